Background: an optimization exercise with open tools, aiming at small area and a short achievable clock period. Do not read the settings as production practice.
RTL that was checked went through simulation tests only; none was proved equivalent to the original.
Order is by start time. A run may have started before the one above it ended, and the first run may already hold edits.
Some runs may be left out. An edit can pass the tests and still lose a function that they never use.
The RTL of run 2 was laid out without a check of its function.
Power figures rest on the tool's default switching activity, not on a simulated workload.

==> flow/design.v <==
package riscv_pipe_pkg;
	typedef logic [32-1:0] word_t;
	typedef logic [5-1:0] reg_addr_t;
	typedef enum logic [6:0] {
		OPC_OP     = 7'b0110011,	 
		OPC_OP_IMM = 7'b0010011,	 
		OPC_LUI    = 7'b0110111
	} opcode_e;
	typedef enum logic [3:0] {
		ALU_ADD    = 4'd0,
		ALU_SUB    = 4'd1,
		ALU_SLT    = 4'd2,
		ALU_SLTU   = 4'd3,
		ALU_XOR    = 4'd4,
		ALU_OR     = 4'd5,
		ALU_AND    = 4'd6,
		ALU_SRL    = 4'd7,
		ALU_SLL    = 4'd8,
		ALU_SRA    = 4'd9,
		ALU_PASS_B = 4'd10	 
	} alu_op_e;
	typedef struct packed {
		logic [6:0] funct7;
		reg_addr_t  rs2;
		reg_addr_t  rs1;
		logic [2:0] funct3;
		reg_addr_t  rd;
		logic [6:0] opcode;	 
	} instr_t;
	typedef struct packed {
		logic      valid;
		alu_op_e   alu_op;
		logic      use_imm;
		reg_addr_t rs1;
		reg_addr_t rs2;
		reg_addr_t rd;
		word_t     rs1_data;
		word_t     rs2_data;
		word_t     imm;
	} ex_ctrl_t;
	typedef struct packed {
		logic      valid;
		reg_addr_t rd;
		word_t     data;
	} wb_t;
endpackage
module reg_file (
	input  logic                    clk,
	input  logic                    reset,
	input  riscv_pipe_pkg::reg_addr_t rs1,
	input  riscv_pipe_pkg::reg_addr_t rs2,
	output riscv_pipe_pkg::word_t   rs1_data,
	output riscv_pipe_pkg::word_t   rs2_data,
	input  riscv_pipe_pkg::wb_t     wb
);
	riscv_pipe_pkg::word_t regs [0:32-1];
	logic  wr_en;
	assign wr_en = wb.valid && (wb.rd != '0);	 
	always_ff @(posedge clk) begin
		if (reset) begin
			for (int i = 0; i < 32; i++) begin
				regs[i] <= '0;
			end
		end else if (wr_en) begin
			regs[wb.rd] <= wb.data;
		end
	end
	assign rs1_data = (wr_en && wb.rd == rs1) ? wb.data : regs[rs1];
	assign rs2_data = (wr_en && wb.rd == rs2) ? wb.data : regs[rs2];
endmodule
module alu (
	input  riscv_pipe_pkg::word_t   a,
	input  riscv_pipe_pkg::word_t   b,
	input  riscv_pipe_pkg::alu_op_e op,
	output riscv_pipe_pkg::word_t   result
);
	logic [5-1:0] shamt;
	logic                lt_signed;
	logic                lt_unsigned;
	assign shamt       = b[5-1:0];
	assign lt_signed   = $signed(a) < $signed(b);
	assign lt_unsigned = a < b;
	always_comb begin
		case (op)
			riscv_pipe_pkg::ALU_ADD:    result = a + b;
			riscv_pipe_pkg::ALU_SUB:    result = a - b;
			riscv_pipe_pkg::ALU_SLT:    result = {{(32-1){1'b0}}, lt_signed};
			riscv_pipe_pkg::ALU_SLTU:   result = {{(32-1){1'b0}}, lt_unsigned};
			riscv_pipe_pkg::ALU_XOR:    result = a ^ b;
			riscv_pipe_pkg::ALU_OR:     result = a | b;
			riscv_pipe_pkg::ALU_AND:    result = a & b;
			riscv_pipe_pkg::ALU_SRL:    result = a >> shamt;
			riscv_pipe_pkg::ALU_SLL:    result = a << shamt;
			riscv_pipe_pkg::ALU_SRA:    result = $signed(a) >>> shamt;	 
			riscv_pipe_pkg::ALU_PASS_B: result = b;
			default:    result = '0;
		endcase
	end
endmodule
module decode_stage (
	input  logic                     clk,
	input  logic                     reset,
	input  logic                     instr_valid,
	input  riscv_pipe_pkg::instr_t   instr,
	input  riscv_pipe_pkg::wb_t      wb,
	output riscv_pipe_pkg::ex_ctrl_t ex_ctrl
);
	logic     fd_valid;
	riscv_pipe_pkg::instr_t   fd_instr;
	riscv_pipe_pkg::ex_ctrl_t dec;
	logic     legal;
	riscv_pipe_pkg::word_t    rs1_data;
	riscv_pipe_pkg::word_t    rs2_data;
	function automatic riscv_pipe_pkg::alu_op_e funct3_op(input logic [2:0] funct3, input logic alt);
		riscv_pipe_pkg::alu_op_e op;
		case (funct3)
			3'b000:  op = alt ? riscv_pipe_pkg::ALU_SUB : riscv_pipe_pkg::ALU_ADD;
			3'b001:  op = riscv_pipe_pkg::ALU_SLL;
			3'b010:  op = riscv_pipe_pkg::ALU_SLT;
			3'b011:  op = riscv_pipe_pkg::ALU_SLTU;
			3'b100:  op = riscv_pipe_pkg::ALU_XOR;
			3'b101:  op = alt ? riscv_pipe_pkg::ALU_SRA : riscv_pipe_pkg::ALU_SRL;
			3'b110:  op = riscv_pipe_pkg::ALU_OR;
			default: op = riscv_pipe_pkg::ALU_AND;
		endcase
		funct3_op = op;
	endfunction
	always_ff @(posedge clk) begin
		if (reset) begin
			fd_valid <= 1'b0;
		end else begin
			fd_valid <= instr_valid;
		end
	end
	always_ff @(posedge clk) begin
		if (instr_valid) begin
			fd_instr <= instr;
		end
	end
	reg_file u_reg_file (
		.clk      (clk),
		.reset    (reset),
		.rs1      (fd_instr.rs1),
		.rs2      (fd_instr.rs2),
		.rs1_data (rs1_data),
		.rs2_data (rs2_data),
		.wb       (wb)
	);
	always_comb begin
		legal       = 1'b0;
		dec.use_imm = 1'b0;
		dec.alu_op  = riscv_pipe_pkg::ALU_ADD;
		dec.imm     = {{(32-12){fd_instr.funct7[6]}}, fd_instr.funct7, fd_instr.rs2};	 
		case (fd_instr.opcode)
			riscv_pipe_pkg::OPC_OP: begin
				legal = (fd_instr.funct7 == 7'b0000000) ||
					(fd_instr.funct7 == 7'b0100000 &&
					(fd_instr.funct3 == 3'b000 || fd_instr.funct3 == 3'b101));
				dec.alu_op = funct3_op(fd_instr.funct3, fd_instr.funct7[5]);
			end
			riscv_pipe_pkg::OPC_OP_IMM: begin
				dec.use_imm = 1'b1;
				case (fd_instr.funct3)
					3'b001:  legal = (fd_instr.funct7 == 7'b0000000);
					3'b101:  legal = (fd_instr.funct7 == 7'b0000000) ||
						(fd_instr.funct7 == 7'b0100000);
					default: legal = 1'b1;	 
				endcase
				dec.alu_op = funct3_op(fd_instr.funct3,
					fd_instr.funct3 == 3'b101 && fd_instr.funct7[5]);
			end
			riscv_pipe_pkg::OPC_LUI: begin
				legal       = 1'b1;
				dec.use_imm = 1'b1;
				dec.alu_op  = riscv_pipe_pkg::ALU_PASS_B;
				dec.imm     = {fd_instr.funct7, fd_instr.rs2, fd_instr.rs1,
					fd_instr.funct3, 12'b0};
			end
			default: legal = 1'b0;	 
		endcase
		dec.valid    = fd_valid && legal;
		dec.rs1      = fd_instr.rs1;
		dec.rs2      = fd_instr.rs2;
		dec.rd       = fd_instr.rd;
		dec.rs1_data = rs1_data;
		dec.rs2_data = rs2_data;
	end
	always_ff @(posedge clk) begin
		if (reset) begin
			ex_ctrl <= '0;
		end else begin
			ex_ctrl <= dec;
		end
	end
endmodule
module execute_stage (
	input  logic                     clk,
	input  logic                     reset,
	input  riscv_pipe_pkg::ex_ctrl_t ex_ctrl,
	output riscv_pipe_pkg::wb_t      mem_res,
	output riscv_pipe_pkg::wb_t      wb
);
	riscv_pipe_pkg::word_t opnd_a;
	riscv_pipe_pkg::word_t rs2_fwd;
	riscv_pipe_pkg::word_t opnd_b;
	riscv_pipe_pkg::word_t alu_result;
	function automatic riscv_pipe_pkg::word_t forward(
		input riscv_pipe_pkg::reg_addr_t rs,
		input riscv_pipe_pkg::word_t     rf_data,
		input riscv_pipe_pkg::wb_t       mem_src,
		input riscv_pipe_pkg::wb_t       wb_src
	);
		riscv_pipe_pkg::word_t data;
		if (mem_src.valid && mem_src.rd != '0 && mem_src.rd == rs) begin
			data = mem_src.data;	 
		end else if (wb_src.valid && wb_src.rd != '0 && wb_src.rd == rs) begin
			data = wb_src.data;	 
		end else begin
			data = rf_data;
		end
		forward = data;
	endfunction
	assign opnd_a  = forward(ex_ctrl.rs1, ex_ctrl.rs1_data, mem_res, wb);
	assign rs2_fwd = forward(ex_ctrl.rs2, ex_ctrl.rs2_data, mem_res, wb);
	assign opnd_b  = ex_ctrl.use_imm ? ex_ctrl.imm : rs2_fwd;
	alu u_alu (
		.a      (opnd_a),
		.b      (opnd_b),
		.op     (ex_ctrl.alu_op),
		.result (alu_result)
	);
	always_ff @(posedge clk) begin
		if (reset) begin
			mem_res <= '0;
		end else begin
			mem_res.valid <= ex_ctrl.valid;
			mem_res.rd    <= ex_ctrl.rd;
			mem_res.data  <= alu_result;
		end
	end
	always_ff @(posedge clk) begin
		if (reset) begin
			wb <= '0;
		end else begin
			wb <= mem_res;
		end
	end
endmodule
module riscv_pipe (
	input  logic        clk,
	input  logic        reset,
	input  logic        instr_valid,
	input  logic [31:0] instr,
	output logic        wb_valid,
	output logic [4:0]  wb_rd,
	output logic [31:0] wb_data
);
	riscv_pipe_pkg::ex_ctrl_t ex_ctrl;
	riscv_pipe_pkg::wb_t      mem_res;
	riscv_pipe_pkg::wb_t      wb;
	riscv_pipe_pkg::instr_t   instr_s;
	assign instr_s  = instr;
	assign wb_valid = wb.valid;
	assign wb_rd    = wb.rd;
	assign wb_data  = wb.data;
	decode_stage u_decode (
		.clk         (clk),
		.reset       (reset),
		.instr_valid (instr_valid),
		.instr       (instr_s),
		.wb          (wb),	 
		.ex_ctrl     (ex_ctrl)
	);
	execute_stage u_execute (
		.clk     (clk),
		.reset   (reset),
		.ex_ctrl (ex_ctrl),
		.mem_res (mem_res),
		.wb      (wb)
	);
endmodule
==> flow/run.sh <==
#!/bin/bash
# synth_recipe.tcl (not shown) runs the flow's synth.tcl, then flattens the netlist and writes it again
# the make line also repeats each setting of config.mk as NAME=value (left out here)
make -C /OpenROAD-flow-scripts/flow DESIGN_CONFIG=/design/flow/config.mk WORK_HOME=/design/flow/orfs CLKGATE_MAP_FILE= SYNTH_SCRIPT=/design/flow/synth_recipe.tcl finish
==> flow/config.mk <==
export PLATFORM = sky130hd
export DESIGN_NAME = riscv_pipe
export DESIGN_NICKNAME = riscv_pipe
export VERILOG_FILES = /design/flow/design.v
export SDC_FILE = /design/flow/constraint.sdc
export NUM_CORES = 4
export LEC_CHECK = 0
export CAP_MARGIN = 20
export CORE_MARGIN = 2
export CORE_UTILIZATION = 40
export SLEW_MARGIN = 20
==> flow/constraint.sdc <==
create_clock -name core_clock -period 6.5 [get_ports {clk}]
set_input_delay 1.3000 -clock core_clock [delete_from_list [all_inputs] [get_ports {clk}]]
set_output_delay 1.3000 -clock core_clock [all_outputs]
set_load 0.01 [all_outputs]
==> results by group, run 1 <==
Cells and area
  • Fillers: between 15000 and 20000
  • Commonest non-fill, non-tap cells in the layout: edfxtp_1 (1056), and2_1 (1006), mux4_2 (641)
  • Fraction of layout cells with a size suffix above 1: 22.0%
  • Fin nets: between 5000 and 6000
  • Post-Layout Inst Area: 0.0799 mm^2
  • Most common cell after layout, fill and taps aside: edfxtp_1
  • Area grow syn2layout: 10.9%

Logic synthesis
  • Syn avg cell area: 13.2 um^2
  • Cell area after synthesis: between 0.07 and 0.08 mm^2
  • Warnings from Yosys: 4
  • Post-synthesis xor/xnor area fraction: 0.486%
  • Post-synthesis simple-gate area fraction: roughly 14%
  • Synthesis-stage register bit count: 1250
  • Seq/Total Area, Yosys: 49.4%
  • Post-synthesis cell type count: 114
  • Main synth FF type: edfxtp_1
  • Adder-cell area share of the yosys netlist: around 1.9%
  • Compound-Gate Fraction of Synth Area: 7.99%
  • Main combinational cell family by area after synthesis: multiplexers
  • Mux cell area share after synthesis: between 20% and 30%
  • Number of synthesized flops with an enable pin: between 1000 and 1500
  • Cells after synthesis: 5479
  • FFs w/ async S/R, synth: 0%

Detailed routing
  • Initial DRT Pass Iterations: 6
  • Total Wirelength: 254000 um
  • Top layer in use: met5
  • DRT antenna net count: 0
  • Met1 WL: around 97000 um
  • Violation count after the first detailed-route iteration: ~6700
  • Via count: roughly 50000
  • Routed wl met3: roughly 21000 um
  • Met2 Routed Length: ~120000 um
  • Post-route DRC: 0
  • Wirelength per Cell: around 32 um
  • Vias per inst: 6.31

Floorplan
  • Die footprint: between 0.15 and 0.2 mm^2
  • Die H: 429 um
  • Row count: 155
  • Core area: 0.179 mm^2
  • Initial core utilization: 40.3%
  • Number of I/O pins: 73
  • Die W: 429 um

Worst setup path
  • Max incr delay on CP: 0.72 ns
  • Worst r2r path cells: 20
  • CP Max Fanout: 13
  • Reg-to-reg startpoint: u_execute.wb[36]
  • Bufs and invs on worst path: 2
  • Slowest CP cell: a2111oi_0
  • R2R Setup Slk: 0.38 ns
  • Arr. time, crit path: 6.82 ns
  • Setup crit start kind: flop
  • CP Cell Sequence: or3_1, o311ai_4, nor2_4, mux2i_1, a211oi_1, a21oi_1, inv_1, ha_1, nor2b_1, or4_1, o21ai_1, o22ai_1, buf_4, a2111oi_0, o41a_1, o31ai_1, a31oi_1, o21ai_1, mux2i_1, o41a_1
  • CP Capture Type: flop
  • WP data required: between 7 and 8 ns
  • FF-to-FF End: u_execute.mem_res[30]
  • Crit path max-delay family: compound AO/OA/AOI/OAI gates
  • Crit path kind: reg2reg

Status
  • Status: no timing/DRC/antenna violations

STA
  • Final worst setup slack: roughly 0.38 ns
  • Final hold vios: 0
  • RSZ-0062 raised after global routing: no
  • Setup TNS Final: 0 ns
  • Final setup viols: 0
  • Final Slew Violations: 0
  • Slew @ Worst Pin: 1.16 ns
  • Rel. slew slack: roughly 22%
  • Setup Skew: 0.0460 ns
  • Min Tclk post-route: 6.12 ns
  • Fmax: roughly 160 MHz
  • Fin crit share: 94.1%

GRT
  • GRT Overall Usage: between 20% and 30%
  • First-pass GRT wire length: between 300000 and 400000 um
  • GRT overflow: 0
  • Vias in the first global route: 49200
  • Largest net degree at the start of global routing: 130
  • Initial antenna violation count: 13

Place
  • Placed inst area: 0.0754 mm^2
  • Worst slack, placed: 0.601 ns
  • Buffers added on ports: 72
  • Routability cong.: 1.01
  • Post-DP HPWL: 159000 um

Clock tree
  • CTS tree: done
  • Htree depth: 4
  • Clk buf depth: 3
  • Post-CTS Setup Inserts: 0
  • Worst-path clk slew: about 0.060 ns
  • Inserted Clock Buffers: 143
  • CTS Sinks: roughly 1300
  • Root buf cell: clkbuf_16
  • Hold_buf cts: 0
  • Post-CTS Resized: 0
  • Clock latency (worst-skew pair): 0.83 ns

Power and ir drop
  • Static leakage: 28.7 nW
  • Pwr Density: roughly 270 mW/mm^2
  • Maximum vdd drop: 277 uV

Min path
  • Min-Delay Startpoint: u_decode.fd_instr[10]
  • Worst Hold Class: reg2reg
  • Hold Path Depth: 1
  • Hold endpoint: u_decode.ex_ctrl[99]

Run
  • Max_cap viols: 0
area by class of cell:
| type | instances | area, um^2 | share of cell area, % |
|---|---|---|---|
| clock inverters | 77 | 652 | 0.815 |
| well taps | 2355 | 2950 | 3.69 |
| diodes | 6 | 15.0 | 0.0188 |
| inverters | 103 | 390 | 0.488 |
| multi-input cells | 3589 | 34100 | 42.6 |
| flip-flops and latches | 1250 | 35600 | 44.5 |
| repair buffers | 277 | 2420 | 3.03 |
| clock buffers | 188 | 3850 | 4.82 |
sequential cells by signal, indices dropped and copies added (netlist names):
register,count
u_decode.fd_instr,32
u_execute.mem_res,38
u_execute.wb,38
u_decode.ex_ctrl,117
u_decode.fd_valid,1
u_decode.u_reg_file.regs,1024
worst max path at each step:
stage	start	to	slack [ns]	cells after the start
finish	u_execute.wb[36]	u_execute.mem_res[30]	0.38	20
global route	u_execute.wb[36]	u_execute.mem_res[19]	0.09	20
CTS	u_execute.wb[35]	u_execute.mem_res[0]	0.58	22
detailed placement	u_execute.wb[35]	u_execute.mem_res[0]	0.60	22
global placement	u_execute.wb[35]	u_execute.mem_res[0]	0.56	22
floorplan	u_execute.mem_res[35]	u_execute.mem_res[30]	1.01	23
metrics by stage:
step	hold WS, ns	util, %	cells	total power [mW]
2_1_floorplan	0.414	-	5510	12.1
4_1_cts	0.460	44.7	7839	21.4
3_3_place_gp	0.444	42.2	7574	13.6
5_1_grt	0.477	44.7	7842	22.0
3_5_place_dp	0.442	42.2	7574	13.6
6_report	0.460	44.7	7845	21.4
worst reg2reg max path, stage by stage (launching register included):
cell and delay [ns]:
dfxtp_1 0.64, or3_1 0.35, o311ai_4 0.14, nor2_4 0.37
mux2i_1 0.24, a211oi_1 0.10, a21oi_1 0.32, inv_1 0.14
ha_1 0.50, nor2b_1 0.10, or4_1 0.40, o21ai_1 0.22
o22ai_1 0.11, buf_4 0.17, a2111oi_0 0.72, o41a_1 0.42
o31ai_1 0.16, a31oi_1 0.23, o21ai_1 0.12, mux2i_1 0.14
o41a_1 0.42
per-layer routing:
metal  track usage, %  vias to the layer above
met4             13.0                        4
met5                0                        -
met1             34.9                    25500
li1                 -                    20600
met3             4.79                      646
met2             45.0                     2769
power breakdown:
group / internal, mW / total, mW / switching (mW) / leakage [nW]
Combinational: 1.63 / 4.22 / 2.60 / 14.1
Sequential: 9.05 / 9.30 / 0.255 / 12.5
Clock: 4.39 / 7.87 / 3.48 / 2.21
Total: 15.1 / 21.4 / 6.34 / 28.7
cell usage after synthesis, drive strengths merged (41+ instances only):
| cell | instances | area, um^2 |
|---|---|---|
| mux4 | 641 | 14400 |
| mux2i | 170 | 1720 |
| a211oi | 132 | 1010 |
| o21ai | 149 | 761 |
| buf | 165 | 937 |
| a21oi | 188 | 963 |
| dfxtp | 194 | 3880 |
| a31oi | 48 | 384 |
| nor3 | 88 | 445 |
| and2 | 1006 | 6290 |
| nand3 | 49 | 245 |
| clkbuf | 403 | 1510 |
| nor2b | 71 | 444 |
| nand2 | 153 | 584 |
| ha | 104 | 1300 |
| nor2 | 265 | 1000 |
| or2 | 41 | 257 |
| inv | 101 | 382 |
| edfxtp | 1056 | 31700 |
cell families (layout without fill, tap and decap cells):
| logic type | after synthesis | count (layout) |
|---|---|---|
| and+or+nand+nor | 1758 | 1758 |
| DFF | 1250 | 1250 |
| AOI/OAI and AO/OA | 826 | 826 |
| xor gates and xnor gates | 40 | 40 |
| muxes | 827 | 827 |
| adders and majority gates | 106 | 106 |
| buffers and inverters | 671 | 645 |
| other | 1 | 38 |
==> run 2, diff against run 1 <==
==> flow/design.v (replaced) <==
package riscv_pipe_pkg;
	typedef logic [32-1:0] word_t;
	typedef logic [5-1:0] reg_addr_t;
	localparam logic [6:0] OPC_OP     = 7'b0110011;	 
	localparam logic [6:0] OPC_OP_IMM = 7'b0010011;	 
	localparam logic [6:0] OPC_LUI    = 7'b0110111;
endpackage
module reg_file (
	input  logic                      clk,
	input  logic                      reset,
	input  riscv_pipe_pkg::reg_addr_t rs1,
	input  riscv_pipe_pkg::reg_addr_t rs2,
	output riscv_pipe_pkg::word_t     rs1_data,
	output riscv_pipe_pkg::word_t     rs2_data,
	input  logic                      wr_valid,
	input  riscv_pipe_pkg::reg_addr_t wr_rd,
	input  riscv_pipe_pkg::word_t     wr_data
);
	riscv_pipe_pkg::word_t regs [1:32-1];
	logic [32-1:1] written;
	logic [32-1:1] we;
	logic [32-1:1] sel1;
	logic [32-1:1] sel2;
	always_comb begin
		for (int k = 1; k < 32; k++) begin
			we[k]   = wr_valid && (wr_rd == k);
			sel1[k] = written[k] && (rs1 == k);
			sel2[k] = written[k] && (rs2 == k);
		end
	end
	always_ff @(posedge clk) begin
		if (reset) begin
			written <= '0;
		end else begin
			written <= written | we;
		end
	end
	always_ff @(posedge clk) begin
		for (int k = 1; k < 32; k++) begin
			if (we[k]) begin
				regs[k] <= wr_data;
			end
		end
	end
	always_comb begin
		rs1_data = '0;
		rs2_data = '0;
		for (int k = 1; k < 32; k++) begin
			rs1_data = rs1_data | ({32{sel1[k]}} & regs[k]);
			rs2_data = rs2_data | ({32{sel2[k]}} & regs[k]);
		end
	end
endmodule
module alu (
	input  riscv_pipe_pkg::word_t a,
	input  riscv_pipe_pkg::word_t b,
	input  logic                  sub,	 
	input  logic                  arith,	 
	input  logic                  sel_add,
	input  logic                  sel_slt,
	input  logic                  sel_sltu,
	input  logic                  sel_xor,
	input  logic                  sel_or,
	input  logic                  sel_and,
	input  logic                  sel_sr,
	input  logic                  sel_sl,
	output riscv_pipe_pkg::word_t result
);
	logic [32+1:0]    t;
	riscv_pipe_pkg::word_t sum;
	logic                cout;
	logic                lt_u;
	logic                lt_s;
	logic [5-1:0] shamt;
	logic [32:0]      sr_ext;
	riscv_pipe_pkg::word_t sr;
	riscv_pipe_pkg::word_t sl;
	assign t     = {1'b0, a, 1'b1} + {1'b0, b ^ {32{sub}}, sub};
	assign sum   = t[32:1];
	assign cout  = t[32+1];
	assign lt_u  = ~cout;
	assign lt_s  = lt_u ^ a[32-1] ^ b[32-1];
	assign shamt = b[5-1:0];
	assign sr_ext = $signed({arith & a[32-1], a}) >>> shamt;
	assign sr     = sr_ext[32-1:0];
	assign sl    = a << shamt;
	assign result = ({32{sel_add}} & sum) |
		({32{sel_xor}} & (a ^ b)) |
		({32{sel_or}}  & (a | b)) |
		({32{sel_and}} & (a & b)) |
		({32{sel_sr}}  & sr) |
		({32{sel_sl}}  & sl) |
		{{(32-1){1'b0}}, (sel_slt & lt_s) | (sel_sltu & lt_u)};
endmodule
module riscv_pipe (
	input  logic        clk,
	input  logic        reset,
	input  logic        instr_valid,
	input  logic [31:0] instr,
	output logic        wb_valid,
	output logic [4:0]  wb_rd,
	output logic [31:0] wb_data
);
	logic        ir_valid;
	logic [31:0] ir;
	logic        id_valid;
	logic [31:7] id_ir;	 
	logic        id_lui;	 
	logic        id_imm;
	logic        ex_valid;
	logic [4:0]  ex_rd;
	riscv_pipe_pkg::word_t ex_a;
	riscv_pipe_pkg::word_t ex_b;
	logic        ex_sub, ex_arith;
	logic        ex_sel_add, ex_sel_slt, ex_sel_sltu, ex_sel_xor;
	logic        ex_sel_or, ex_sel_and, ex_sel_sr, ex_sel_sl;
	riscv_pipe_pkg::word_t alu_result;
	logic        wb_v;
	logic [4:0]  wb_r;
	riscv_pipe_pkg::word_t wb_d;
	always_ff @(posedge clk) begin
		ir_valid <= instr_valid && !reset;
		ir       <= instr;
	end
	logic is_op, is_opimm, is_lui, legal;
	always_comb begin
		is_op    = ir[6:0] == riscv_pipe_pkg::OPC_OP;
		is_opimm = ir[6:0] == riscv_pipe_pkg::OPC_OP_IMM;
		is_lui   = ir[6:0] == riscv_pipe_pkg::OPC_LUI;
		legal    = 1'b0;
		if (is_op) begin
			legal = (ir[31:25] == 7'b0000000) ||
				(ir[31:25] == 7'b0100000 && (ir[14:12] == 3'b000 || ir[14:12] == 3'b101));
		end else if (is_opimm) begin
			case (ir[14:12])
				3'b001:  legal = ir[31:25] == 7'b0000000;
				3'b101:  legal = ir[31:25] == 7'b0000000 || ir[31:25] == 7'b0100000;
				default: legal = 1'b1;
			endcase
		end else if (is_lui) begin
			legal = 1'b1;
		end
	end
	always_ff @(posedge clk) begin
		id_valid <= ir_valid && legal && !reset;
		id_ir    <= ir[31:7];
		id_lui   <= is_lui;
		id_imm   <= !is_op;
	end
	logic [4:0] id_rs1, id_rs2, id_rd;
	logic [2:0] id_f3;
	assign id_rs1 = id_ir[19:15];
	assign id_rs2 = id_ir[24:20];
	assign id_rd  = id_ir[11:7];
	assign id_f3  = id_ir[14:12];
	riscv_pipe_pkg::word_t rf1, rf2;
	reg_file u_reg_file (
		.clk      (clk),
		.reset    (reset),
		.rs1      (id_rs1),
		.rs2      (id_rs2),
		.rs1_data (rf1),
		.rs2_data (rf2),
		.wr_valid (wb_v),
		.wr_rd    (wb_r),
		.wr_data  (wb_d)
	);
	logic fwd1_a, fwd1_b, fwd2_a, fwd2_b;
	assign fwd1_a = ex_valid && ex_rd != '0 && ex_rd == id_rs1 && !id_lui;
	assign fwd1_b = ex_valid && ex_rd != '0 && ex_rd == id_rs2 && !id_imm;
	assign fwd2_a = wb_v && wb_r != '0 && wb_r == id_rs1;
	assign fwd2_b = wb_v && wb_r != '0 && wb_r == id_rs2;
	riscv_pipe_pkg::word_t imm, a_rf, b_rf;
	assign imm  = id_lui ? {id_ir[31:12], 12'b0} : {{20{id_ir[31]}}, id_ir[31:20]};
	assign a_rf = id_lui ? '0 : (fwd2_a ? wb_d : rf1);
	assign b_rf = id_imm ? imm : (fwd2_b ? wb_d : rf2);
	logic alt;
	assign alt = id_ir[30] && (!id_imm || id_f3 == 3'b101);
	always_ff @(posedge clk) begin
		ex_valid    <= id_valid && !reset;
		ex_rd       <= id_rd;
		ex_a        <= fwd1_a ? alu_result : a_rf;
		ex_b        <= fwd1_b ? alu_result : b_rf;
		ex_sub      <= !id_lui && (id_f3 == 3'b010 || id_f3 == 3'b011 || (id_f3 == 3'b000 && alt));
		ex_arith    <= alt;
		ex_sel_add  <= !id_lui && id_f3 == 3'b000;
		ex_sel_slt  <= !id_lui && id_f3 == 3'b010;
		ex_sel_sltu <= !id_lui && id_f3 == 3'b011;
		ex_sel_xor  <= !id_lui && id_f3 == 3'b100;
		ex_sel_or   <= id_lui || id_f3 == 3'b110;
		ex_sel_and  <= !id_lui && id_f3 == 3'b111;
		ex_sel_sr   <= !id_lui && id_f3 == 3'b101;
		ex_sel_sl   <= !id_lui && id_f3 == 3'b001;
	end
	alu u_alu (
		.a        (ex_a),
		.b        (ex_b),
		.sub      (ex_sub),
		.arith    (ex_arith),
		.sel_add  (ex_sel_add),
		.sel_slt  (ex_sel_slt),
		.sel_sltu (ex_sel_sltu),
		.sel_xor  (ex_sel_xor),
		.sel_or   (ex_sel_or),
		.sel_and  (ex_sel_and),
		.sel_sr   (ex_sel_sr),
		.sel_sl   (ex_sel_sl),
		.result   (alu_result)
	);
	always_ff @(posedge clk) begin
		wb_v <= ex_valid && !reset;
		wb_r <= ex_rd;
		wb_d <= alu_result;
	end
	assign wb_valid = wb_v;
	assign wb_rd    = wb_r;
	assign wb_data  = wb_d;
endmodule
==> run 2 against run 1 <==
Against the previous run:
- critical path type unchanged
- critical path depth down 10
- hold slack lost 0.13 ns
- final area down 21%
- total power is 23% lower
- die area is 23% lower
- first-iteration DRC count up 84%
==> results by group, run 2 <==
Floorplan
  • Number of I/O pins: 73
  • Row count: 136
  • Die footprint: 0.142 mm^2
  • Die H: 377 um
  • Initial core utilization: between 40% and 50%
  • Die W: 377 um
  • Core area: 0.138 mm^2

Detailed routing
  • DRT antenna net count: 0
  • Post-route DRC: 0
  • Violation count after the first detailed-route iteration: 12200
  • Initial DRT Pass Iterations: 12
  • Vias per inst: about 7.5
  • Via count: 48200
  • Wirelength per Cell: 42.3 um
  • Total Wirelength: 273000 um

Logic synthesis
  • Post-synth top area share: 53.5%
  • Main synth FF type: edfxtp_1
  • Adder-cell area share of the yosys netlist: 2.18%
  • Main combinational cell family by area after synthesis: compound AO/OA/AOI/OAI gates
  • Warnings from Yosys: 3
  • Seq/Total Area, Yosys: 61.0%
  • Mux cell area share after synthesis: 3.92%
  • Cell area after synthesis: 0.0557 mm^2
  • Post-synthesis xor/xnor area fraction: under 10%
  • Top post-synthesis cells by area: edfxtp_1 (53%), a22oi_1 (12%), dfxtp_1 (7.5%)
  • Count leader, synth: edfxtp_1
  • Post-synthesis cell type count: 86
  • Cell taking the most area after synthesis: edfxtp_1
  • Compound-Gate Fraction of Synth Area: a little under a fifth
  • Most instantiated cells after synthesis: edfxtp_1 (992), a22oi_1 (894), nand2_1 (404), clkbuf_1 (324), nor2_1 (260)
  • Cells after synthesis: about 4500
  • Synthesis-stage register bit count: between 1000 and 1500
  • Post-synthesis simple-gate area fraction: 9.64%
  • Syn avg cell area: roughly 12 um^2
  • Number of synthesized flops with an enable pin: approximately 1000
  • FFs w/ async S/R, synth: 0%

Status
  • Status: no timing/DRC/antenna violations

Clock tree
  • Post-CTS Setup Inserts: 0
  • Post-CTS Resized: 0
  • Inserted Clock Buffers: 119
  • Htree depth: 3
  • CTS tree: done
  • Clock latency (worst-skew pair): 0.75 ns
  • Clk buf depth: 3
  • CTS Sinks: 1202
  • Hold_buf cts: 0
  • Worst-path clk slew: around 0.070 ns
  • Root buf cell: clkbuf_16

STA
  • Fmax: 210 MHz
  • Final Slew Violations: 0
  • Rel. slew slack: between 10% and 20%
  • Slew @ Worst Pin: around 1.3 ns
  • Setup Skew: between 0.04 and 0.05 ns
  • Final hold vios: 0
  • Setup TNS Final: 0 ns
  • RSZ-0062 raised after global routing: no
  • Final setup viols: 0
  • Fin crit share: 73.4%
  • Min Tclk post-route: 4.77 ns

Cells and area
  • Top reg by flops: u_reg_file.regs
  • Commonest non-fill, non-tap cells in the layout: edfxtp_1 (992), a22oi_1 (894), nand2_1 (404)
  • Max reg flops: 992
  • Fraction of layout cells with a size suffix above 1: 12.9%
  • Fin nets: 4685
  • Area grow syn2layout: 13.4%
  • Most common cell after layout, fill and taps aside: edfxtp_1

GRT
  • First-pass GRT wire length: 365000 um
  • GRT Overall Usage: 37.2%
  • Largest net degree at the start of global routing: 53
  • Vias in the first global route: 44200
  • GRT overflow: 0
  • Initial antenna violation count: 11

Power and ir drop
  • Static leakage: roughly 23 nW
  • Maximum vdd drop: 230 uV
  • Pwr Density: around 260 mW/mm^2
  • Design Power: 16.4 mW

Worst setup path
  • CP Capture Type: flop
  • Crit path kind: reg2reg
  • Arr. time, crit path: 5.45 ns
  • WP data required: 7.18 ns
  • Setup crit start kind: flop
  • CP Max Fanout: 15

Run
  • Max_cap viols: 0

Min path
  • Worst Hold Class: reg2reg

Place
  • Buffers added on ports: 72
  • Post-DP HPWL: ~160000 um
  • Routability cong.: around 1.0
[run 2: stage by stage]
| stage | std cells | hold WS (ns) | area [um^2] | utilization [%] | setup slack [ns] |
|---|---|---|---|---|---|
| 3_3_place_gp | 6222 | 0.314 | 59200 | 42.9 | 2.27 |
| 6_report | 6453 | 0.327 | 63200 | 45.9 | 1.73 |
| 5_1_grt | 6449 | 0.335 | 63200 | 45.8 | 1.87 |
| 3_5_place_dp | 6226 | 0.314 | 59200 | 43.0 | 2.27 |
| 2_1_floorplan | 4528 | 0.310 | 55700 | - | 3.07 |
| 4_1_cts | 6449 | 0.330 | 63200 | 45.8 | 2.26 |
[run 2: cells by family after synthesis]
family	count (synthesis)
AO/OA/AOI/OAI	1409
flip-flops	1202
AND/OR/NAND/NOR	1137
buffers and inverters	482
multiplexers	131
adder cells (fa/ha/maj)	97
XOR/XNOR	70
[run 2: worst max-delay path, cell delays in order (launching register included)]
cell and delay [ns]:
dfxtp_1 0.96, and3b_1 0.36, and4b_2 0.89, buf_4 0.52, buf_4 0.32, a222oi_1 0.12, nand3_1 0.09, nor3_1 0.05
a31oi_1 0.88, a221oi_1 0.28, a21oi_1 0.21
[run 2: cell type report]
type	count	area (um^2)
Multi-Input combinational cell	2844	20200
Sequential cell	1202	34000
Clock buffer	145	3210
Timing Repair Buffer	277	2370
Clock inverter	78	718
Inverter	109	409
Fill cell	12300	74600
Tap cell	1794	2240
Antenna cell	4	10.0
[run 2: path summary, 6_finish.rpt]
check             depth (start not counted)  slack, ns  startpoint   endpoint
setup / recovery                         10       1.73   id_ir[22]    ex_b[6]
hold / removal                            0       0.33      ir[11]  id_ir[11]
setup reg to reg                         10       1.73   id_ir[22]    ex_b[6]
hold reg to reg                           0       0.33      ir[11]  id_ir[11]
[run 2: where the power goes]
part           internal (mW)  switching (mW)
clock network           3.89            3.20
registers               8.48           0.118
logic                  0.228           0.503
total                   12.6            3.82
[run 2: metal layers]
layer  track usage, %  wire (um)  vias up
li1                 -          -    18100
met1             45.2      89300    23100
met2             52.6     110000     5430
met3             17.0      49000     1534
met4             25.4      24600       10
met5            0.412        179        -
==> run 3, diff against run 2 <==
==> flow/design.v (replaced) <==
package riscv_pipe_pkg;
	typedef logic [32-1:0] word_t;
	typedef logic [5-1:0] reg_addr_t;
	localparam logic [6:0] OPC_OP     = 7'b0110011;	 
	localparam logic [6:0] OPC_OP_IMM = 7'b0010011;	 
	localparam logic [6:0] OPC_LUI    = 7'b0110111;
endpackage
module reg_file (
	input  logic                      clk,
	input  logic                      reset,
	input  logic [32-1:1]      sel1,
	input  logic [32-1:1]      sel2,
	output riscv_pipe_pkg::word_t     rs1_data,
	output riscv_pipe_pkg::word_t     rs2_data,
	input  logic                      wr_valid,
	input  riscv_pipe_pkg::reg_addr_t wr_rd,
	input  riscv_pipe_pkg::word_t     wr_data,
	output logic [32-1:1]      written_next	 
);
	riscv_pipe_pkg::word_t regs [1:32-1];
	logic [32-1:1] written;
	logic [32-1:1] we;
	always_comb begin
		for (int k = 1; k < 32; k++) begin
			we[k] = wr_valid && (wr_rd == k);
		end
	end
	assign written_next = written | we;
	always_ff @(posedge clk) begin
		if (reset) begin
			written <= '0;
		end else begin
			written <= written_next;
		end
	end
	always_ff @(posedge clk) begin
		for (int k = 1; k < 32; k++) begin
			if (we[k]) begin
				regs[k] <= wr_data;
			end
		end
	end
	always_comb begin
		rs1_data = '0;
		rs2_data = '0;
		for (int k = 1; k < 32; k++) begin
			rs1_data = rs1_data | ({32{sel1[k]}} & regs[k]);
			rs2_data = rs2_data | ({32{sel2[k]}} & regs[k]);
		end
	end
endmodule
module alu (
	input  riscv_pipe_pkg::word_t a,
	input  riscv_pipe_pkg::word_t b,	 
	input  logic                  sub,	 
	input  logic                  arith,	 
	input  logic [3:0]            sh_lo,
	input  logic [3:0]            sh_mid,
	input  logic [1:0]            sh_r,
	input  logic [1:0]            sh_l,
	input  logic                  sel_add,
	input  logic                  sel_slt,
	input  logic                  sel_sltu,
	input  logic                  sel_xor,
	input  logic                  sel_or,
	input  logic                  sel_and,
	output riscv_pipe_pkg::word_t result
);
	logic [32+1:0]    t;
	riscv_pipe_pkg::word_t sum;
	logic                cout;
	logic                lt_u;
	logic                lt_s;
	logic                fill;
	logic [32+14:0]   r0;	 
	logic [32+11:0]   r1;
	riscv_pipe_pkg::word_t r2;
	logic [32+14:0]   l0;	 
	logic [32+11:0]   l1;
	riscv_pipe_pkg::word_t l2;
	riscv_pipe_pkg::word_t sh;
	assign t     = {1'b0, a, 1'b1} + {1'b0, b, sub};
	assign sum   = t[32:1];
	assign cout  = t[32+1];
	assign lt_u  = ~cout;
	assign lt_s  = ~(lt_u ^ a[32-1] ^ b[32-1]);	 
	assign fill = arith & a[32-1];
	assign r0   = {{15{fill}}, a};
	assign l0   = {a, 15'b0};
	always_comb begin
		for (int i = 0; i < 32 + 12; i++) begin
			r1[i] = (sh_lo[0] & r0[i]) | (sh_lo[1] & r0[i+1]) |
				(sh_lo[2] & r0[i+2]) | (sh_lo[3] & r0[i+3]);
			l1[i] = (sh_lo[0] & l0[i+3]) | (sh_lo[1] & l0[i+2]) |
				(sh_lo[2] & l0[i+1]) | (sh_lo[3] & l0[i]);
		end
		for (int i = 0; i < 32; i++) begin
			r2[i] = (sh_mid[0] & r1[i]) | (sh_mid[1] & r1[i+4]) |
				(sh_mid[2] & r1[i+8]) | (sh_mid[3] & r1[i+12]);
			l2[i] = (sh_mid[0] & l1[i+12]) | (sh_mid[1] & l1[i+8]) |
				(sh_mid[2] & l1[i+4]) | (sh_mid[3] & l1[i]);
		end
		for (int i = 0; i < 32; i++) begin
			sh[i] = (sh_r[0] & r2[i]) | (sh_r[1] & (i < 16 ? r2[i+16] : fill)) |
				(sh_l[0] & l2[i]) | (sh_l[1] & (i >= 16 ? l2[i-16] : 1'b0));
		end
	end
	assign result = ({32{sel_add}} & sum) |
		({32{sel_xor}} & (a ^ b)) |
		({32{sel_or}}  & (a | b)) |
		({32{sel_and}} & (a & b)) |
		sh |
		{{(32-1){1'b0}}, (sel_slt & lt_s) | (sel_sltu & lt_u)};
endmodule
module riscv_pipe (
	input  logic        clk,
	input  logic        reset,
	input  logic        instr_valid,
	input  logic [31:0] instr,
	output logic        wb_valid,
	output logic [4:0]  wb_rd,
	output logic [31:0] wb_data
);
	logic        ir_valid;
	logic [31:0] ir;
	logic        id_valid;
	logic [31:7] id_ir;
	logic        id_lui;
	logic        id_imm;	 
	logic [32-1:1] id_sel1, id_sel2;	 
	logic        id_fwd1_a, id_fwd1_b;	 
	logic        id_fwd2_a, id_fwd2_b;	 
	logic        ex_valid;
	logic [4:0]  ex_rd;
	riscv_pipe_pkg::word_t ex_a;
	riscv_pipe_pkg::word_t ex_b;	 
	logic [3:0]  ex_sh_lo, ex_sh_mid;	 
	logic [1:0]  ex_sh_r, ex_sh_l;
	logic        ex_sub, ex_arith;
	logic        ex_sel_add, ex_sel_slt, ex_sel_sltu, ex_sel_xor;
	logic        ex_sel_or, ex_sel_and;
	riscv_pipe_pkg::word_t alu_result;
	logic        wb_v;	 
	logic [4:0]  wb_r;
	logic        wb_vn;	 
	logic [4:0]  wb_rn;
	riscv_pipe_pkg::word_t wb_d;	 
	riscv_pipe_pkg::word_t wb_dn;	 
	riscv_pipe_pkg::word_t wb_fwd;
	always_ff @(posedge clk) begin
		ir_valid <= instr_valid && !reset;
		ir       <= instr;
	end
	logic [4:0] ir_rs1, ir_rs2;
	assign ir_rs1 = ir[19:15];
	assign ir_rs2 = ir[24:20];
	logic is_op, is_opimm, is_lui, legal;
	always_comb begin
		is_op    = ir[6:0] == riscv_pipe_pkg::OPC_OP;
		is_opimm = ir[6:0] == riscv_pipe_pkg::OPC_OP_IMM;
		is_lui   = ir[6:0] == riscv_pipe_pkg::OPC_LUI;
		legal    = 1'b0;
		if (is_op) begin
			legal = (ir[31:25] == 7'b0000000) ||
				(ir[31:25] == 7'b0100000 && (ir[14:12] == 3'b000 || ir[14:12] == 3'b101));
		end else if (is_opimm) begin
			case (ir[14:12])
				3'b001:  legal = ir[31:25] == 7'b0000000;
				3'b101:  legal = ir[31:25] == 7'b0000000 || ir[31:25] == 7'b0100000;
				default: legal = 1'b1;
			endcase
		end else if (is_lui) begin
			legal = 1'b1;
		end
	end
	logic use_a, use_b, f1a, f1b, f2a, f2b;
	logic [32-1:1] written_next;
	logic [32-1:1] sel1_next, sel2_next;
	assign use_a = !is_lui && ir_rs1 != '0;
	assign use_b = is_op && ir_rs2 != '0;
	assign f1a   = use_a && id_valid && id_ir[11:7] == ir_rs1;
	assign f1b   = use_b && id_valid && id_ir[11:7] == ir_rs2;
	assign f2a   = use_a && !f1a && ex_valid && ex_rd == ir_rs1;
	assign f2b   = use_b && !f1b && ex_valid && ex_rd == ir_rs2;
	always_comb begin
		for (int k = 1; k < 32; k++) begin
			sel1_next[k] = use_a && !f1a && !f2a && written_next[k] && ir_rs1 == k;
			sel2_next[k] = use_b && !f1b && !f2b && written_next[k] && ir_rs2 == k;
		end
	end
	always_ff @(posedge clk) begin
		id_valid  <= ir_valid && legal && !reset;
		id_ir     <= ir[31:7];
		id_lui    <= is_lui;
		id_imm    <= !is_op;
		id_sel1   <= sel1_next;
		id_sel2   <= sel2_next;
		id_fwd1_a <= f1a;
		id_fwd1_b <= f1b;
		id_fwd2_a <= f2a;
		id_fwd2_b <= f2b;
	end
	logic [2:0] id_f3;
	assign id_f3 = id_ir[14:12];
	riscv_pipe_pkg::word_t rf1, rf2;
	reg_file u_reg_file (
		.clk          (clk),
		.reset        (reset),
		.sel1         (id_sel1),
		.sel2         (id_sel2),
		.rs1_data     (rf1),
		.rs2_data     (rf2),
		.wr_valid     (!wb_vn),
		.wr_rd        (~wb_rn),
		.wr_data      (wb_fwd),
		.written_next (written_next)
	);
	riscv_pipe_pkg::word_t imm, a_rd, b_rd;
	assign imm  = id_lui ? {id_ir[31:12], 12'b0} : {{20{id_ir[31]}}, id_ir[31:20]};
	assign a_rd = rf1 | ({32{id_fwd2_a}} & wb_fwd);
	assign b_rd = rf2 | ({32{id_fwd2_b}} & wb_fwd) | ({32{id_imm}} & imm);
	logic alt;
	assign alt = id_ir[30] && (!id_imm || id_f3 == 3'b101);
	logic sub, sel_sr, sel_sl;
	riscv_pipe_pkg::word_t b_next;
	assign sub    = !id_lui && (id_f3 == 3'b010 || id_f3 == 3'b011 || (id_f3 == 3'b000 && alt));
	assign b_next = (id_fwd1_b ? alu_result : b_rd) ^ {32{sub}};
	assign sel_sr = !id_lui && id_f3 == 3'b101;
	assign sel_sl = !id_lui && id_f3 == 3'b001;
	always_ff @(posedge clk) begin
		ex_valid    <= id_valid && !reset;
		ex_rd       <= id_ir[11:7];
		ex_a        <= id_fwd1_a ? alu_result : a_rd;
		ex_b        <= b_next;
		ex_sh_lo    <= 4'b0001 << b_next[1:0];
		ex_sh_mid   <= 4'b0001 << b_next[3:2];
		ex_sh_r     <= {sel_sr && b_next[4], sel_sr && !b_next[4]};
		ex_sh_l     <= {sel_sl && b_next[4], sel_sl && !b_next[4]};
		ex_sub      <= sub;
		ex_arith    <= alt;
		ex_sel_add  <= !id_lui && id_f3 == 3'b000;
		ex_sel_slt  <= !id_lui && id_f3 == 3'b010;
		ex_sel_sltu <= !id_lui && id_f3 == 3'b011;
		ex_sel_xor  <= !id_lui && id_f3 == 3'b100;
		ex_sel_or   <= id_lui || id_f3 == 3'b110;
		ex_sel_and  <= !id_lui && id_f3 == 3'b111;
	end
	alu u_alu (
		.a        (ex_a),
		.b        (ex_b),
		.sub      (ex_sub),
		.arith    (ex_arith),
		.sh_lo    (ex_sh_lo),
		.sh_mid   (ex_sh_mid),
		.sh_r     (ex_sh_r),
		.sh_l     (ex_sh_l),
		.sel_add  (ex_sel_add),
		.sel_slt  (ex_sel_slt),
		.sel_sltu (ex_sel_sltu),
		.sel_xor  (ex_sel_xor),
		.sel_or   (ex_sel_or),
		.sel_and  (ex_sel_and),
		.result   (alu_result)
	);
	always_ff @(posedge clk) begin
		wb_v <= ex_valid && !reset;
		wb_r <= ex_rd;
		wb_d  <= alu_result;
		wb_vn <= !(ex_valid && !reset);
		wb_rn <= ~ex_rd;
		wb_dn <= ~alu_result;
	end
	assign wb_fwd   = ~wb_dn;
	assign wb_valid = wb_v;
	assign wb_rd    = wb_r;
	assign wb_data  = wb_d;
endmodule
--- a/flow/config.mk
+++ b/flow/config.mk
@@ -9,3 +9,8 @@
 export CORE_MARGIN = 2
-export CORE_UTILIZATION = 40
+export CORE_UTILIZATION = 50
+export CTS_CLUSTER_DIAMETER = 100
+export CTS_CLUSTER_SIZE = 24
+export PLACE_DENSITY = 0.55
+export SETUP_SLACK_MARGIN = 3.9
 export SLEW_MARGIN = 20
+export TNS_END_PERCENT = 20
==> run 3 against run 2 <==
Against the previous run:
- core utilization rose by 12 points
- worst setup slack improved by 1.8 ns
- first-iteration DRC count rose by 8.5%
- count of clock-buffer cells in the layout fell by 32
- synthesized cell count fell by 2.1%
- total power fell by 6.4%
- critical path type unchanged
- largest cell class unchanged
==> results by group, run 3 <==
Power and ir drop
  • Static leakage: 21.9 nW
  • Pwr Density: 236 mW/mm^2
  • Design Power: about 15 mW
  • Maximum vdd drop: roughly 250 uV

Clock tree
  • Clock latency (worst-skew pair): between 0.7 and 0.8 ns
  • Inserted Clock Buffers: 67
  • Htree depth: 3
  • Hold_buf cts: 0
  • Clk buf depth: 3
  • CTS tree: done
  • Worst-path clk slew: 0.09 ns
  • Root buf cell: clkbuf_16
  • CTS Sinks: 1316

STA
  • Setup TNS Final: 0 ns
  • Rel. slew slack: 17.3%
  • Final Slew Violations: 0
  • Fmax: 334 MHz
  • Fin crit share: 46.1%
  • Slew @ Worst Pin: around 1.2 ns
  • Final hold vios: 0
  • Final setup viols: 0
  • Setup Skew: 0.0472 ns
  • Min Tclk post-route: 3.00 ns
  • RSZ-0062 raised after global routing: yes

Detailed routing
  • Wirelength per Cell: 47.9 um
  • DRT antenna net count: 0
  • Via count: around 50000
  • Initial DRT Pass Iterations: 14
  • Vias per inst: 8.21
  • Total Wirelength: approximately 300000 um
  • Violation count after the first detailed-route iteration: 13300
  • Post-route DRC: 0

Worst setup path
  • CP Max Fanout: 21
  • R2R Setup Slk: 3.50 ns
  • Reg-to-reg startpoint: wb_rn[1]
  • CP Capture Type: flop
  • FF-to-FF End: u_reg_file.regs[28][24]
  • Setup crit start kind: flop
  • End of the critical path: u_reg_file.regs[28][24]
  • Crit path kind: reg2reg
  • Arr. time, crit path: between 3 and 4 ns
  • WP data required: 6.83 ns
  • CP startpoint: wb_rn[1]
  • Worst r2r path cells: 4

Cells and area
  • Fin nets: 4697
  • Most common cell after layout, fill and taps aside: edfxtp_1
  • Fillers: 9253
  • Fraction of layout cells with a size suffix above 1: 18.1%
  • Commonest non-fill, non-tap cells in the layout: edfxtp_1 (992), a22oi_1 (417), nand2_1 (308)
  • Multi-input logic area: slightly above 0.02 mm^2
  • Area grow syn2layout: 15.5%
  • Top reg by flops: u_reg_file.regs
  • Reg area: 0.0366 mm^2
  • Max reg flops: 992

Logic synthesis
  • Top post-synthesis cells by area: edfxtp_1 (53%), dfxtp_1 (12%), a22oi_1 (5.6%)
  • Cell area after synthesis: 0.0563 mm^2
  • Syn avg cell area: 12.7 um^2
  • FFs w/ async S/R, synth: 0%
  • Synthesis-stage register bit count: 1316
  • Cell taking the most area after synthesis: edfxtp_1
  • Cells after synthesis: approximately 4400
  • Warnings from Yosys: 4
  • Post-synthesis cell type count: 88
  • Seq/Total Area, Yosys: between 60% and 70%
  • Number of synthesized flops with an enable pin: 992
  • Main synth FF type: edfxtp_1
  • Most instantiated cells after synthesis: edfxtp_1 (992), a22oi_1 (421), dfxtp_1 (324), nand2_1 (323), a221oi_1 (303)
  • Count leader, synth: edfxtp_1
  • Post-synth top area share: 52.9%

GRT
  • First-pass GRT wire length: 391000 um
  • Largest net degree at the start of global routing: 55
  • Vias in the first global route: 46000
  • GRT overflow: 0
  • Initial antenna violation count: 19
  • GRT Overall Usage: about half

Place
  • Routability cong.: 1.11
  • Post-DP HPWL: roughly 170000 um
  • Buffers added on ports: 72

Floorplan
  • Initial core utilization: 50.2%
  • Die H: 339 um
  • Die footprint: 0.115 mm^2
  • Number of I/O pins: 73
  • Core area: 0.112 mm^2
  • Die W: 339 um
  • Row count: 123

Run
  • Max_cap viols: 0

Min path
  • Worst Hold Class: reg2reg

Status
  • Status: no timing/DRC/antenna violations
[run 3: kinds of logic after synthesis]
family / count (synthesis) / share of synthesized area [%]
muxes: 2 / 0.0356
buffers and inverters: 466 / 3.18
DFF: 1316 / 64.5
xor gates and xnor gates: 64 / 1.04
adders and majority gates: 65 / 1.46
and+or+nand+nor: 1012 / 8.91
AOI/OAI and AO/OA: 1508 / 20.9
[run 3: repair_timing]
item,4_1_cts,5_1_grt
endpoints found under the hold margin,0,0
pin swaps,109,74
setup buffers,132,50
setup endpoints to repair,388,453
gates cloned,4,0
resized for setup,430,118
[run 3: power breakdown]
part           internal, mW  total, mW  switching (mW)
clock network          2.06       4.94            2.88
logic                 0.376       1.09           0.710
registers              9.21       9.35           0.135
[run 3: critical path: stages (launching register included)]
cell	delay (ns)
dfxtp_1	0.33
nor2b_1	0.25
nand2_1	0.30
nor2_4	0.92
buf_4	0.73
[run 3: through the flow]
stage	instance area (um^2)	util, %	instances	hold WS [ns]	worst slack, ns
after floorplan	56400	-	4433	0.310	3.85
after global placement	59200	52.8	5841	0.310	2.83
after detailed placement	59200	52.9	5842	0.316	2.83
after CTS	64200	57.3	6101	0.316	3.58
after global routing	65000	58.0	6153	0.315	3.62
final	65000	58.0	6163	0.314	3.50
[run 3: metal layers]
metal  wire length, um  global-route usage, %
met1            101000                   65.3
met2            112000                   65.1
met3             56000                   24.3
met4             25300                   30.1
met5               276                   1.18
[run 3: area by class of cell]
cell class                 instances  area share (%)
timing repair inverter             1         0.00770
sequential                      1316            56.2
clock inverter                    10           0.241
antenna                           12          0.0462
inverter                         156           0.947
multi-input combinational       2651            31.0
timing repair buffer             404            5.70
clock buffer                     113            2.91
tap                             1500            2.89
[run 3: worst min-delay path by stage]
stage | start | to | slack, ns | depth (start not counted)
after floorplan | ir[10] | id_ir[10] | 0.31 | 0
after global placement | ir[9] | id_ir[9] | 0.31 | 0
after detailed placement | ir[7] | id_ir[7] | 0.32 | 0
after CTS | ir[7] | id_ir[7] | 0.32 | 0
after global routing | ir[7] | id_ir[7] | 0.31 | 0
final | ir[8] | id_ir[8] | 0.31 | 0
==> run 4, diff against run 3 <==
--- a/flow/config.mk
+++ b/flow/config.mk
@@ -15,2 +15,2 @@
 export SLEW_MARGIN = 20
-export TNS_END_PERCENT = 20
+export TNS_END_PERCENT = 100
==> run 4 against run 3 <==
Against the previous run:
- still clean
- non-clock buffer count is 56 higher
- clock skew rose by 0.0081 ns
- sequential share of layout area down 0.99 points
- register-to-register slack gained 0.10 ns
- clock power about the same
- sequential power is essentially flat
- count of clock-buffer cells in the layout stayed put
- wire length is 0.73% higher
- synthesized cell count is the same
- flip-flop and latch count stayed put
- cell count grew 1.0%
- critical endpoint is now ex_b[19]
- largest cell class unchanged
==> results by group, run 4 <==
Cells and area
  • Commonest non-fill, non-tap cells in the layout: edfxtp_1 (992), a22oi_1 (409), a221oi_1 (297)
  • Fraction of layout cells with a size suffix above 1: 21.7%
  • Fin nets: 4754
  • Final Util: 59.1%
  • Top reg by flops: u_reg_file.regs
  • Area grow syn2layout: 17.7%
  • Max reg flops: 992
  • Most common cell after layout, fill and taps aside: edfxtp_1

Logic synthesis
  • Count leader, synth: edfxtp_1
  • Post-synth top area share: 52.9%
  • Syn avg cell area: 12.7 um^2
  • Most instantiated cells after synthesis: edfxtp_1 (992), a22oi_1 (421), dfxtp_1 (324), nand2_1 (323), a221oi_1 (303)
  • Warnings from Yosys: 4
  • Cell area after synthesis: 0.0563 mm^2
  • FFs w/ async S/R, synth: 0%
  • Main synth FF type: edfxtp_1
  • Top post-synthesis cells by area: edfxtp_1 (53%), dfxtp_1 (12%), a22oi_1 (5.6%)
  • Number of synthesized flops with an enable pin: between 900 and 1000
  • Post-synthesis cell type count: 88
  • Synthesis-stage register bit count: 1316
  • Cells after synthesis: approximately 4400
  • Seq/Total Area, Yosys: about 64%
  • Cell taking the most area after synthesis: edfxtp_1

Clock tree
  • Clock latency (worst-skew pair): 0.72 ns
  • Htree depth: 3
  • Worst-path clk slew: approximately 0.1 ns
  • Inserted Clock Buffers: 68
  • CTS tree: done
  • Root buf cell: clkbuf_16
  • Clk buf depth: 3
  • CTS Sinks: 1316

Detailed routing
  • Initial DRT Pass Iterations: 14
  • Wirelength per Cell: roughly 48 um
  • Post-route DRC: 0
  • Violation count after the first detailed-route iteration: approximately 13000
  • Vias per inst: slightly above 8
  • Total Wirelength: 297000 um
  • Via count: 51100
  • DRT antenna net count: 0

Status
  • Status: no timing/DRC/antenna violations

Worst setup path
  • End of the critical path: ex_b[19]
  • Reg-to-reg startpoint: ex_b[9]
  • Crit path max-delay family: compound AO/OA/AOI/OAI gates
  • Arr. time, crit path: approximately 3.5 ns
  • Crit path kind: reg2reg
  • CP Capture Type: flop
  • Setup crit start kind: flop
  • CP Cell Sequence: inv_4, ha_4, and3_4, nand2_4, a221o_2, buf_6, a211oi_4, buf_4, o2111ai_1, nor3b_2, buf_6, a32oi_4, xnor2_2
  • R2R Setup Slk: 3.61 ns
  • FF-to-FF End: ex_b[19]
  • Crit path depth: 13
  • Max incr delay on CP: 0.45 ns
  • Worst r2r path cells: 13
  • CP dominant cell by count: buf_6
  • Bufs and invs on worst path: 4
  • WP data required: 7.15 ns
  • Slowest CP cell: a221o_2
  • CP Max Fanout: 4
  • CP startpoint: ex_b[9]

GRT
  • Vias in the first global route: approximately 47000
  • Initial antenna violation count: 20
  • GRT overflow: 0
  • GRT Overall Usage: around 50%
  • First-pass GRT wire length: 394000 um
  • Largest net degree at the start of global routing: 54

Floorplan
  • Initial core utilization: 50.2%
  • Row count: approximately 120
  • Number of I/O pins: 73
  • Die W: 339 um
  • Core area: 0.112 mm^2
  • Die footprint: 0.115 mm^2
  • Die H: 339 um

STA
  • Fin crit share: 44.5%
  • Slew @ Worst Pin: ~1.2 ns
  • Rel. slew slack: ~17%
  • RSZ-0062 raised after global routing: yes
  • Final Slew Violations: 0
  • Min Tclk post-route: between 2 and 3 ns
  • Setup Skew: 0.0553 ns
  • Fmax: 346 MHz
  • Setup TNS Final: 0 ns
  • Final hold vios: 0
  • Final setup viols: 0

Power and ir drop
  • Static leakage: about 22 nW
  • Logic gate share of total power: 7.5%
  • Clock share of power: between 30% and 40%
  • Sw Ratio: 24.3%
  • Maximum vdd drop: 259 uV
  • Internal power: 11.7 mW
  • Switching Power: approximately 3.8 mW
  • Sequential power share: between 60% and 70%
  • Pwr Density: 233 mW/mm^2

Place
  • Routability cong.: about 1.1
  • Post-DP HPWL: ~180000 um
  • Buffers added on ports: just over 70

Min path
  • Worst Hold Class: reg2reg

Run
  • Max_cap viols: 0
-- run 4: cell counts after synthesis --
Identical to the previous run, type by type.
-- run 4: power by group through the flow --
| stage | Sequential (mW) | Combinational (mW) | Clock, mW |
|---|---|---|---|
| 2_1_floorplan | 9.47 | 0.459 | 0 |
| 3_3_place_gp | 9.53 | 0.797 | 0 |
| 3_5_place_dp | 9.52 | 0.799 | 0 |
| 4_1_cts | 9.33 | 0.990 | 4.91 |
| 5_1_grt | 9.34 | 1.20 | 5.17 |
| 6_report | 9.34 | 1.15 | 4.96 |
-- run 4: worst min-delay path by stage --
stage / start / end / slack [ns] / cells past startpoint
floorplan: ir[10] / id_ir[10] / 0.31 / 0
global placement: ir[9] / id_ir[9] / 0.31 / 0
detailed placement: ir[7] / id_ir[7] / 0.31 / 0
CTS: ir[7] / id_ir[7] / 0.33 / 0
global route: ir[7] / id_ir[7] / 0.34 / 0
finish: ir[7] / id_ir[7] / 0.33 / 0
-- run 4: metal layers --
| metal | global-route usage (%) | up-vias | part of all wire (%) |
|---|---|---|---|
| met1 | 63.5 | 24600 | 34 |
| met4 | 30.9 | 32 | 8.6 |
| met3 | 25.5 | 1777 | 19 |
| li1 | - | 18500 | - |
| met2 | 66.9 | 6167 | 39 |
| met5 | 1.63 | - | 0.21 |
-- run 4: cell families after synthesis --
group	after synthesis	share of synthesized area [%]
XOR/XNOR	64	1.04
multiplexers	2	0.0356
AO/OA/AOI/OAI	1508	20.9
flip-flops	1316	64.5
adder cells (fa/ha/maj)	65	1.46
AND/OR/NAND/NOR	1012	8.91
buffers and inverters	466	3.18
-- run 4: stage by stage --
| stage | hold WS [ns] | setup WS [ns] | area, um^2 | std cells | power, mW |
|---|---|---|---|---|---|
| floorplan | 0.310 | 3.85 | 56400 | 4433 | 9.92 |
| global placement | 0.310 | 2.79 | 59300 | 5849 | 10.3 |
| detailed placement | 0.312 | 2.76 | 59300 | 5850 | 10.3 |
| CTS | 0.333 | 3.65 | 64600 | 6125 | 15.2 |
| global route | 0.344 | 3.56 | 66200 | 6209 | 15.7 |
| finish | 0.333 | 3.61 | 66200 | 6226 | 15.5 |
-- run 4: cell type report --
class / count / area (um^2)
Antenna cell: 18 / 45.0
Clock buffer: 113 / 1890
Clock inverter: 11 / 186
Fill cell: 9228 / 45800
Inverter: 156 / 638
Multi-Input combinational cell: 2651 / 20700
Sequential cell: 1316 / 36600
Tap cell: 1500 / 1880
Timing Repair Buffer: 460 / 4270
Timing Repair inverter: 1 / 5.00
-- run 4: worst reg2reg max path, delay by kind of cell (launching register included) --
kind            cells  cell delay (ns)
compound gates      4             1.10
buf+inv             4             0.52
simple gates        3             0.44
flops               1             0.39
fa+ha+maj           1             0.27
xor+xnor            1             0.14
-- run 4: what timing repair did --
action,CTS,global route
cloned,7,2
hold buffers,0,0
endpoints found under the setup margin,437,235
setup buffers,144,81
gates resized for setup,563,249
pin swaps,132,142
==> run 5, diff against run 4 <==
--- a/flow/design.v
+++ b/flow/design.v
@@ -6,2 +6,6 @@
 	localparam logic [6:0] OPC_LUI    = 7'b0110111;
+	typedef struct packed {
+		logic       add, slt, sltu, xr, orr, an;
+		logic [1:0] sh_r, sh_l;
+	} rsel_t;
 endpackage
@@ -58,25 +62,18 @@
 	input  logic [3:0]            sh_mid,
-	input  logic [1:0]            sh_r,
-	input  logic [1:0]            sh_l,
-	input  logic                  sel_add,
-	input  logic                  sel_slt,
-	input  logic                  sel_sltu,
-	input  logic                  sel_xor,
-	input  logic                  sel_or,
-	input  logic                  sel_and,
-	output riscv_pipe_pkg::word_t result
+	output riscv_pipe_pkg::word_t sum,
+	output logic                  lt_s,
+	output logic                  lt_u,
+	output riscv_pipe_pkg::word_t x,	 
+	output riscv_pipe_pkg::word_t o,	 
+	output riscv_pipe_pkg::word_t n,	 
+	output riscv_pipe_pkg::word_t r2,	 
+	output riscv_pipe_pkg::word_t l2,	 
+	output logic                  fill
 );
 	logic [32+1:0]    t;
-	riscv_pipe_pkg::word_t sum;
 	logic                cout;
-	logic                lt_u;
-	logic                lt_s;
-	logic                fill;
 	logic [32+14:0]   r0;	 
 	logic [32+11:0]   r1;
-	riscv_pipe_pkg::word_t r2;
 	logic [32+14:0]   l0;	 
 	logic [32+11:0]   l1;
-	riscv_pipe_pkg::word_t l2;
-	riscv_pipe_pkg::word_t sh;
 	assign t     = {1'b0, a, 1'b1} + {1'b0, b, sub};
@@ -86,2 +83,5 @@
 	assign lt_s  = ~(lt_u ^ a[32-1] ^ b[32-1]);	 
+	assign x = a ^ b;
+	assign o = a | b;
+	assign n = a & b;
 	assign fill = arith & a[32-1];
@@ -102,13 +102,3 @@
 		end
-		for (int i = 0; i < 32; i++) begin
-			sh[i] = (sh_r[0] & r2[i]) | (sh_r[1] & (i < 16 ? r2[i+16] : fill)) |
-				(sh_l[0] & l2[i]) | (sh_l[1] & (i >= 16 ? l2[i-16] : 1'b0));
-		end
-	end
-	assign result = ({32{sel_add}} & sum) |
-		({32{sel_xor}} & (a ^ b)) |
-		({32{sel_or}}  & (a | b)) |
-		({32{sel_and}} & (a & b)) |
-		sh |
-		{{(32-1){1'b0}}, (sel_slt & lt_s) | (sel_sltu & lt_u)};
+	end
 endmodule
@@ -137,7 +127,21 @@
 	logic [3:0]  ex_sh_lo, ex_sh_mid;	 
-	logic [1:0]  ex_sh_r, ex_sh_l;
 	logic        ex_sub, ex_arith;
-	logic        ex_sel_add, ex_sel_slt, ex_sel_sltu, ex_sel_xor;
-	logic        ex_sel_or, ex_sel_and;
+	riscv_pipe_pkg::rsel_t       ex_sel;
 	riscv_pipe_pkg::word_t alu_result;
+	riscv_pipe_pkg::word_t alu_sum, alu_x, alu_o, alu_n, alu_r2, alu_l2;
+	logic        alu_lt_s, alu_lt_u, alu_fill;
+	function automatic riscv_pipe_pkg::word_t pick(
+		input riscv_pipe_pkg::rsel_t s,
+		input riscv_pipe_pkg::word_t sum, x, o, n, r2, l2,
+		input logic lt_s, lt_u, fill
+	);
+		riscv_pipe_pkg::word_t r;
+		for (int i = 0; i < 32; i++) begin
+			r[i] = (s.add & sum[i]) | (s.xr & x[i]) | (s.orr & o[i]) | (s.an & n[i]) |
+				(s.sh_r[0] & r2[i]) | (s.sh_r[1] & (i < 16 ? r2[(i+16)%32] : fill)) |
+				(s.sh_l[0] & l2[i]) | (s.sh_l[1] & (i >= 16 ? l2[(i+16)%32] : 1'b0));
+		end
+		r[0] = r[0] | (s.slt & lt_s) | (s.sltu & lt_u);
+		pick = r;
+	endfunction
 	logic        wb_v;	 
@@ -224,5 +228,13 @@
 	logic sub, sel_sr, sel_sl;
-	riscv_pipe_pkg::word_t b_next;
+	riscv_pipe_pkg::word_t a_next, b_next;
+	riscv_pipe_pkg::rsel_t sel_a, sel_b;
 	assign sub    = !id_lui && (id_f3 == 3'b010 || id_f3 == 3'b011 || (id_f3 == 3'b000 && alt));
-	assign b_next = (id_fwd1_b ? alu_result : b_rd) ^ {32{sub}};
+	assign sel_a  = ex_sel & {10{id_fwd1_a}};
+	assign sel_b  = ex_sel & {10{id_fwd1_b}};
+	assign a_next = pick(sel_a, alu_sum, alu_x, alu_o, alu_n, alu_r2, alu_l2, alu_lt_s, alu_lt_u, alu_fill) |
+		(a_rd & {32{!id_fwd1_a}});
+	riscv_pipe_pkg::word_t b_val;
+	assign b_val  = pick(sel_b, alu_sum, alu_x, alu_o, alu_n, alu_r2, alu_l2, alu_lt_s, alu_lt_u, alu_fill) |
+		(b_rd & {32{!id_fwd1_b}});
+	assign b_next = b_val ^ {32{sub}};
 	assign sel_sr = !id_lui && id_f3 == 3'b101;
@@ -230,18 +242,18 @@
 	always_ff @(posedge clk) begin
-		ex_valid    <= id_valid && !reset;
-		ex_rd       <= id_ir[11:7];
-		ex_a        <= id_fwd1_a ? alu_result : a_rd;
-		ex_b        <= b_next;
-		ex_sh_lo    <= 4'b0001 << b_next[1:0];
-		ex_sh_mid   <= 4'b0001 << b_next[3:2];
-		ex_sh_r     <= {sel_sr && b_next[4], sel_sr && !b_next[4]};
-		ex_sh_l     <= {sel_sl && b_next[4], sel_sl && !b_next[4]};
-		ex_sub      <= sub;
-		ex_arith    <= alt;
-		ex_sel_add  <= !id_lui && id_f3 == 3'b000;
-		ex_sel_slt  <= !id_lui && id_f3 == 3'b010;
-		ex_sel_sltu <= !id_lui && id_f3 == 3'b011;
-		ex_sel_xor  <= !id_lui && id_f3 == 3'b100;
-		ex_sel_or   <= id_lui || id_f3 == 3'b110;
-		ex_sel_and  <= !id_lui && id_f3 == 3'b111;
+		ex_valid     <= id_valid && !reset;
+		ex_rd        <= id_ir[11:7];
+		ex_a         <= a_next;
+		ex_b         <= b_next;
+		ex_sh_lo     <= 4'b0001 << b_val[1:0];
+		ex_sh_mid    <= 4'b0001 << b_val[3:2];
+		ex_sel.sh_r  <= {sel_sr && b_val[4], sel_sr && !b_val[4]};
+		ex_sel.sh_l  <= {sel_sl && b_val[4], sel_sl && !b_val[4]};
+		ex_sub       <= sub;
+		ex_arith     <= alt;
+		ex_sel.add   <= !id_lui && id_f3 == 3'b000;
+		ex_sel.slt   <= !id_lui && id_f3 == 3'b010;
+		ex_sel.sltu  <= !id_lui && id_f3 == 3'b011;
+		ex_sel.xr    <= !id_lui && id_f3 == 3'b100;
+		ex_sel.orr   <= id_lui || id_f3 == 3'b110;
+		ex_sel.an    <= !id_lui && id_f3 == 3'b111;
 	end
@@ -254,12 +266,13 @@
 		.sh_mid   (ex_sh_mid),
-		.sh_r     (ex_sh_r),
-		.sh_l     (ex_sh_l),
-		.sel_add  (ex_sel_add),
-		.sel_slt  (ex_sel_slt),
-		.sel_sltu (ex_sel_sltu),
-		.sel_xor  (ex_sel_xor),
-		.sel_or   (ex_sel_or),
-		.sel_and  (ex_sel_and),
-		.result   (alu_result)
+		.sum      (alu_sum),
+		.lt_s     (alu_lt_s),
+		.lt_u     (alu_lt_u),
+		.x        (alu_x),
+		.o        (alu_o),
+		.n        (alu_n),
+		.r2       (alu_r2),
+		.l2       (alu_l2),
+		.fill     (alu_fill)
 	);
+	assign alu_result = pick(ex_sel, alu_sum, alu_x, alu_o, alu_n, alu_r2, alu_l2, alu_lt_s, alu_lt_u, alu_fill);
 	always_ff @(posedge clk) begin
--- a/flow/config.mk
+++ b/flow/config.mk
@@ -9,7 +9,7 @@
 export CORE_MARGIN = 2
-export CORE_UTILIZATION = 50
+export CORE_UTILIZATION = 60
 export CTS_CLUSTER_DIAMETER = 100
 export CTS_CLUSTER_SIZE = 24
-export PLACE_DENSITY = 0.55
-export SETUP_SLACK_MARGIN = 3.9
+export PLACE_DENSITY = 0.65
+export SETUP_SLACK_MARGIN = 3.7
 export SLEW_MARGIN = 20
==> run 5 against run 4 <==
Against the previous run:
- still clean
- synthesized cell count rose by 1.5%
- clock power fell by 2%
- wire length fell by 6.4%
- hold slack got worse by 0.0094 ns
- register-to-register slack got worse by 0.13 ns
- critical path type unchanged
- critical endpoint is now ex_b[22]
==> results by group, run 5 <==
Worst setup path
  • End of the critical path: ex_b[22]
  • FF-to-FF End: ex_b[22]
  • Setup crit start kind: flop
  • Worst r2r path cells: 8
  • Arr. time, crit path: ~3.6 ns
  • R2R Setup Slk: 3.48 ns
  • Reg-to-reg startpoint: id_sel2[8]
  • CP Max Fanout: 27
  • CP startpoint: id_sel2[8]
  • Crit path kind: reg2reg
  • CP Capture Type: flop
  • WP data required: ~7.1 ns

Cells and area
  • Max reg flops: 992
  • Commonest non-fill, non-tap cells in the layout: edfxtp_1 (992), a22oi_1 (453), a22o_1 (287)
  • Post-Layout Inst Area: 0.0637 mm^2
  • Area grow syn2layout: 11.7%
  • Most common cell after layout, fill and taps aside: edfxtp_1
  • Fillers: between 6000 and 7000
  • Fin nets: approximately 4600
  • Finished Layout Cells: 5867
  • Fraction of layout cells with a size suffix above 1: between 10% and 20%
  • Top reg by flops: u_reg_file.regs

Logic synthesis
  • Seq/Total Area, Yosys: 63.6%
  • Cell area after synthesis: approximately 0.057 mm^2
  • Warnings from Yosys: 4
  • Main synth FF type: edfxtp_1
  • Post-synth top area share: 52.3%
  • Most instantiated cells after synthesis: edfxtp_1 (992), a22oi_1 (456), dfxtp_1 (324), a22o_1 (288), nand2_1 (275)
  • Top post-synthesis cells by area: edfxtp_1 (52%), dfxtp_1 (11%), a22oi_1 (6.0%)
  • Count leader, synth: edfxtp_1
  • Number of synthesized flops with an enable pin: 992
  • Post-synthesis cell type count: 88
  • FFs w/ async S/R, synth: 0%
  • Synthesis-stage register bit count: 1316
  • Cells after synthesis: 4501
  • Syn avg cell area: 12.7 um^2
  • Cell taking the most area after synthesis: edfxtp_1

Power and ir drop
  • Switching Power: approximately 3.5 mW
  • Pwr Density: 236 mW/mm^2
  • Sw Ratio: 23.4%
  • Logic gate share of total power: 5.6%
  • Sequential power share: 62.0%
  • Clock share of power: 32.4%
  • Maximum vdd drop: 274 uV
  • Internal power: 11.5 mW
  • Static leakage: 21.3 nW

Clock tree
  • CTS Sinks: about 1300
  • Htree depth: 3
  • Worst-path clk slew: 0.10 ns
  • Clk buf depth: 3
  • Root buf cell: clkbuf_16
  • CTS tree: done
  • Inserted Clock Buffers: 67
  • Clock latency (worst-skew pair): 0.71 ns

STA
  • Setup Skew: 0.0480 ns
  • Fmax: 331 MHz
  • Final worst setup slack: ~3.5 ns
  • Fin crit share: 46.5%
  • RSZ-0062 raised after global routing: yes
  • Slew @ Worst Pin: 1.29 ns
  • Setup TNS Final: 0 ns
  • Rel. slew slack: a little over an eighth
  • Final Slew Violations: 0
  • Final hold vios: 0
  • Final setup viols: 0
  • Min Tclk post-route: a little over 3 ns

GRT
  • GRT Overall Usage: 54.7%
  • GRT overflow: 0
  • Largest net degree at the start of global routing: 55
  • First-pass GRT wire length: 367000 um
  • Vias in the first global route: 45900
  • Initial antenna violation count: 18

Detailed routing
  • Post-route DRC: 0
  • Wirelength per Cell: 47.4 um
  • Via count: 51200
  • DRT antenna net count: 0
  • Violation count after the first detailed-route iteration: 14500
  • Vias per inst: 8.73
  • Total Wirelength: 278000 um
  • Initial DRT Pass Iterations: 17

Run
  • Max_cap viols: 0

Place
  • Placed inst area: 0.0593 mm^2
  • Post-DP HPWL: between 150000 and 200000 um
  • DP Cell Count: 5631
  • Worst slack, placed: 3.02 ns
  • Routability cong.: ~1.1
  • Buffers added on ports: 72

Floorplan
  • Die W: 312 um
  • Core area: ~0.095 mm^2
  • Die H: 312 um
  • Die footprint: just under 0.1 mm^2
  • Number of I/O pins: 73
  • Row count: 113
  • Initial core utilization: 60.3%

Min path
  • Worst Hold Class: reg2reg

Status
  • Status: no timing/DRC/antenna violations
## run 5: how the worst min path moves through the flow
| stage | startpoint | to | slack, ns | cells after the start |
|---|---|---|---|---|
| CTS | ir[11] | id_ir[11] | 0.33 | 0 |
| finish | ir[11] | id_ir[11] | 0.32 | 0 |
| global placement | ir[8] | id_ir[8] | 0.31 | 0 |
| detailed placement | ir[9] | id_ir[9] | 0.31 | 0 |
| floorplan | ir[10] | id_ir[10] | 0.31 | 0 |
| global route | ir[11] | id_ir[11] | 0.33 | 0 |
## run 5: cell type report
cell class	count	area, um^2	share of cell area (%)
Antenna cell	21	52.6	0.0825
Inverter	153	601	0.943
Clock inverter	11	149	0.234
Clock buffer	109	1890	2.96
Multi-Input combinational cell	2693	20100	31.5
Timing Repair inverter	4	20.0	0.0314
Sequential cell	1316	36600	57.4
Tap cell	1265	1580	2.49
Timing Repair Buffer	295	2750	4.32
## run 5: kinds of logic after synthesis
group / share of synthesized area, %
xor+xnor: 1.09
buf+inv: 3.39
flops: 63.6
mux: 0.0878
simple gates: 8.27
compound gates: 22.1
fa+ha+maj: 1.44
## run 5: timing repair
item	CTS	global route
hold buffers	0	0
endpoints found under the hold margin	0	0
setup buffers	25	58
setup endpoints to repair	152	107
cloned	1	10
pin swaps	27	66
resized for setup	214	195
## run 5: metal layers
metal	global-route usage (%)	wire length, um	part of all wire (%)	vias up
met1	67.4	86400	31	24000
met5	2.85	1020	0.37	-
met4	36.6	28300	10	50
met3	32.6	58200	21	2168
met2	71.2	104000	37	6607
li1	-	-	-	18400
## run 5: per-stage QoR
step / hold WS (ns) / power (mW) / utilization, %
floorplan: 0.310 / 9.86 / -
global placement: 0.311 / 10.2 / 62.7
detailed placement: 0.312 / 10.2 / 62.7
CTS: 0.328 / 14.8 / 65.8
global route: 0.329 / 15.3 / 67.3
finish: 0.323 / 15.0 / 67.3
## run 5: power by group through the flow
| stage | registers [mW] | logic, mW | clock network, mW |
|---|---|---|---|
| floorplan | 9.44 | 0.419 | 0 |
| global placement | 9.51 | 0.689 | 0 |
| detailed placement | 9.51 | 0.696 | 0 |
| CTS | 9.31 | 0.720 | 4.79 |
| global route | 9.32 | 0.877 | 5.07 |
| finish | 9.32 | 0.841 | 4.87 |
## run 5: critical path, stage by stage, from the launching register on
cell and delay (ns):
dfxtp_2 0.45, buf_4 0.45, a22oi_1 0.29, nand3_1 0.12, nor4_1 0.30, nand4_1 0.60, o21a_1 0.31, a41o_1 0.21
xnor2_1 0.11
==> run 6, diff against run 5 <==
--- a/flow/design.v
+++ b/flow/design.v
@@ -235,6 +235,4 @@
 		(a_rd & {32{!id_fwd1_a}});
-	riscv_pipe_pkg::word_t b_val;
-	assign b_val  = pick(sel_b, alu_sum, alu_x, alu_o, alu_n, alu_r2, alu_l2, alu_lt_s, alu_lt_u, alu_fill) |
-		(b_rd & {32{!id_fwd1_b}});
-	assign b_next = b_val ^ {32{sub}};
+	assign b_next = (pick(sel_b, alu_sum, alu_x, alu_o, alu_n, alu_r2, alu_l2, alu_lt_s, alu_lt_u, alu_fill) |
+		(b_rd & {32{!id_fwd1_b}})) ^ {32{sub}};
 	assign sel_sr = !id_lui && id_f3 == 3'b101;
@@ -246,6 +244,6 @@
 		ex_b         <= b_next;
-		ex_sh_lo     <= 4'b0001 << b_val[1:0];
-		ex_sh_mid    <= 4'b0001 << b_val[3:2];
-		ex_sel.sh_r  <= {sel_sr && b_val[4], sel_sr && !b_val[4]};
-		ex_sel.sh_l  <= {sel_sl && b_val[4], sel_sl && !b_val[4]};
+		ex_sh_lo     <= 4'b0001 << b_next[1:0];
+		ex_sh_mid    <= 4'b0001 << b_next[3:2];
+		ex_sel.sh_r  <= {sel_sr && b_next[4], sel_sr && !b_next[4]};
+		ex_sel.sh_l  <= {sel_sl && b_next[4], sel_sl && !b_next[4]};
 		ex_sub       <= sub;
--- a/flow/config.mk
+++ b/flow/config.mk
@@ -12,4 +12,5 @@
 export CTS_CLUSTER_SIZE = 24
+export GPL_ROUTABILITY_DRIVEN = 0
 export PLACE_DENSITY = 0.65
-export SETUP_SLACK_MARGIN = 3.7
+export SETUP_SLACK_MARGIN = 3.8
 export SLEW_MARGIN = 20
==> run 6 against run 5 <==
Against the previous run:
- still clean
- global-route usage is 0.73 points higher
- sequential share of layout area is 0.94 points higher
- total power is 1.6% lower
- cell count is 1.2% lower
- area after synthesis is 1.2% lower
- worst setup slack better by 0.12 ns
- core utilization is 0.055 points lower
- wire length is 1.5% lower
- first-iteration DRC count is 0.19% higher
- final area is 1.6% lower
- via count is 1.2% lower
- largest cell class unchanged
- highest routed layer unchanged
==> results by group, run 6 <==
Worst setup path
  • R2R Setup Slk: about 3.6 ns
  • Worst r2r path cells: 7
  • Crit path kind: reg2reg
  • CP Cell Sequence: buf_4, a22o_1, a221oi_1, nand4_1, nor3_4, a21oi_1, a21o_1
  • Slowest CP cell: dfxtp_2
  • Reg-to-reg startpoint: id_sel1[12]
  • WP data required: 7.14 ns
  • Setup crit start kind: flop
  • Arr. time, crit path: about 3.6 ns
  • End of the critical path: ex_a[9]
  • CP Capture Type: flop
  • FF-to-FF End: ex_a[9]
  • CP startpoint: id_sel1[12]
  • CP Max Fanout: 18
  • Max incr delay on CP: about 0.68 ns

Detailed routing
  • Via count: between 50000 and 60000
  • DRT antenna net count: 0
  • Post-route DRC: 0
  • Initial DRT Pass Iterations: 17
  • Vias per inst: 8.73
  • Violation count after the first detailed-route iteration: 14500
  • Total Wirelength: 274000 um
  • Wirelength per Cell: 47.2 um

Power and ir drop
  • Internal power: 11.3 mW
  • Clock share of power: 31.3%
  • Sw Ratio: 23.5%
  • Maximum vdd drop: 325 uV
  • Sequential power share: 62.9%
  • Pwr Density: approximately 240 mW/mm^2
  • Switching Power: around 3.5 mW
  • Static leakage: 20.9 nW
  • Logic gate share of total power: 5.8%

GRT
  • Vias in the first global route: 45200
  • Initial antenna violation count: 25
  • Grt met2 use: 70.9%
  • GRT overflow: 0
  • Met3 Use GR: 34.1%
  • Largest net degree at the start of global routing: ~70
  • GRT met1 Usage: 67.9%
  • Top Usage Layer GRT: met2
  • First-pass GRT wire length: 362000 um
  • GRT Overall Usage: 55.4%

Cells and area
  • Most common cell after layout, fill and taps aside: edfxtp_1
  • Finished Layout Cells: 5798
  • Multi-input logic area: 0.0195 mm^2
  • Fillers: 6829
  • Reg area: 0.0366 mm^2
  • Fraction of layout cells with a size suffix above 1: between 10% and 20%
  • Top reg by flops: u_reg_file.regs
  • Commonest non-fill, non-tap cells in the layout: edfxtp_1 (992), a22oi_1 (483), nand2_1 (321)
  • Area grow syn2layout: 11.3%
  • Fin nets: 4568
  • Max reg flops: 992
  • Post-Layout Inst Area: 0.0627 mm^2

Place
  • Post-DP HPWL: 155000 um
  • Placed inst area: 0.0588 mm^2
  • Worst slack, placed: 3.19 ns
  • DP Cell Count: 5576
  • Buffers added on ports: 72

Logic synthesis
  • Seq/Total Area, Yosys: 64.4%
  • Cell area after synthesis: 0.0563 mm^2
  • Main synth FF type: edfxtp_1
  • Post-synth top area share: 52.9%
  • Syn avg cell area: 12.7 um^2
  • Cell taking the most area after synthesis: edfxtp_1
  • FFs w/ async S/R, synth: 0%
  • Most instantiated cells after synthesis: edfxtp_1 (992), a22oi_1 (485), nand2_1 (329), dfxtp_1 (324), a221oi_1 (278)
  • Post-synthesis cell type count: 94
  • Main combinational cell family by area after synthesis: compound AO/OA/AOI/OAI gates
  • Number of synthesized flops with an enable pin: 992
  • Synthesis-stage register bit count: between 1000 and 1500
  • Mux cell area share after synthesis: 0.0578%
  • Warnings from Yosys: 4
  • Post-synthesis xor/xnor area fraction: between 1 and 1.5%
  • Cells after synthesis: 4427
  • Compound-Gate Fraction of Synth Area: 20.8%
  • Count leader, synth: edfxtp_1
  • Top post-synthesis cells by area: edfxtp_1 (53%), dfxtp_1 (12%), a22oi_1 (6.5%)
  • Adder-cell area share of the yosys netlist: 1.46%
  • Post-synthesis simple-gate area fraction: 8.85%

Status
  • Status: no timing/DRC/antenna violations

Clock tree
  • Inserted Clock Buffers: 61
  • CTS Sinks: 1316
  • Hold_buf cts: 0
  • Root buf cell: clkbuf_16
  • Htree depth: 2
  • Clk buf depth: 3
  • Clock latency (worst-skew pair): between 0.7 and 0.8 ns
  • CTS tree: done
  • Worst-path clk slew: 0.11 ns

STA
  • Final worst setup slack: about 3.6 ns
  • Final Slew Violations: 0
  • Fmax: 344 MHz
  • Rel. slew slack: 16.7%
  • Slew @ Worst Pin: 1.25 ns
  • RSZ-0062 raised after global routing: yes
  • Fin crit share: 44.7%
  • Min Tclk post-route: 2.91 ns
  • Final hold vios: 0
  • Final setup viols: 0
  • Setup Skew: 0.0679 ns
  • Setup TNS Final: 0 ns

Floorplan
  • Number of I/O pins: 73
  • Die H: 310 um
  • Die footprint: between 0.09 and 0.1 mm^2
  • Core area: 0.0932 mm^2
  • Initial core utilization: 60.4%
  • Row count: 112
  • Die W: 310 um

Min path
  • Hold Path Depth: 0
  • Worst Hold Class: reg2reg

Run
  • Max_cap viols: 0
[run 6: worst min-delay path by stage]
stage / start / slack (ns) / to
after floorplan: ir[10] / 0.31 / id_ir[10]
after global placement: ir[10] / 0.31 / id_ir[10]
after detailed placement: ir[9] / 0.31 / id_ir[9]
after CTS: ir[10] / 0.33 / id_ir[10]
after global routing: ir[7] / 0.33 / id_ir[7]
final: ir[10] / 0.33 / id_ir[10]
[run 6: metrics by stage]
| step | hold slack [ns] | util [%] | power (mW) |
|---|---|---|---|
| 2_1_floorplan | 0.310 | - | 9.90 |
| 3_3_place_gp | 0.313 | 63.0 | 10.2 |
| 3_5_place_dp | 0.312 | 63.1 | 10.2 |
| 4_1_cts | 0.332 | 66.0 | 14.6 |
| 5_1_grt | 0.334 | 67.2 | 15.0 |
| 6_report | 0.326 | 67.3 | 14.8 |
[run 6: logic make-up after synthesis]
group	after synthesis
and+or+nand+nor	1007
xor gates and xnor gates	77
AOI/OAI and AO/OA	1498
muxes	3
buffers and inverters	461
adders and majority gates	65
DFF	1316
[run 6: timing repair]
action,in CTS,in global routing
resized for setup,242,180
setup buffers,33,49
endpoints found under the setup margin,253,143
cloned,0,1
pin swaps,37,52
[run 6: layer usage]
layer / wire [um] / part of all wire, %
met1: 85700 / 31
met2: 99900 / 36
met3: 58400 / 21
met4: 29300 / 11
met5: 687 / 0.25
[run 6: critical path, delay by kind of cell, from the launching register on]
| kind | cells | cell delay, ns |
|---|---|---|
| and+or+nand+nor | 2 | 0.70 |
| DFF | 1 | 0.68 |
| buffers and inverters | 1 | 0.49 |
| AOI/OAI and AO/OA | 4 | 0.85 |
[run 6: area by class of cell]
type                    count  share of cell area [%]
diodes                     23                  0.0918
clock buffers             111                    2.77
clock inverters             5                   0.184
inverters                 149                   0.914
multi-input cells        2650                    31.1
flip-flops and latches   1316                    58.4
well taps                1254                    2.50
repair buffers            290                    4.12
[run 6: power groups by stage]
stage          clock network (mW)  logic (mW)  registers [mW]
2_1_floorplan                   0       0.449            9.45
3_3_place_gp                    0       0.704            9.51
3_5_place_dp                    0       0.715            9.51
4_1_cts                      4.55       0.749            9.31
5_1_grt                      4.82       0.886            9.32
6_report                     4.63       0.857            9.32

-- what the ideal ports hide --
No port has a modelled driver above. Below, the same layouts with a new extraction and two added sets of constraints.
Step 1 (the two cells are an assumption about what drives the block):
set clk [get_ports {clk}]
set_driving_cell -lib_cell sky130_fd_sc_hd__clkbuf_16 $clk
set_driving_cell -lib_cell sky130_fd_sc_hd__buf_2 [delete_from_list [all_inputs] $clk]
Step 2 also shifts input and output timing later by t, the mid clock arrival at the registers, as if the neighbouring blocks saw the same clock.
a / b / c = ideal / step 1 / step 2; a / b = the first two.
| run | shift t [ns] | setup WS [ns] | clock arrival spread, ns | worst data-port slew with drivers (ns) |
|---|---|---|---|---|
| run 1 | 0.882 | 0.384 / 0.384 / 0.384 | 0.054 / 0.054 | 0.06 |
| run 2 | 0.814 | 1.732 / 1.732 / 1.732 | 0.056 / 0.055 | 0.04 |
| run 3 | 0.775 | 3.503 / 3.503 / 3.503 | 0.050 / 0.050 | 0.07 |
| run 4 | 0.772 | 3.606 / 3.606 / 3.606 | 0.055 / 0.055 | 0.09 |
| run 5 | 0.764 | 3.475 / 3.475 / 3.475 | 0.050 / 0.050 | 0.10 |
| run 6 | 0.826 | 3.591 / 3.591 / 3.591 | 0.073 / 0.074 | 0.03 |
After both steps every run listed still meets setup and hold.
